This design comes from an exercise in tuning for small area and a short achievable clock period on the open sky130 flow, not from production work. At most, simulation tests tie the RTL to the original design; equivalence was not proved. Order is by start time. A run may have started before the one above it ended, and the first run may already hold edits. Some runs may be left out. An edit can pass the tests and still lose a function that they never use. Function not checked in runs 2, 3, 5, 8 and 11: the RTL went through the layout flow alone. The flow treats the clock pin as an ideal source, which a real chip does not have.

==> flow/design.v <==
module y86_data_mem #(
    parameter int unsigned     WIDTH = 64,
    parameter int unsigned     DEPTH = 20,
    parameter longint unsigned BASE  = 1,
    parameter int unsigned     AW    = 64
) (
    input  logic             clk,
    input  logic             res,
    input  logic             req,
    input  logic             read,
    input  logic             write,
    input  logic [AW-1:0]    addr,
    input  logic [WIDTH-1:0] data,
    output logic             ready,
    output logic             done,
    output logic [WIDTH-1:0] valM,
    output logic             memerr,
    output logic             err_sticky,
    input  logic [AW-1:0]    dbg_addr,
    output logic [WIDTH-1:0] dbg_data
);
    localparam int unsigned   CW   = (DEPTH > 1) ? $clog2(DEPTH) : 1;
    localparam logic [AW-1:0] LO   = AW'(BASE);
    localparam logic [AW-1:0] HI   = AW'(BASE) + AW'(DEPTH - 1);
    localparam logic [CW-1:0] LAST = CW'(DEPTH - 1);
    localparam logic [0:0] S_CLEAR = 1'b0;
    localparam logic [0:0] S_RUN   = 1'b1;
    logic [WIDTH-1:0] mem [DEPTH];
    logic [0:0]       state_q, state_d;
    logic [CW-1:0]    clr_q, clr_d;
    logic             clr_we, wr_we;
    logic             ready_q, done_q, memerr_q, err_sticky_q;
    logic [WIDTH-1:0] valm_q;
    logic             in_range, dbg_in_range, accept, op_err;
    logic [CW-1:0]    idx, dbg_idx;
    assign in_range     = (addr >= LO) && (addr <= HI);
    assign idx          = CW'(addr - LO);
    assign dbg_in_range = (dbg_addr >= LO) && (dbg_addr <= HI);
    assign dbg_idx      = CW'(dbg_addr - LO);
    assign accept = req & ready_q;
    assign op_err = (read & write) | ((read | write) & ~in_range);
    always_ff @(posedge clk or posedge res) begin
        if (res) begin
            state_q <= S_CLEAR;
            clr_q   <= '0;
        end else begin
            state_q <= state_d;
            clr_q   <= clr_d;
        end
    end
    always_comb begin
        state_d = state_q;
        clr_d   = clr_q;
        clr_we  = 1'b0;
        wr_we   = 1'b0;
        case (state_q)
            S_CLEAR: begin
                clr_we = 1'b1;
                clr_d  = clr_q + CW'(1);
                if (clr_q == LAST) begin
                    state_d = S_RUN;
                    clr_d   = '0;
                end
            end
            S_RUN: begin
                wr_we = accept & write & ~op_err;
            end
            default: begin
                state_d = S_CLEAR;
                clr_d   = '0;
            end
        endcase
    end
    always_ff @(posedge clk) begin
        if (clr_we) begin
            mem[clr_q] <= '0;
        end else if (wr_we) begin
            mem[idx] <= data;
        end
    end
    always_ff @(posedge clk or posedge res) begin
        if (res) begin
            ready_q      <= 1'b0;
            done_q       <= 1'b0;
            memerr_q     <= 1'b0;
            valm_q       <= '0;
            err_sticky_q <= 1'b0;
        end else begin
            ready_q      <= (state_d == S_RUN);
            done_q       <= accept;
            err_sticky_q <= err_sticky_q | (accept & op_err);
            if (accept) begin
                memerr_q <= op_err;
                valm_q   <= (read & ~op_err) ? mem[idx] : '0;
            end
        end
    end
    assign ready      = ready_q;
    assign done       = done_q;
    assign valM       = valm_q;
    assign memerr     = memerr_q;
    assign err_sticky = err_sticky_q;
    assign dbg_data   = dbg_in_range ? mem[dbg_idx] : '0;
endmodule
==> flow/run.sh <==
#!/bin/bash
# synth_recipe.tcl (not shown) runs the flow's synth.tcl, then flattens the netlist and writes it again
# the make line also repeats each setting of config.mk as NAME=value (left out here)
make -C /OpenROAD-flow-scripts/flow DESIGN_CONFIG=/design/flow/config.mk WORK_HOME=/design/flow/orfs CLKGATE_MAP_FILE= SYNTH_SCRIPT=/design/flow/synth_recipe.tcl finish
==> flow/config.mk <==
export PLATFORM = sky130hd
export DESIGN_NAME = y86_data_mem
export DESIGN_NICKNAME = y86_data_mem
export VERILOG_FILES = /design/flow/design.v
export SDC_FILE = /design/flow/constraint.sdc
export NUM_CORES = 4
export LEC_CHECK = 0
export CAP_MARGIN = 20
export CORE_MARGIN = 2
export CORE_UTILIZATION = 40
export SLEW_MARGIN = 20
==> flow/constraint.sdc <==
create_clock -name core_clock -period 6.0 [get_ports {clk}]
set_input_delay 1.2000 -clock core_clock [delete_from_list [all_inputs] [get_ports {clk}]]
set_output_delay 1.2000 -clock core_clock [all_outputs]
set_load 0.01 [all_outputs]
==> impl_summary.log, run 1 <==
INFO  metric largest_area_contributor_in_the_synthesized_netlist = edfxtp_1
INFO  metric gr_util_met2 = 37.0%
INFO  metric initial_utilization = 40.3%
INFO  metric seq_total_area_yosys = 64.8%
INFO  metric floorplan.rows = 144
INFO  metric tritoncts = done
INFO  metric holdPathEnd = err_sticky_q
INFO  metric hpwl = 97.4 mm
INFO  metric synth_xor_area_share = 0.127%
INFO  metric route.detailed.wl_per_inst = 31.2 um
INFO  metric die-height = 398 um
INFO  metric r2r_start = state_q
INFO  metric min_period_over_period = 97.6%
INFO  metric end_kind = output port
INFO  metric dr_total_vias = 36870
INFO  metric diodes = 0
INFO  metric cap_viol_max_count = 0
INFO  metric timing.hold.worst.start = err_sticky_q
INFO  metric fp.dieArea = 158000 um2
INFO  metric post_synth_num_cell_types = 43
INFO  metric hold_path.class = register to register
INFO  metric finalCoreUtilization = 47.6%
INFO  metric fp.coreArea = 154000 um2
INFO  metric ys.warnings.count = 1
INFO  metric critical_path_peak_fanout = 64
INFO  metric reg2regPathDepth = 7
INFO  metric gr-usage-all-layers = 23.5%
INFO  metric synth_enable_flop_cells = 1280
INFO  metric clk_pin_slew_worst_paths = 50 ps
INFO  metric worstSkewPairLatency = 770 ps
INFO  metric critical_path.reg2reg.endpoint = mem[12][41]
INFO  metric worst-endpoint-arrival = 4660 ps
INFO  metric synth_seq_cells = 1353
INFO  metric final_period_minus_worst_setup_slack = 5860 ps
INFO  metric gp_congestion = 0.761
INFO  metric post_synth_mux_area_share = 23.2%
INFO  metric busiest_layer = met2
INFO  metric drt.antenna.violating_nets = 0
INFO  metric synth_compound_gate_area_share = 4.50%
INFO  metric run_status = timing/DRC/antenna clean
INFO  metric fin_skew = 22.8 ps
INFO  metric largest_cells_by_area_after_synthesis = edfxtp_1, mux4_2, dfrtp_1
INFO  metric worst-slew-pin-transition = 1070 ps
INFO  metric synth_largest_type_area_fraction = 61.9%
INFO  metric tritoncts_num_sinks = 1353
INFO  metric post_cts_resized = 0
INFO  metric post_synth_and_or_nand_nor_area_fraction = 5.21%
INFO  metric clockRootBuffer = clkbuf_16
INFO  metric groute.layer.met1.usage = 33.5%
INFO  metric synth_comb_area_leader = multiplexers
INFO  metric synth_adder_area_share = 0.121%
INFO  metric start_kind = primary input
INFO  metric postSynthCellCount = 3462
INFO  metric cp.required = 4800 ps
INFO  metric synthArstFlopShare = 5.40%
INFO  metric postSynthAreaPerCell = 17.9 um2
INFO  metric layout.filler_cells = 12844
INFO  metric slew_violations = 0
INFO  metric timing.hold.worst_path_depth = 1
INFO  metric ctsHoldBuffers = 0
INFO  metric detailedRoute.firstIterationViolations = 4138
INFO  metric timing.max_slew.rel_slack = 28.3%
INFO  metric final_area = 73400 um2
INFO  metric detail_route.vias_per_cell = 6.19
INFO  metric numCtsBuffers = 142
INFO  metric h_tree_level_count = 4
INFO  metric grt_max_degree = 103
INFO  metric antenna_found_initial = 3
INFO  metric grt_overflow_total = 0
INFO  metric drtPass1Iterations = 6
INFO  metric grt_pass1_wl = 266 mm
INFO  metric drc = 0
INFO  metric use_met3 = 4.57%
INFO  metric io_buffer_count = 328
INFO  metric first_global_vias = 37516
INFO  metric die_w = 398 um
INFO  metric reg2reg_setup_slack = 2580 ps
INFO  metric placed_cell_area = 68800 um2
INFO  metric syn_area = 62100 um2
INFO  metric yosys_most_used_dff = edfxtp_1
INFO  metric synth_common_cells = edfxtp_1, mux4_2, nand2_1, a21oi_1, clkbuf_1
INFO  metric setup_repair_after_global_routing_missed_its_margin = no
INFO  metric post-cts-setup-buffers = 0
INFO  metric final_nets = 4002
INFO  metric areaGrowthSynthToFinish = 18.1%
INFO  metric io_pins = 329
INFO  metric hold_viol = 0
INFO  metric layout-drive-gt1-share = 25.9%
INFO  metric setup-tns-final = 0 ps
INFO  metric post-synth-top-count-cell = edfxtp_1
INFO  metric final-setup-viol-count = 0
INFO  metric wirelength = 186 mm
INFO  metric max_freq = 171 MHz
INFO  metric clk_path_buf_depth = 3
INFO  metric path_class = primary input to output port
## worst max-delay path, cell delays in order
cell	delay, ps
clkdlybuf4s50_1	420
inv_1	180
ha_1	220
nor3b_1	430
xnor2_2	220
buf_12	510
nor2b_1	100
nor3_1	730
nor2_1	90
clkdlybuf4s50_1	510
## flip-flops by register name, indices dropped and copies added, names as in the netlist
name          count
valm_q           64
mem            1280
clr_q             5
err_sticky_q      1
memerr_q          1
done_q            1
state_q           1
## worst max path at each step
stage | startpoint | end | slack [ps] | cells past startpoint
after detailed placement | dbg_addr[1] | dbg_data[63] | 150 | 10
after global placement | dbg_addr[1] | dbg_data[63] | 200 | 11
after CTS | dbg_addr[1] | dbg_data[63] | 150 | 10
final | dbg_addr[1] | dbg_data[47] | 140 | 10
after global routing | dbg_addr[1] | dbg_data[47] | 80 | 10
after floorplan | addr[0] | mem[2][0] | 130 | 12
## logic make-up after synthesis
family          Yosys count
xor+xnor                  9
compound gates          484
fa+ha+maj                 6
mux                     641
flops                  1353
buf+inv                 274
simple gates            695
## routing by layer
metal  vias to the layer above  routed length, um
li1                      15068                  -
met4                         2               4830
met1                     19698              75900
met3                       291              17500
met2                      1811              87500
met5                         -                 13
## cell usage in the layout (no fill, tap or decap), drive strengths merged, types with 4 or more instances in the layout
cell	Yosys	layout
a21o	4	4
a21oi	269	269
a22oi	138	138
and3	64	64
buf	114	132
bufinv	0	9
clkbuf	151	198
clkdlybuf4s50	0	326
clkinv	0	43
dfrtp	73	73
edfxtp	1280	1280
ha	6	6
inv	9	13
mux4	640	640
nand2	345	345
nand2b	4	4
nand4	5	5
nor2	84	84
nor2b	66	66
nor3	78	78
nor4	36	36
o21ai	70	70
xnor2	5	5
xor2	4	4
## final cells by class
cell class	count	area [um2]	area share [%]
Clock buffer	198	3980	5.43
Clock inverter	59	541	0.737
Inverter	9	36.3	0.0495
Multi-Input combinational cell	1835	20900	28.6
Sequential cell	1353	40300	54.9
Tap cell	2044	2560	3.49
Timing Repair Buffer	458	5040	6.87
## metrics by stage
step | hold WS, ps | worst slack, ps | instances
floorplan | 512 | 125 | 3462
global placement | 453 | 202 | 5698
detailed placement | 465 | 152 | 5698
CTS | 478 | 149 | 5955
global route | 493 | 78.5 | 5956
finish | 469 | 143 | 5956
Power of run 1 is not shown: the default activity estimate is doubtful for this run.
==> run 2, diff against run 1 <==
==> flow/design.v (replaced) <==
module y86_dmem_rdmux (
    input  logic [19:0]      sel,
    input  logic [20*64-1:0] d,
    output logic [63:0]      q
);
    always_comb begin
        q = '0;
        for (int i = 0; i < 20; i++) q = q | (d[64*i +: 64] & {64{sel[i]}});
    end
endmodule
module y86_dmem_wrmux (
    input  logic        we,
    input  logic        wen,
    input  logic [63:0] wd,
    input  logic [63:0] q,
    output logic [63:0] d
);
    assign d = (wd & {64{we}}) | (q & {64{wen}});
endmodule
module y86_data_mem (
    input  logic        clk,
    input  logic        res,
    input  logic        req,
    input  logic        read,
    input  logic        write,
    input  logic [63:0] addr,
    input  logic [63:0] data,
    output logic        ready,
    output logic        done,
    output logic [63:0] valM,
    output logic        memerr,
    output logic        err_sticky,
    input  logic [63:0] dbg_addr,
    output logic [63:0] dbg_data
);
    logic [20*64-1:0] mem_q, mem_d;
    logic        ready_q, done_q, memerr_q, err_sticky_q;
    logic [4:0]  cnt_q;     
    logic [4:0]  ridx_q;    
    logic        a_hi0, in_range, op_err, wr_ok, rd_ok;
    assign a_hi0    = ~|addr[63:5];
    assign in_range = a_hi0 && (addr[4:0] != 5'd0) && (addr[4:0] <= 5'd20);
    assign op_err   = (read & write) | ((read | write) & ~in_range);
    assign wr_ok    = write & ~read & in_range;
    assign rd_ok    = read & ~write & in_range;
    logic [4:0]  wsel;
    logic        wen;
    logic [63:0] wdata;
    logic [19:0] we;
    assign wsel  = ready_q ? addr[4:0] : cnt_q;
    assign wen   = ready_q ? (req & wr_ok) : 1'b1;
    assign wdata = ready_q ? data : 64'd0;
    for (genvar i = 0; i < 20; i++) begin : g_ent
        assign we[i] = wen && wsel == 5'(i + 1);
        y86_dmem_wrmux u_wr (
            .we(we[i]), .wen(~we[i]), .wd(wdata), .q(mem_q[64*i +: 64]), .d(mem_d[64*i +: 64])
        );
    end
    always_ff @(posedge clk) mem_q <= mem_d;
    always_ff @(posedge clk or posedge res) begin
        if (res) begin
            ready_q <= 1'b0;
            cnt_q   <= 5'd1;
        end else begin
            cnt_q   <= cnt_q + 5'd1;
            if (cnt_q == 5'd20) ready_q <= 1'b1;
        end
    end
    always_ff @(posedge clk or posedge res) begin
        if (res) begin
            done_q       <= 1'b0;
            memerr_q     <= 1'b0;
            err_sticky_q <= 1'b0;
            ridx_q       <= 5'd0;
        end else begin
            done_q <= req & ready_q;
            if (req & ready_q) begin
                memerr_q     <= op_err;
                err_sticky_q <= err_sticky_q | op_err;
                ridx_q       <= rd_ok ? addr[4:0] : 5'd0;
            end
        end
    end
    logic        d_hi0;
    logic [19:0] rsel, dsel;
    assign d_hi0 = ~|dbg_addr[63:5];
    for (genvar i = 0; i < 20; i++) begin : g_sel
        assign rsel[i] = ridx_q == 5'(i + 1);
        assign dsel[i] = d_hi0 && dbg_addr[4:0] == 5'(i + 1);
    end
    y86_dmem_rdmux u_rd  (.sel(rsel), .d(mem_q), .q(valM));
    y86_dmem_rdmux u_dbg (.sel(dsel), .d(mem_q), .q(dbg_data));
    assign ready      = ready_q;
    assign done       = done_q;
    assign memerr     = memerr_q;
    assign err_sticky = err_sticky_q;
endmodule
==> flow/flow/run.sh (new file) <==
#!/bin/bash
# Standard synthesis and layout, with small port buffers and Yosys/ABC's buffers removed
# before placement (repair_design re-buffers what needs it).
set -euo pipefail
bash standard.sh \
  'BUFFER_PORTS_ARGS=-buffer_cell sky130_fd_sc_hd__buf_2' \
  REMOVE_ABC_BUFFERS=1 \
  finish > standard.log 2>&1
==> flow/standard.sh (new file) <==
#!/bin/bash
# synth_recipe.tcl (not shown) runs the flow's synth.tcl, then flattens the netlist and writes it again
# the make line also repeats each setting of config.mk as NAME=value (left out here)
make -C /OpenROAD-flow-scripts/flow DESIGN_CONFIG=/design/flow/config.mk WORK_HOME=/design/flow/orfs CLKGATE_MAP_FILE= SYNTH_SCRIPT=/design/flow/synth_recipe.tcl "${@:-finish}"
--- a/flow/config.mk
+++ b/flow/config.mk
@@ -9,3 +9,4 @@
 export CORE_MARGIN = 2
 export CORE_UTILIZATION = 40
 export SLEW_MARGIN = 20
+export SYNTH_HIERARCHICAL = 1
removed: flow/run.sh
==> impl_summary.log, run 2 <==
INFO  metric post-synth-top-count-cell = a22o_1
INFO  metric final-setup-viol-count = 0 (unchanged)
INFO  metric largest_cells_by_area_after_synthesis = dfxtp_1, a22o_1, buf_6
INFO  metric hold_path.class = primary input to async pin
INFO  metric ctsHoldBuffers = 0 (unchanged)
INFO  metric clk_pin_slew_worst_paths = 60 ps (about the same)
INFO  metric antenna_found_initial = 5 (+2)
INFO  metric placement.setup.worst_slack = 459 ps (+306 ps)
INFO  metric setup_repair_after_global_routing_missed_its_margin = no
INFO  metric drt.antenna.violating_nets = 0 (unchanged)
INFO  metric cp_cell_sequence = buf_2 > nor4_1 > nand4_1 > nor4_2 > buf_4 > or3b_1 > nor3_4 > buf_12 > a22o_1 > a221oi_1 > and3_1 > nand4_1 > buf_2
INFO  metric synth_largest_type_area_fraction = 45.0% (-17 points)
INFO  metric finalWorstSetupSlack = 365 ps (+221 ps)
INFO  metric dr_total_vias = 53355 (+45%)
INFO  metric critical_path_peak_fanout = 43 (-33%)
INFO  metric drc = 0 (unchanged)
INFO  metric grt_pass1_wl = 372 mm (+40%)
INFO  metric top_register = mem_q
INFO  metric synth_common_cells = a22o_1, dfxtp_1, a221oi_1, buf_6, a22oi_1
INFO  metric postSynthAreaPerCell = 11.4 um2 (-36%)
INFO  metric initial_utilization = 40.3% (about the same)
INFO  metric wirelength = 265 mm (+43%)
INFO  metric final_area = 63500 um2 (-13%)
INFO  metric die-height = 381 um (-4.2%)
INFO  metric layout_commonest_cell = a22o_1
INFO  metric io_pins = 329 (unchanged)
INFO  metric yosys_most_used_dff = dfxtp_1
INFO  metric critical_path_buf_inv_count = 4 (unchanged)
INFO  metric cap_viol_max_count = 0 (unchanged)
INFO  metric slew_violations = 0 (unchanged)
INFO  metric hpwl = 139 mm (+43%)
INFO  metric min_period_over_period = 93.9% (-3.7 points)
INFO  metric run_status = timing/DRC/antenna clean
INFO  metric largest_registers = mem_q (1280), cnt_q (5), ridx_q (5)
INFO  metric numCtsBuffers = 143 (+0.70%)
INFO  metric grt_max_degree = 65 (-37%)
INFO  metric largest_area_contributor_in_the_synthesized_netlist = dfxtp_1
INFO  metric ys.warnings.count = 8 (+7)
INFO  metric die_w = 381 um (-4.2%)
INFO  metric clk_path_buf_depth = 3 (unchanged)
INFO  metric route.detailed.wl_per_inst = 37.4 um (+20%)
INFO  metric fp.coreArea = 141000 um2 (-8.2%)
INFO  metric clockRootBuffer = clkbuf_16
INFO  metric tritoncts = done
INFO  metric worst-slew-pin-transition = 1350 ps (+275 ps)
INFO  metric layout-drive-gt1-share = 17.8% (-8.1 points)
INFO  metric detailedRoute.firstIterationViolations = 8226 (+99%)
INFO  metric seq_total_area_yosys = 45.6% (-19 points)
INFO  metric hold_viol = 0 (unchanged)
INFO  metric first_global_vias = 50531 (+35%)
INFO  metric post-cts-setup-buffers = 0 (unchanged)
INFO  metric syn_area = 57000 um2 (-8.2%)
INFO  metric areaGrowthSynthToFinish = 11.5%
INFO  metric cpLargestDelayFamily = simple AND/OR/NAND/NOR gates
INFO  metric largest_register_ffs = 1280 (unchanged)
INFO  metric post_cts_resized = 0 (unchanged)
INFO  metric synthArstFlopShare = 1.08% (-4.3 points)
INFO  metric detail_route.vias_per_cell = 7.52 (+22%)
INFO  metric final_period_minus_worst_setup_slack = 5640 ps (-221 ps)
INFO  metric start_kind = primary input
INFO  metric gr-usage-all-layers = 34.7% (+11 points)
INFO  metric drtPass1Iterations = 6 (unchanged)
INFO  metric synth_enable_flop_cells = 0 (-100%)
INFO  metric floorplan.rows = 138 (-4.2%)
INFO  metric max_freq = 177 MHz (+3.9%)
INFO  metric post_synth_num_cell_types = 56 (+30%)
INFO  metric io_buffer_count = 328 (unchanged)
INFO  metric crit_path_top_delay_cell = or3b_1
INFO  metric layout.filler_cells = 13137 (+2.3%)
INFO  metric h_tree_level_count = 4 (unchanged)
INFO  metric fp.dieArea = 146000 um2 (-8.1%)
INFO  metric most_frequent_cells_in_the_layout = a22o_1, dfxtp_1, a221oi_1
INFO  metric gp_congestion = 0.853 (+12%)
INFO  metric timing.max_slew.rel_slack = 10.0% (-18 points)
INFO  metric setup-tns-final = 0 ps (unchanged)
INFO  metric end_kind = output port
INFO  metric final_nets = 5288 (+32%)
INFO  metric cp.required = 4800 ps (about the same)
INFO  metric worstSkewPairLatency = 820 ps (+50 ps)
INFO  metric critPathMaxStageDelay = 530 ps (-200 ps)
INFO  metric grt_overflow_total = 0 (unchanged)
INFO  metric worst-endpoint-arrival = 4440 ps (-220 ps)
INFO  metric postSynthCellCount = 4995 (+44%)
INFO  metric fin_skew = 27.9 ps (+5.12 ps)
INFO  metric tritoncts_num_sinks = 1294 (-4.4%)
INFO  metric synth_seq_cells = 1294 (-4.4%)
INFO  metric placed_cell_area = 58700 um2 (-15%)
INFO  metric path_class = primary input to output port
[run 2: changes by cell type in the layout (fill, tap and decap cells not counted), sizes merged, moves of 118 or more]
cell / before / now
a22o: 1 / 1792
dfxtp: 0 / 1280
edfxtp: 1280 / 0
mux4: 640 / 0
a221oi: 0 / 512
buf: 132 / 529
nand2: 345 / 17
clkdlybuf4s50: 326 / 0
a21oi: 269 / 1
nand4: 5 / 136
a22oi: 138 / 256
[run 2: per-stage QoR]
stage	std cells	util (%)	hold WS [ps]
final	7092	44.9	457
after global placement	6830	41.5	476
after detailed placement	6832	41.5	479
after floorplan	4415	-	463
after global routing	7089	44.9	483
after CTS	7086	44.9	448
[run 2: path summary, 6_finish.rpt]
path	start	endpoint	slack, ps	cells past startpoint
worst max register to register	ready_q	mem_q[962]	1740	8
min in group core_clock	mem_q[1135]	mem_q[1135]	490	1
worst min register to register	mem_q[1135]	mem_q[1135]	490	1
worst max-delay path	dbg_addr[54]	dbg_data[21]	360	13
max in group asynchronous	res	ready_q	5110	2
worst min-delay path	res	ridx_q[4]	460	2
[run 2: cell families after synthesis]
logic type      after synthesis  share of synthesized area (%)
buf+inv                     585                           9.38
flops                      1294                           45.6
fa+ha+maj                     2                         0.0439
compound gates             2598                           39.5
simple gates                511                           5.40
mux                           2                         0.0351
xor+xnor                      3                         0.0461
[run 2: metal layers]
metal	share of wire [%]	track usage (%)	vias up
met5	0.0049	0	-
met4	6.0	18.4	2
met3	14	10.6	1088
met2	41	50.1	4613
met1	39	46.2	26485
li1	-	-	21167
[run 2: final cells by class]
type	instances	area [um2]	area share (%)
multi-input cells	3116	26400	41.5
diodes	4	10.0	0.0158
clock buffers	214	4270	6.72
flip-flops and latches	1294	26000	40.9
well taps	1890	2360	3.72
inverters	5	18.8	0.0295
clock inverters	40	470	0.741
repair buffers	529	4020	6.32
[run 2: per-module statistics from Yosys (local to each module, per instance)]
module          flops+latches  cells
y86_dmem_wrmux              0     78
y86_data_mem             1294   1619
y86_dmem_rdmux              0    908
Power of run 2 is not shown: the default activity estimate is doubtful for this run.
==> run 3, diff against run 2 <==
--- a/flow/design.v
+++ b/flow/design.v
@@ -6,6 +6,18 @@
     always_comb begin
         q = '0;
         for (int i = 0; i < 20; i++) q = q | (d[64*i +: 64] & {64{sel[i]}});
+    end
+endmodule
+module y86_dmem_rdmux_en (
+    input  logic [19:0]      sel,
+    input  logic             en,
+    input  logic [20*64-1:0] d,
+    output logic [63:0]      q
+);
+    always_comb begin
+        q = '0;
+        for (int i = 0; i < 20; i++) q = q | (d[64*i +: 64] & {64{sel[i]}});
+        q = q & {64{en}};
     end
 endmodule
 module y86_dmem_wrmux (
@@ -86,10 +98,10 @@
     assign d_hi0 = ~|dbg_addr[63:5];
     for (genvar i = 0; i < 20; i++) begin : g_sel
         assign rsel[i] = ridx_q == 5'(i + 1);
-        assign dsel[i] = d_hi0 && dbg_addr[4:0] == 5'(i + 1);
+        assign dsel[i] = dbg_addr[4:0] == 5'(i + 1);
     end
     y86_dmem_rdmux u_rd  (.sel(rsel), .d(mem_q), .q(valM));
-    y86_dmem_rdmux u_dbg (.sel(dsel), .d(mem_q), .q(dbg_data));
+    y86_dmem_rdmux_en u_dbg (.sel(dsel), .en(d_hi0), .d(mem_q), .q(dbg_data));
     assign ready      = ready_q;
     assign done       = done_q;
     assign memerr     = memerr_q;
--- a/flow/config.mk
+++ b/flow/config.mk
@@ -8,5 +8,6 @@
 export CAP_MARGIN = 20
 export CORE_MARGIN = 2
 export CORE_UTILIZATION = 40
+export CTS_BUF_LIST = sky130_fd_sc_hd__clkbuf_8
 export SLEW_MARGIN = 20
 export SYNTH_HIERARCHICAL = 1
==> impl_summary.log, run 3 <==
INFO  metric most_frequent_cells_in_the_layout = a22o_1, dfxtp_1, a22oi_1
INFO  metric largest_registers = mem_q (1280), cnt_q (5), ridx_q (5)
INFO  metric final-setup-viol-count = 0 (unchanged)
INFO  metric route.detailed.wl_per_inst = 41.2 um (+10%)
INFO  metric post_cts_resized = 0 (unchanged)
INFO  metric dr_total_vias = 56252 (+5.4%)
INFO  metric setup-tns-final = 0 ps (unchanged)
INFO  metric setup_repair_after_global_routing_missed_its_margin = no
INFO  metric fp.dieArea = 146000 um2 (+0.66%)
INFO  metric h_tree_level_count = 4 (unchanged)
INFO  metric initial_utilization = 40.4% (+0.12 points)
INFO  metric grt_overflow_total = 0 (unchanged)
INFO  metric wirelength = 298 mm (+12%)
INFO  metric top_register = mem_q
INFO  metric final_nets = 5369 (+1.5%)
INFO  metric antenna_found_initial = 9 (+4)
INFO  metric worst-endpoint-arrival = 4470 ps (+30 ps)
INFO  metric detail_route.vias_per_cell = 7.78 (+3.4%)
INFO  metric synth_common_cells = a22o_1, dfxtp_1, buf_6, a22oi_1, a221oi_1
INFO  metric die_w = 383 um (+0.33%)
INFO  metric worst_setup_path_startpoint = ridx_q[4]
INFO  metric hold_viol = 0 (unchanged)
INFO  metric cap_viol_max_count = 0 (unchanged)
INFO  metric grt_max_degree = 65 (unchanged)
INFO  metric clk_pin_slew_worst_paths = 60 ps (about the same)
INFO  metric worstSkewPairLatency = 1030 ps (+210 ps)
INFO  metric synth_largest_type_area_fraction = 44.7% (-0.30 points)
INFO  metric postSynthAreaPerCell = 11.4 um2 (-0.35%)
INFO  metric fin_skew = 38.2 ps (+10.3 ps)
INFO  metric path_class = register to output port
INFO  metric areaGrowthSynthToFinish = 10.3%
INFO  metric max_freq = 177 MHz (-0.53%)
INFO  metric gp_congestion = 0.903 (+5.9%)
INFO  metric detailedRoute.firstIterationViolations = 11769 (+43%)
INFO  metric io_buffer_count = 328 (unchanged)
INFO  metric die-height = 383 um (+0.33%)
INFO  metric synth_enable_flop_cells = 0 (unchanged)
INFO  metric yosys_most_used_dff = dfxtp_1
INFO  metric tritoncts_num_sinks = 1294 (unchanged)
INFO  metric post-synth-top-count-cell = a22o_1
INFO  metric cp.required = 4800 ps (about the same)
INFO  metric tritoncts = done
INFO  metric drt.antenna.violating_nets = 0 (unchanged)
INFO  metric start_kind = register
INFO  metric numCtsBuffers = 207 (+45%)
INFO  metric clk_path_buf_depth = 3 (unchanged)
INFO  metric syn_area = 57400 um2 (+0.67%)
INFO  metric io_pins = 329 (unchanged)
INFO  metric timing.max_slew.rel_slack = 9.65% (-0.35 points)
INFO  metric r2r_start = ready_q
INFO  metric synthArstFlopShare = 1.08% (unchanged)
INFO  metric seq_total_area_yosys = 45.3% (-0.30 points)
INFO  metric ys.warnings.count = 9 (+1)
INFO  metric slew_violations = 0 (unchanged)
INFO  metric largest_area_contributor_in_the_synthesized_netlist = dfxtp_1
INFO  metric run_status = timing/DRC/antenna clean
INFO  metric post_synth_num_cell_types = 46 (-18%)
INFO  metric gr-usage-all-layers = 38.6% (+3.9 points)
INFO  metric final_period_minus_worst_setup_slack = 5670 ps (+29.9 ps)
INFO  metric largest_cells_by_area_after_synthesis = dfxtp_1, a22o_1, buf_6
INFO  metric drc = 0 (unchanged)
INFO  metric critical_path_peak_fanout = 21 (-51%)
INFO  metric clockRootBuffer = clkbuf_8
INFO  metric end_kind = output port
INFO  metric drtPass1Iterations = 10 (+4)
INFO  metric layout-drive-gt1-share = 19.8% (+2.0 points)
INFO  metric postSynthCellCount = 5046 (+1.0%)
INFO  metric layout_commonest_cell = a22o_1
INFO  metric worst-slew-pin-transition = 1350 ps (+5.25 ps)
INFO  metric hpwl = 150 mm (+7.6%)
INFO  metric floorplan.rows = 138 (unchanged)
INFO  metric synth_seq_cells = 1294 (unchanged)
INFO  metric largest_register_ffs = 1280 (unchanged)
INFO  metric grt_pass1_wl = 410 mm (+10%)
INFO  metric post-cts-setup-buffers = 0 (unchanged)
INFO  metric hold_path.class = primary input to async pin
INFO  metric ctsHoldBuffers = 0 (unchanged)
INFO  metric min_period_over_period = 94.4% (+0.50 points)
INFO  metric fp.coreArea = 142000 um2 (+0.37%)
INFO  metric first_global_vias = 53057 (+5.0%)
## run 3: cell types whose count changed after synthesis, sizes merged, moves of 6 or more
| cell | before | now |
|---|---|---|
| and3 | 129 | 79 |
| a221oi | 512 | 448 |
| buf | 475 | 481 |
| nand2 | 17 | 28 |
| and2 | 64 | 72 |
| o21a | 4 | 64 |
| nor4 | 44 | 27 |
| a22oi | 256 | 384 |
| nor3 | 29 | 18 |
| a22o | 1792 | 1728 |
| nand3 | 19 | 87 |
## run 3: final timing paths
kind                       depth (start not counted)  slack [ps]          to
max                                                8         330    valM[47]
min                                                2         270      done_q
max reg2reg                                        8        2250  mem_q[967]
min reg2reg                                        1         500  mem_q[780]
max in group asynchronous                          2        5290     ready_q
min in group core_clock                            1         500  mem_q[780]
## run 3: final cells by class
cell class,count,area (um2)
multi-input combinational,3161,26700
tap,1890,2360
fill,13365,78600
antenna,4,10.0
timing repair buffer,500,3850
inverter,6,22.5
sequential,1294,26000
clock inverter,101,562
clock buffer,273,3760
## run 3: logic make-up after synthesis
| kind of cell | after synthesis | synth area share [%] |
|---|---|---|
| xor gates and xnor gates | 3 | 0.0458 |
| and+or+nand+nor | 509 | 5.06 |
| buffers and inverters | 591 | 9.16 |
| AOI/OAI and AO/OA | 2645 | 40.4 |
| muxes | 2 | 0.0371 |
| adders and majority gates | 2 | 0.0436 |
| DFF | 1294 | 45.3 |
## run 3: through the flow
stage                     util (%)  instance area [um2]  hold slack, ps  setup slack [ps]  instances
after floorplan                  -                52100             463             -2120       4461
after global placement        41.5                58900             477              1080       6849
after detailed placement      41.5                59000             483              1090       6851
after CTS                     44.6                63300             243               582       7225
after global routing          44.6                63300             329               478       7226
final                         44.6                63300             266               335       7229
## run 3: layer usage
metal / global-route usage, % / share of wire (%)
met1: 50.7 / 37
met5: 0.761 / 0.11
met4: 21.5 / 6.9
met3: 16.2 / 17
met2: 52.7 / 39
## run 3: critical path: stages, from the launching register on
cell and delay (ps):
dfrtp_1 480, or3_1 530, nor2_4 1080, buf_4 530, a22o_1 250, a221oi_1 50
and3_1 240, nand4_1 140, buf_2 160
## run 3: per-module statistics from Yosys, one instance, submodules excluded
module             flops+latches  copies in the design  cells inside
y86_data_mem                1294                     1          1599
y86_dmem_rdmux                 0                     1           908
y86_dmem_rdmux_en              0                     1           979
y86_dmem_wrmux                 0                    20            78
Power of run 3 is not shown: the default activity estimate is doubtful for this run.
==> run 4, diff against run 3 <==
--- a/flow/design.v
+++ b/flow/design.v
@@ -1,23 +1,31 @@
+module y86_dmem_dec (
+    input  logic [4:0]  a,
+    output logic [19:0] sel
+);
+    for (genvar i = 0; i < 20; i++) begin : g_sel
+        assign sel[i] = a == 5'(i + 1);
+    end
+endmodule
 module y86_dmem_rdmux (
     input  logic [19:0]      sel,
-    input  logic [20*64-1:0] d,
-    output logic [63:0]      q
+    input  logic [20*16-1:0] d,
+    output logic [15:0]      q
 );
     always_comb begin
         q = '0;
-        for (int i = 0; i < 20; i++) q = q | (d[64*i +: 64] & {64{sel[i]}});
+        for (int i = 0; i < 20; i++) q = q | (d[16*i +: 16] & {16{sel[i]}});
     end
 endmodule
 module y86_dmem_rdmux_en (
     input  logic [19:0]      sel,
     input  logic             en,
-    input  logic [20*64-1:0] d,
-    output logic [63:0]      q
+    input  logic [20*16-1:0] d,
+    output logic [15:0]      q
 );
     always_comb begin
         q = '0;
-        for (int i = 0; i < 20; i++) q = q | (d[64*i +: 64] & {64{sel[i]}});
-        q = q & {64{en}};
+        for (int i = 0; i < 20; i++) q = q | (d[16*i +: 16] & {16{sel[i]}});
+        q = q & {16{en}};
     end
 endmodule
 module y86_dmem_wrmux (
@@ -48,13 +56,15 @@
     logic [20*64-1:0] mem_q, mem_d;
     logic        ready_q, done_q, memerr_q, err_sticky_q;
     logic [4:0]  cnt_q;     
-    logic [4:0]  ridx_q;    
+    logic [19:0] rsel_q;    
     logic        a_hi0, in_range, op_err, wr_ok, rd_ok;
     assign a_hi0    = ~|addr[63:5];
     assign in_range = a_hi0 && (addr[4:0] != 5'd0) && (addr[4:0] <= 5'd20);
     assign op_err   = (read & write) | ((read | write) & ~in_range);
     assign wr_ok    = write & ~read & in_range;
     assign rd_ok    = read & ~write & in_range;
+    logic [19:0] asel;
+    y86_dmem_dec u_adec (.a(addr[4:0]), .sel(asel));
     logic [4:0]  wsel;
     logic        wen;
     logic [63:0] wdata;
@@ -83,25 +93,28 @@
             done_q       <= 1'b0;
             memerr_q     <= 1'b0;
             err_sticky_q <= 1'b0;
-            ridx_q       <= 5'd0;
+            rsel_q       <= '0;
         end else begin
             done_q <= req & ready_q;
             if (req & ready_q) begin
                 memerr_q     <= op_err;
                 err_sticky_q <= err_sticky_q | op_err;
-                ridx_q       <= rd_ok ? addr[4:0] : 5'd0;
+                rsel_q       <= asel & {20{rd_ok}};
             end
         end
     end
-    logic        d_hi0;
-    logic [19:0] rsel, dsel;
+    logic d_hi0;
     assign d_hi0 = ~|dbg_addr[63:5];
-    for (genvar i = 0; i < 20; i++) begin : g_sel
-        assign rsel[i] = ridx_q == 5'(i + 1);
-        assign dsel[i] = dbg_addr[4:0] == 5'(i + 1);
+    for (genvar s = 0; s < 4; s++) begin : g_slice
+        logic [20*16-1:0] ms;
+        logic [19:0]      dsel;
+        for (genvar i = 0; i < 20; i++) begin : g_ms
+            assign ms[16*i +: 16] = mem_q[64*i + 16*s +: 16];
+        end
+        y86_dmem_dec      u_ddec (.a(dbg_addr[4:0]), .sel(dsel));
+        y86_dmem_rdmux    u_rd   (.sel(rsel_q), .d(ms), .q(valM[16*s +: 16]));
+        y86_dmem_rdmux_en u_dbg  (.sel(dsel), .en(d_hi0), .d(ms), .q(dbg_data[16*s +: 16]));
     end
-    y86_dmem_rdmux u_rd  (.sel(rsel), .d(mem_q), .q(valM));
-    y86_dmem_rdmux_en u_dbg (.sel(dsel), .en(d_hi0), .d(mem_q), .q(dbg_data));
     assign ready      = ready_q;
     assign done       = done_q;
     assign memerr     = memerr_q;
--- a/flow/config.mk
+++ b/flow/config.mk
@@ -8,6 +8,7 @@
 export CAP_MARGIN = 20
 export CORE_MARGIN = 2
 export CORE_UTILIZATION = 40
-export CTS_BUF_LIST = sky130_fd_sc_hd__clkbuf_8
+export SETUP_SLACK_MARGIN = 1.5
 export SLEW_MARGIN = 20
 export SYNTH_HIERARCHICAL = 1
+export TNS_END_PERCENT = 5
==> impl_summary.log, run 4 <==
INFO  metric grt_max_degree = 65 (unchanged)
INFO  metric synth_largest_type_area_fraction = 43.5% (-1.2 points)
INFO  metric areaGrowthSynthToFinish = 11.4%
INFO  metric dr_total_vias = 57380 (+2.0%)
INFO  metric cap_viol_max_count = 0 (unchanged)
INFO  metric h_tree_level_count = 4 (unchanged)
INFO  metric clockRootBuffer = clkbuf_16
INFO  metric clk_pin_slew_worst_paths = 60 ps (about the same)
INFO  metric fp.dieArea = 150000 um2 (+2.7%)
INFO  metric setup_repair_after_global_routing_missed_its_margin = yes
INFO  metric hold_viol = 0 (unchanged)
INFO  metric seq_total_area_yosys = 44.7% (-0.56 points)
INFO  metric cpLargestDelayFamily = flip-flops
INFO  metric timing.max_slew.rel_slack = 11.2% (+1.6 points)
INFO  metric cp.required = 4800 ps (about the same)
INFO  metric critical_path_buf_inv_count = 2 (unchanged)
INFO  metric clk_path_buf_depth = 3 (unchanged)
INFO  metric top_register = mem_q
INFO  metric layout.filler_cells = 13634 (+2.0%)
INFO  metric fp.coreArea = 146000 um2 (+2.8%)
INFO  metric worst-slew-pin-transition = 1330 ps (-20.4 ps)
INFO  metric critPathMaxStageDelay = 1290 ps (+210 ps)
INFO  metric run_status = timing/DRC/antenna clean
INFO  metric io_buffer_count = 328 (unchanged)
INFO  metric final_period_minus_worst_setup_slack = 4810 ps (-857 ps)
INFO  metric largest_cells_by_area_after_synthesis = dfxtp_1, a22o_1, buf_6
INFO  metric path_class = register to output port
INFO  metric min_period_over_period = 80.1% (-14 points)
INFO  metric route.detailed.wl_per_inst = 41.7 um (+1.2%)
INFO  metric hold_slack = 475 ps (+209 ps)
INFO  metric synth_enable_flop_cells = 0 (unchanged)
INFO  metric drtPass1Iterations = 7 (-3)
INFO  metric end_kind = output port
INFO  metric gp_congestion = 0.935 (+3.5%)
INFO  metric ctsHoldBuffers = 0 (unchanged)
INFO  metric die-height = 388 um (+1.3%)
INFO  metric grt_overflow_total = 0 (unchanged)
INFO  metric layout_commonest_cell = a22o_1
INFO  metric worst-endpoint-arrival = 3610 ps (-860 ps)
INFO  metric largest_registers = mem_q (1280), rsel_q (20), cnt_q (5)
INFO  metric postSynthCellCount = 5237 (+3.8%)
INFO  metric ys.warnings.count = 9 (unchanged)
INFO  metric slew_violations = 0 (unchanged)
INFO  metric start_kind = register
INFO  metric largest_register_ffs = 1280 (unchanged)
INFO  metric final-setup-viol-count = 0 (unchanged)
INFO  metric synthArstFlopShare = 2.22% (+1.1 points)
INFO  metric die_w = 388 um (+1.3%)
INFO  metric grt_pass1_wl = 418 mm (+2.0%)
INFO  metric synth_seq_cells = 1309 (+1.2%)
INFO  metric hold_path.class = primary input to async pin
INFO  metric setup-tns-final = 0 ps (unchanged)
INFO  metric tritoncts_num_sinks = 1309 (+1.2%)
INFO  metric critical_path_peak_fanout = 46 (+120%)
INFO  metric layout-drive-gt1-share = 21.7% (+2.0 points)
INFO  metric first_global_vias = 53699 (+1.2%)
INFO  metric io_pins = 329 (unchanged)
INFO  metric largest_area_contributor_in_the_synthesized_netlist = dfxtp_1
INFO  metric numCtsBuffers = 139 (-33%)
INFO  metric post-synth-top-count-cell = a22o_1
INFO  metric most_frequent_cells_in_the_layout = a22o_1, dfxtp_1, a22oi_1
INFO  metric syn_area = 58900 um2 (+2.7%)
INFO  metric final_nets = 5500 (+2.4%)
INFO  metric gr-usage-all-layers = 38.2% (-0.42 points)
INFO  metric initial_utilization = 40.4% (about the same)
INFO  metric drc = 0 (unchanged)
INFO  metric post_synth_num_cell_types = 54 (+17%)
INFO  metric fin_skew = 26.7 ps (-11.5 ps)
INFO  metric detail_route.vias_per_cell = 7.82 (+0.50%)
INFO  metric worstSkewPairLatency = 820 ps (-210 ps)
INFO  metric postSynthAreaPerCell = 11.3 um2 (-1.0%)
INFO  metric cp_cell_sequence = buf_4 > a22o_1 > a221oi_1 > and3_1 > nand4_1 > buf_2
INFO  metric yosys_most_used_dff = dfxtp_1
INFO  metric tritoncts = done
INFO  metric crit_path_top_delay_cell = dfrtp_4
INFO  metric detailedRoute.firstIterationViolations = 11221 (-4.7%)
INFO  metric wirelength = 306 mm (+2.7%)
INFO  metric drt.antenna.violating_nets = 0 (unchanged)
INFO  metric floorplan.rows = 140 (+1.4%)
INFO  metric antenna_found_initial = 13 (+4)
INFO  metric hpwl = 163 mm (+9.0%)
INFO  metric max_freq = 208 MHz (+18%)
INFO  metric synth_common_cells = a22o_1, dfxtp_1, a22oi_1, buf_6, a221oi_1
==> run 4: changes by cell type after synthesis, sizes merged, moves of 5 or more <==
| cell | previous run | this run |
|---|---|---|
| o21a | 64 | 70 |
| nor4b | 0 | 10 |
| dfrtp | 13 | 28 |
| nor2 | 40 | 86 |
| a22o | 1728 | 1750 |
| or3b | 1 | 15 |
| nor4 | 27 | 50 |
| nor3 | 18 | 29 |
| clkbuf | 104 | 161 |
| nand3 | 87 | 71 |
| and3 | 79 | 64 |
| or2 | 1 | 6 |
| and2 | 72 | 65 |
==> run 4: kinds of logic after synthesis <==
kind of cell | after synthesis | synth area share [%]
buffers and inverters | 653 | 9.23
AO/OA/AOI/OAI | 2670 | 39.9
XOR/XNOR | 3 | 0.0446
adder cells (fa/ha/maj) | 2 | 0.0425
multiplexers | 3 | 0.0531
AND/OR/NAND/NOR | 597 | 5.97
flip-flops | 1309 | 44.7
==> run 4: through the flow <==
stage                     std cells  setup slack [ps]  instance area [um2]  util (%)
after CTS                      7319              1320                65300      44.8
final                          7337              1190                65700      45.0
after global routing           7331              1350                65700      45.0
after detailed placement       7065               888                60400      41.4
after floorplan                4594             -1930                53500         -
after global placement         7065               934                60400      41.4
==> run 4: layer usage <==
layer  share of wire [%]  routed length, um  vias up  GRT usage (%)
met5               0.039                119        -              0
met2                  40             121000     6033           53.8
met4                 8.4              25800       18           25.6
met3                  16              49100     1781           14.5
met1                  36             110000    27725           48.2
li1                    -                  -    21823              -
==> run 4: path summary, 6_finish.rpt <==
kind / startpoint / endpoint / slack (ps) / cells after the start
max: rsel_q[4] / valM[19] / 1190 / 6
min: res / err_sticky_q / 480 / 3
max reg2reg: ready_q / mem_q[642] / 1950 / 7
min reg2reg: mem_q[585] / mem_q[585] / 500 / 1
max in group asynchronous: res / rsel_q[9] / 5190 / 3
min in group core_clock: mem_q[585] / mem_q[585] / 500 / 1
==> run 4: cell type report <==
cell class | count | area (um2) | area share [%]
timing repair buffer | 566 | 4000 | 6.09
antenna | 7 | 17.5 | 0.0267
clock buffer | 192 | 3960 | 6.03
tap | 1917 | 2400 | 3.65
sequential | 1309 | 26400 | 40.2
multi-input combinational | 3275 | 27900 | 42.5
inverter | 10 | 37.5 | 0.0572
clock inverter | 61 | 893 | 1.36
==> run 4: what timing repair did <==
action                     4_1_cts  5_1_grt
setup endpoints to repair       78       95
gates resized for setup         21       35
cloned                           0        1
setup buffers                    1        9
pin swaps                        0        2
==> run 4: Yosys stat by module, one instance, submodules excluded <==
module	cells	times used
y86_dmem_dec	33	5
y86_data_mem	1584	1
y86_dmem_wrmux	78	20
y86_dmem_rdmux	232	4
y86_dmem_rdmux_en	250	4
==> run 4: worst min-delay path, cell delays in order <==
cell	delay [ps]
buf_2	90
inv_1	40
buf_4	350
Power of run 4 is not shown: the default activity estimate is doubtful for this run.
==> run 5, diff against run 4 <==
--- a/flow/design.v
+++ b/flow/design.v
@@ -6,27 +6,42 @@
         assign sel[i] = a == 5'(i + 1);
     end
 endmodule
-module y86_dmem_rdmux (
-    input  logic [19:0]      sel,
-    input  logic [20*16-1:0] d,
-    output logic [15:0]      q
+module y86_dmem_aoi222 (
+    input  logic a1, a2, b1, b2, c1, c2,
+    output logic y
 );
-    always_comb begin
-        q = '0;
-        for (int i = 0; i < 20; i++) q = q | (d[16*i +: 16] & {16{sel[i]}});
+    assign y = ~((a1 & a2) | (b1 & b2) | (c1 & c2));
+endmodule
+module y86_dmem_rdbit (
+    input  logic [19:0] sel,
+    input  logic [19:0] d,
+    input  logic        en,
+    output logic        q
+);
+    logic [6:0] t;
+    for (genvar k = 0; k < 6; k++) begin : g_aoi
+        y86_dmem_aoi222 u_g (
+            .a1(sel[3*k]), .a2(d[3*k]), .b1(sel[3*k+1]), .b2(d[3*k+1]),
+            .c1(sel[3*k+2]), .c2(d[3*k+2]), .y(t[k])
+        );
     end
+    assign t[6] = ~((sel[18] & d[18]) | (sel[19] & d[19]));
+    assign q = (~&t[3:0] | ~&t[6:4]) & en;
 endmodule
-module y86_dmem_rdmux_en (
-    input  logic [19:0]      sel,
-    input  logic             en,
-    input  logic [20*16-1:0] d,
-    output logic [15:0]      q
+module y86_dmem_rdbit_noen (
+    input  logic [19:0] sel,
+    input  logic [19:0] d,
+    output logic        q
 );
-    always_comb begin
-        q = '0;
-        for (int i = 0; i < 20; i++) q = q | (d[16*i +: 16] & {16{sel[i]}});
-        q = q & {16{en}};
+    logic [6:0] t;
+    for (genvar k = 0; k < 6; k++) begin : g_aoi
+        y86_dmem_aoi222 u_g (
+            .a1(sel[3*k]), .a2(d[3*k]), .b1(sel[3*k+1]), .b2(d[3*k+1]),
+            .c1(sel[3*k+2]), .c2(d[3*k+2]), .y(t[k])
+        );
     end
+    assign t[6] = ~((sel[18] & d[18]) | (sel[19] & d[19]));
+    assign q = ~&t[3:0] | ~&t[6:4];
 endmodule
 module y86_dmem_wrmux (
     input  logic        we,
@@ -106,14 +121,16 @@
     logic d_hi0;
     assign d_hi0 = ~|dbg_addr[63:5];
     for (genvar s = 0; s < 4; s++) begin : g_slice
-        logic [20*16-1:0] ms;
-        logic [19:0]      dsel;
-        for (genvar i = 0; i < 20; i++) begin : g_ms
-            assign ms[16*i +: 16] = mem_q[64*i + 16*s +: 16];
+        logic [19:0] dsel;
+        y86_dmem_dec u_ddec (.a(dbg_addr[4:0]), .sel(dsel));
+        for (genvar b = 16 * s; b < 16 * s + 16; b++) begin : g_bit
+            logic [19:0] mb;
+            for (genvar i = 0; i < 20; i++) begin : g_mb
+                assign mb[i] = mem_q[64*i + b];
+            end
+            y86_dmem_rdbit_noen u_rd  (.sel(rsel_q), .d(mb), .q(valM[b]));
+            y86_dmem_rdbit      u_dbg (.sel(dsel), .d(mb), .en(d_hi0), .q(dbg_data[b]));
         end
-        y86_dmem_dec      u_ddec (.a(dbg_addr[4:0]), .sel(dsel));
-        y86_dmem_rdmux    u_rd   (.sel(rsel_q), .d(ms), .q(valM[16*s +: 16]));
-        y86_dmem_rdmux_en u_dbg  (.sel(dsel), .en(d_hi0), .d(ms), .q(dbg_data[16*s +: 16]));
     end
     assign ready      = ready_q;
     assign done       = done_q;
==> impl_summary.log, run 5 <==
INFO  metric run_status = timing/DRC/antenna clean
INFO  metric cp_cell_sequence = buf_4 > a222oi_1 > and4_1 > nand4_1 > buf_2
INFO  metric syn_area = 54700 um2 (-7.2%)
INFO  metric drc = 0 (unchanged)
INFO  metric h_tree_level_count = 4 (unchanged)
INFO  metric seq_total_area_yosys = 48.2% (+3.4 points)
INFO  metric worst-slew-pin-transition = 1180 ps (-156 ps)
INFO  metric layout_commonest_cell = a22o_1
INFO  metric detailedRoute.firstIterationViolations = 12909 (+15%)
INFO  metric largest_registers = mem_q (1280), rsel_q (20), cnt_q (5)
INFO  metric post-synth-top-count-cell = a22o_1
INFO  metric gr_util_met2 = 49.5% (-4.3 points)
INFO  metric final_area = 63200 um2 (-3.8%)
INFO  metric reg2reg_setup_slack = 2240 ps (+290 ps)
INFO  metric largest_register_ffs = 1280 (unchanged)
INFO  metric synth_seq_cells = 1309 (unchanged)
INFO  metric layout-drive-gt1-share = 21.5% (-0.29 points)
INFO  metric setup_repair_after_global_routing_missed_its_margin = yes
INFO  metric antenna_found_initial = 15 (+2)
INFO  metric path_class = register to output port
INFO  metric dr_total_vias = 52699 (-8.2%)
INFO  metric yosys_most_used_dff = dfxtp_1
INFO  metric hold_viol = 0 (unchanged)
INFO  metric busiest_layer = met2
INFO  metric ys.warnings.count = 7 (-2)
INFO  metric groute.layer.met1.usage = 45.3% (-2.8 points)
INFO  metric hold_path.class = register to register
INFO  metric initial_utilization = 40.3% (-0.046 points)
INFO  metric r2r_start = ready_q
INFO  metric die-height = 374 um (-3.6%)
INFO  metric top_register = mem_q
INFO  metric drt.antenna.violating_nets = 0 (unchanged)
INFO  metric crit_path_top_delay_cell = dfrtp_4
INFO  metric largest_cells_by_area_after_synthesis = dfxtp_1, a22o_1, a222oi_1
INFO  metric clk_path_buf_depth = 3 (unchanged)
INFO  metric synth_common_cells = a22o_1, dfxtp_1, a222oi_1, buf_6, nand4_1
INFO  metric worstSkewPairLatency = 810 ps (about the same)
INFO  metric cap_viol_max_count = 0 (unchanged)
INFO  metric cp.required = 4800 ps (about the same)
INFO  metric critical_path.reg2reg.endpoint = mem_q[918]
INFO  metric synth_largest_type_area_fraction = 46.8% (+3.3 points)
INFO  metric areaGrowthSynthToFinish = 15.4%
INFO  metric grt_overflow_total = 0 (unchanged)
INFO  metric most_frequent_cells_in_the_layout = a22o_1, dfxtp_1, a222oi_1
INFO  metric grt_max_degree = 65 (unchanged)
INFO  metric finalCoreUtilization = 46.6% (+1.6 points)
INFO  metric first_global_vias = 49821 (-7.2%)
INFO  metric min_period_over_period = 77.9% (-2.2 points)
INFO  metric clk_pin_slew_worst_paths = 60 ps (about the same)
INFO  metric final-setup-viol-count = 0 (unchanged)
INFO  metric critical_path_peak_fanout = 43 (-6.5%)
INFO  metric end_kind = output port
INFO  metric drtPass1Iterations = 14 (+7)
INFO  metric timing.hold.worst_path_depth = 1
INFO  metric start_kind = register
INFO  metric route.detailed.wl_per_inst = 37.6 um (-9.7%)
INFO  metric critPathMaxStageDelay = 800 ps (-490 ps)
INFO  metric numCtsBuffers = 141 (+1.4%)
INFO  metric io_buffer_count = 328 (unchanged)
INFO  metric hpwl = 142 mm (-13%)
INFO  metric post_synth_num_cell_types = 52 (-3.7%)
INFO  metric synth_enable_flop_cells = 0 (unchanged)
INFO  metric placed_cell_area = 57600 um2 (-4.6%)
INFO  metric worst-endpoint-arrival = 3480 ps (-130 ps)
INFO  metric tritoncts_num_sinks = 1309 (unchanged)
INFO  metric final_nets = 5084 (-7.6%)
INFO  metric max_freq = 214 MHz (+2.8%)
INFO  metric synthArstFlopShare = 2.22% (unchanged)
INFO  metric die_w = 374 um (-3.6%)
INFO  metric timing.hold.worst.start = mem_q[87]
INFO  metric gr-usage-all-layers = 34.2% (-4.0 points)
INFO  metric tritoncts = done
INFO  metric io_pins = 329 (unchanged)
INFO  metric layout.filler_cells = 12346 (-9.4%)
INFO  metric detail_route.vias_per_cell = 7.77 (-0.69%)
INFO  metric timing.max_slew.rel_slack = 21.6% (+10 points)
INFO  metric holdPathEnd = mem_q[87]
INFO  metric fp.coreArea = 136000 um2 (-7.0%)
INFO  metric slew_violations = 0 (unchanged)
INFO  metric ctsHoldBuffers = 0 (unchanged)
INFO  metric hold_slack = 496 ps (+20.5 ps)
INFO  metric fp.dieArea = 140000 um2 (-7.1%)
INFO  metric postSynthAreaPerCell = 12.1 um2 (+7.5%)
INFO  metric critical_path_buf_inv_count = 2 (unchanged)
INFO  metric final_period_minus_worst_setup_slack = 4680 ps (-133 ps)
INFO  metric largest_area_contributor_in_the_synthesized_netlist = dfxtp_1
INFO  metric clockRootBuffer = clkbuf_16
INFO  metric floorplan.rows = 135 (-3.6%)
INFO  metric grt_pass1_wl = 358 mm (-15%)
INFO  metric wirelength = 255 mm (-17%)
INFO  metric reg2regPathDepth = 7 (unchanged)
INFO  metric fin_skew = 40.8 ps (+14.1 ps)
INFO  metric gp_congestion = 0.938 (+0.26%)
INFO  metric cpLargestDelayFamily = flip-flops
INFO  metric postSynthCellCount = 4525 (-14%)
INFO  metric use_met3 = 11.0% (-3.5 points)
## run 5: cell families after synthesis
family          synth area share [%]
compound gates                  38.9
flops                           48.2
simple gates                    6.58
buf+inv                         6.19
xor+xnor                      0.0480
mux                           0.0572
fa+ha+maj                     0.0457
## run 5: worst register-to-register path, stage by stage, from the launching register on
cell,delay [ps]
dfrtp_4,690
or2_2,390
a21o_1,200
or4_1,550
o21ai_2,410
nand2_4,550
buf_4,600
a22o_1,280
## run 5: layer usage
metal | wire (um) | vias to the layer above | part of all wire (%)
met5 | 99 | - | 0.039
met2 | 105000 | 4954 | 41
li1 | - | 20956 | -
met1 | 96400 | 25745 | 38
met3 | 38700 | 1030 | 15
met4 | 14800 | 14 | 5.8
## run 5: layout make-up
cell class                 count  area (um2)  area share (%)
clock buffer                 204        4240            6.72
timing repair buffer         532        3720            5.89
inverter                      10        37.5          0.0594
tap                         1781        2230            3.53
antenna                        8        20.0          0.0317
clock inverter                50         654            1.04
sequential                  1309       26400            41.9
multi-input combinational   2891       25800            40.9
## run 5: repair_timing
action                     in CTS  in global routing
pin swaps                       7                 12
setup endpoints to repair      64                 72
setup buffers                   7                  8
gates resized for setup        40                 48
gates cloned                    0                  5
## run 5: through the flow
step / instances / setup TNS (ps) / worst slack, ps
global route: 6778 / 0 / 1350
floorplan: 4210 / -129990 / -2030
CTS: 6763 / 0 / 1340
global placement: 6502 / 0 / 893
detailed placement: 6502 / 0 / 686
finish: 6785 / 0 / 1320
## run 5: worst max-delay path by stage
| stage | cells after the start | from | endpoint |
|---|---|---|---|
| after floorplan | 5 | dbg_addr[29] | dbg_data[0] |
| after global placement | 7 | dbg_addr[0] | dbg_data[35] |
| after detailed placement | 7 | dbg_addr[0] | dbg_data[35] |
| after CTS | 8 | dbg_addr[2] | dbg_data[19] |
| after global routing | 9 | dbg_addr[0] | dbg_data[49] |
| final | 5 | rsel_q[15] | valM[48] |
## run 5: modules after synthesis, one instance, submodules excluded
module	flops+latches	times used	cells	area, um2
y86_dmem_rdbit	0	64	4	27.5
y86_dmem_dec	0	5	33	188
y86_dmem_rdbit_noen	0	64	3	27.5
y86_data_mem	1309	1	1584	28100
y86_dmem_aoi222	0	768	1	10.0
y86_dmem_wrmux	0	20	78	723
Power of run 5 is not shown: the default activity estimate is doubtful for this run.
==> run 6, diff against run 5 <==
--- a/flow/design.v
+++ b/flow/design.v
@@ -1,9 +1,24 @@
+module y86_dmem_nor2 (
+    input  logic a,
+    input  logic b,
+    output logic y
+);
+    assign y = ~(a | b);
+endmodule
 module y86_dmem_dec (
     input  logic [4:0]  a,
     output logic [19:0] sel
 );
+    logic [3:0] lo_n;
+    logic [5:0] hi_n;
+    for (genvar j = 0; j < 4; j++) begin : g_lo
+        assign lo_n[j] = ~(a[1:0] == 2'(j));
+    end
+    for (genvar k = 0; k < 6; k++) begin : g_hi
+        assign hi_n[k] = ~(a[4:2] == 3'(k));
+    end
     for (genvar i = 0; i < 20; i++) begin : g_sel
-        assign sel[i] = a == 5'(i + 1);
+        y86_dmem_nor2 u_n (.a(lo_n[(i + 1) % 4]), .b(hi_n[(i + 1) / 4]), .y(sel[i]));
     end
 endmodule
 module y86_dmem_aoi222 (
@@ -45,12 +60,12 @@
 endmodule
 module y86_dmem_wrmux (
     input  logic        we,
-    input  logic        wen,
+    input  logic        hold,
     input  logic [63:0] wd,
     input  logic [63:0] q,
     output logic [63:0] d
 );
-    assign d = (wd & {64{we}}) | (q & {64{wen}});
+    assign d = (wd & {64{we}}) | (q & {64{hold}});
 endmodule
 module y86_data_mem (
     input  logic        clk,
@@ -71,26 +86,25 @@
     logic [20*64-1:0] mem_q, mem_d;
     logic        ready_q, done_q, memerr_q, err_sticky_q;
     logic [4:0]  cnt_q;     
-    logic [19:0] rsel_q;    
+    logic [4:0]  ridx_q;    
     logic        a_hi0, in_range, op_err, wr_ok, rd_ok;
     assign a_hi0    = ~|addr[63:5];
     assign in_range = a_hi0 && (addr[4:0] != 5'd0) && (addr[4:0] <= 5'd20);
     assign op_err   = (read & write) | ((read | write) & ~in_range);
     assign wr_ok    = write & ~read & in_range;
     assign rd_ok    = read & ~write & in_range;
-    logic [19:0] asel;
-    y86_dmem_dec u_adec (.a(addr[4:0]), .sel(asel));
-    logic [4:0]  wsel;
-    logic        wen;
-    logic [63:0] wdata;
-    logic [19:0] we;
-    assign wsel  = ready_q ? addr[4:0] : cnt_q;
-    assign wen   = ready_q ? (req & wr_ok) : 1'b1;
-    assign wdata = ready_q ? data : 64'd0;
+    logic        wr_go, ld;
+    logic [4:0]  wa;
+    logic [19:0] wsel, we, hold;
+    assign wr_go = ready_q & req & wr_ok;
+    assign ld    = wr_go | ~ready_q;
+    assign wa    = ready_q ? addr[4:0] : cnt_q;
+    y86_dmem_dec u_wdec (.a(wa), .sel(wsel));
     for (genvar i = 0; i < 20; i++) begin : g_ent
-        assign we[i] = wen && wsel == 5'(i + 1);
+        assign we[i]   = wr_go & wsel[i];
+        assign hold[i] = ~(ld & wsel[i]);
         y86_dmem_wrmux u_wr (
-            .we(we[i]), .wen(~we[i]), .wd(wdata), .q(mem_q[64*i +: 64]), .d(mem_d[64*i +: 64])
+            .we(we[i]), .hold(hold[i]), .wd(data), .q(mem_q[64*i +: 64]), .d(mem_d[64*i +: 64])
         );
     end
     always_ff @(posedge clk) mem_q <= mem_d;
@@ -108,27 +122,28 @@
             done_q       <= 1'b0;
             memerr_q     <= 1'b0;
             err_sticky_q <= 1'b0;
-            rsel_q       <= '0;
+            ridx_q       <= 5'd0;
         end else begin
             done_q <= req & ready_q;
             if (req & ready_q) begin
                 memerr_q     <= op_err;
                 err_sticky_q <= err_sticky_q | op_err;
-                rsel_q       <= asel & {20{rd_ok}};
+                ridx_q       <= rd_ok ? addr[4:0] : 5'd0;
             end
         end
     end
     logic d_hi0;
     assign d_hi0 = ~|dbg_addr[63:5];
     for (genvar s = 0; s < 4; s++) begin : g_slice
-        logic [19:0] dsel;
+        logic [19:0] dsel, rsel;
         y86_dmem_dec u_ddec (.a(dbg_addr[4:0]), .sel(dsel));
+        y86_dmem_dec u_rdec (.a(ridx_q), .sel(rsel));
         for (genvar b = 16 * s; b < 16 * s + 16; b++) begin : g_bit
             logic [19:0] mb;
             for (genvar i = 0; i < 20; i++) begin : g_mb
                 assign mb[i] = mem_q[64*i + b];
             end
-            y86_dmem_rdbit_noen u_rd  (.sel(rsel_q), .d(mb), .q(valM[b]));
+            y86_dmem_rdbit_noen u_rd  (.sel(rsel), .d(mb), .q(valM[b]));
             y86_dmem_rdbit      u_dbg (.sel(dsel), .d(mb), .en(d_hi0), .q(dbg_data[b]));
         end
     end
==> flow/flow/run.sh (replaced) <==
#!/bin/bash
# Standard synthesis and layout, with small port buffers, Yosys/ABC's buffers removed
# before placement (repair_design re-buffers what needs it), and timing repair free to
# resize gates across footprints.
set -euo pipefail
bash standard.sh \
  'BUFFER_PORTS_ARGS=-buffer_cell sky130_fd_sc_hd__buf_2' \
  REMOVE_ABC_BUFFERS=1 \
  MATCH_CELL_FOOTPRINT=0 \
  finish > standard.log 2>&1
--- a/flow/config.mk
+++ b/flow/config.mk
@@ -8,7 +8,7 @@
 export CAP_MARGIN = 20
 export CORE_MARGIN = 2
 export CORE_UTILIZATION = 40
-export SETUP_SLACK_MARGIN = 1.5
+export SETUP_SLACK_MARGIN = 2.0
 export SLEW_MARGIN = 20
 export SYNTH_HIERARCHICAL = 1
-export TNS_END_PERCENT = 5
+export TNS_END_PERCENT = 10
==> impl_summary.log, run 6 <==
INFO  metric run_status = timing/DRC/antenna clean
INFO  metric hpwl = 133 mm (-5.7%)
INFO  metric dr_total_vias = 52490 (-0.40%)
INFO  metric layout-drive-gt1-share = 24.1% (+2.6 points)
INFO  metric min_period_over_period = 78.2% (+0.25 points)
INFO  metric initial_utilization = 40.3% (-0.042 points)
INFO  metric end_kind = output port
INFO  metric synth_enable_flop_cells = 0 (unchanged)
INFO  metric tritoncts = done
INFO  metric layout.filler_cells = 12093 (-2.0%)
INFO  metric critical_path_peak_fanout = 4 (-91%)
INFO  metric top_register = mem_q
INFO  metric grt_max_degree = 65 (unchanged)
INFO  metric drtPass1Iterations = 13 (-1)
INFO  metric antenna_found_initial = 12 (-3)
INFO  metric final_period_minus_worst_setup_slack = 4690 ps (+15.2 ps)
INFO  metric ys.warnings.count = 7 (unchanged)
INFO  metric setup-tns-final = 0 ps (unchanged)
INFO  metric worst-slew-pin-transition = 1240 ps (+65.2 ps)
INFO  metric syn_area = 53800 um2 (-1.7%)
INFO  metric clk_pin_slew_worst_paths = 60 ps (about the same)
INFO  metric m1_wl = 92.7 mm (-3.8%)
INFO  metric seq_total_area_yosys = 48.3% (+0.14 points)
INFO  metric r2r_start = ready_q
INFO  metric dr_wl_met3 = 35.3 mm (-8.6%)
INFO  metric largest_registers = mem_q (1280), cnt_q (5), ridx_q (5)
INFO  metric reg2regPathDepth = 6 (-1)
INFO  metric highest_layer = met5
INFO  metric post_synth_num_cell_types = 39 (-25%)
INFO  metric critical_path.reg2reg.endpoint = mem_q[1215]
INFO  metric grt_overflow_total = 0 (unchanged)
INFO  metric path_class = register to output port
INFO  metric postSynthAreaPerCell = 12.0 um2 (-0.52%)
INFO  metric cpLargestDelayFamily = simple AND/OR/NAND/NOR gates
INFO  metric worst-endpoint-arrival = 3490 ps (about the same)
INFO  metric synthArstFlopShare = 1.08% (-1.1 points)
INFO  metric gp_congestion = 0.918 (-2.0%)
INFO  metric io_buffer_count = 328 (unchanged)
INFO  metric max_freq = 213 MHz (-0.32%)
INFO  metric detail_route.vias_per_cell = 7.60 (-2.2%)
INFO  metric reg2reg_setup_slack = 2550 ps (+310 ps)
INFO  metric hold_path.class = primary input to async pin
INFO  metric gr-usage-all-layers = 32.8% (-1.4 points)
INFO  metric die-height = 371 um (-0.85%)
INFO  metric die_w = 371 um (-0.85%)
INFO  metric postSynthCellCount = 4471 (-1.2%)
INFO  metric tritoncts_num_sinks = 1294 (-1.1%)
INFO  metric worstSkewPairLatency = 800 ps (about the same)
INFO  metric fp.dieArea = 137000 um2 (-1.7%)
INFO  metric fin_skew = 36.6 ps (-4.22 ps)
INFO  metric hold_viol = 0 (unchanged)
INFO  metric drc = 0 (unchanged)
INFO  metric areaGrowthSynthToFinish = 19.0%
INFO  metric io_pins = 329 (unchanged)
INFO  metric most_frequent_cells_in_the_layout = dfxtp_1, a22o_1, a222oi_1
INFO  metric h_tree_level_count = 4 (unchanged)
INFO  metric synth_common_cells = dfxtp_1, a22o_1, a222oi_1, buf_6, nor2_1
INFO  metric clockRootBuffer = clkbuf_16
INFO  metric final-setup-viol-count = 0 (unchanged)
INFO  metric met2_length = 102 mm (-2.8%)
INFO  metric largest_register_ffs = 1280 (unchanged)
INFO  metric drt.antenna.violating_nets = 0 (unchanged)
INFO  metric synth_seq_cells = 1294 (-1.1%)
INFO  metric cp_cell_sequence = buf_12 > or3b_4 > nor2_2 > buf_6 > a222oi_1 > nand4_1 > buf_2
INFO  metric cp.required = 4800 ps (about the same)
INFO  metric yosys_most_used_dff = dfxtp_1
INFO  metric critical_path_buf_inv_count = 3 (+1)
INFO  metric route.detailed.wl_per_inst = 35.3 um (-6.2%)
INFO  metric post-synth-top-count-cell = dfxtp_1
INFO  metric grt_pass1_wl = 338 mm (-5.4%)
INFO  metric final_nets = 5224 (+2.8%)
INFO  metric finalCoreUtilization = 48.0% (+1.4 points)
INFO  metric layout_commonest_cell = dfxtp_1
INFO  metric fp.coreArea = 133000 um2 (-1.6%)
INFO  metric setup_repair_after_global_routing_missed_its_margin = yes
INFO  metric synth_largest_type_area_fraction = 47.6% (+0.81 points)
INFO  metric slew_violations = 0 (unchanged)
INFO  metric first_global_vias = 48214 (-3.2%)
INFO  metric wirelength = 244 mm (-4.4%)
INFO  metric largest_cells_by_area_after_synthesis = dfxtp_1, a22o_1, a222oi_1
INFO  metric cap_viol_max_count = 0 (unchanged)
INFO  metric detailedRoute.firstIterationViolations = 11926 (-7.6%)
INFO  metric clk_path_buf_depth = 3 (unchanged)
INFO  metric largest_area_contributor_in_the_synthesized_netlist = dfxtp_1
INFO  metric critPathMaxStageDelay = 700 ps (-100 ps)
INFO  metric layoutNonFillerInstCount = 6910 (+1.8%)
INFO  metric crit_path_top_delay_cell = a222oi_1
INFO  metric start_kind = register
INFO  metric numPlacedInstances = 6493 (-0.14%)
INFO  metric worst_setup_path_startpoint = ridx_q[2]
INFO  metric timing.max_slew.rel_slack = 17.3% (-4.3 points)
INFO  metric numCtsBuffers = 142 (+0.71%)
INFO  metric floorplan.rows = 134 (-0.74%)
## run 6: area by class of cell
type / count / area (um2) / share of cell area (%)
flip-flops and latches: 1294 / 26000 / 40.6
multi-input cells: 2887 / 25400 / 39.6
repair buffers: 695 / 5610 / 8.76
clock buffers: 211 / 4300 / 6.72
well taps: 1768 / 2210 / 3.46
clock inverters: 46 / 510 / 0.798
inverters: 5 / 18.8 / 0.0293
diodes: 4 / 10.0 / 0.0156
## run 6: how the worst max path moves through the flow
stage	endpoint	slack, ps	cells after the start
floorplan	dbg_data[0]	-2030	5
global placement	dbg_data[63]	1180	9
detailed placement	dbg_data[63]	1180	9
CTS	dbg_data[45]	1510	9
global route	valM[45]	1380	7
finish	valM[45]	1310	7
## run 6: metal layers
metal	vias to the layer above	GRT usage, %
li1	21099	-
met1	25778	43.6
met2	4713	48.1
met3	888	9.75
met4	12	16.5
met5	-	0
## run 6: cell families after synthesis
logic type      after synthesis  synth area share [%]
simple gates                625                  6.46
flops                      1294                  48.3
xor+xnor                      3                0.0489
compound gates             2255                  39.1
buf+inv                     290                  5.96
fa+ha+maj                     2                0.0465
mux                           2                0.0419
## run 6: repair_timing
item | 4_1_cts | 5_1_grt
setup buffers | 37 | 90
pin swaps | 52 | 74
cloned | 12 | 13
endpoints found under the setup margin | 128 | 326
hold buffers | 0 | 0
resized for setup | 166 | 144
## run 6: Yosys stat by module, one instance, submodules excluded
module	cell area (um2)	flip-flops and latches	cells inside	copies in the design
y86_dmem_rdbit_noen	27.5	0	3	64
y86_dmem_dec	70.1	0	10	9
y86_dmem_wrmux	723	0	78	20
y86_dmem_aoi222	10.0	0	1	768
y86_dmem_nor2	3.75	0	1	180
y86_data_mem	26800	1294	1425	1
y86_dmem_rdbit	27.5	0	4	64
## run 6: stage by stage
stage                     area, um2  setup slack, ps  hold WS, ps
after floorplan               50600            -2030          460
after global placement        56300             1180          472
after detailed placement      56300             1180          478
after CTS                     62200             1510          447
after global routing          64000             1380          501
final                         64000             1310          455
Power of run 6 is not shown: the default activity estimate is doubtful for this run.
==> run 7, diff against run 6 <==
--- a/flow/flow/run.sh
+++ b/flow/flow/run.sh
@@ -4,7 +4,7 @@
 # resize gates across footprints.
 set -euo pipefail
 bash standard.sh \
-  'BUFFER_PORTS_ARGS=-buffer_cell sky130_fd_sc_hd__buf_2' \
+  'BUFFER_PORTS_ARGS=-buffer_cell sky130_fd_sc_hd__buf_1' \
   REMOVE_ABC_BUFFERS=1 \
   MATCH_CELL_FOOTPRINT=0 \
   finish > standard.log 2>&1
--- a/flow/config.mk
+++ b/flow/config.mk
@@ -8,6 +8,8 @@
 export CAP_MARGIN = 20
 export CORE_MARGIN = 2
 export CORE_UTILIZATION = 40
+export CTS_CLUSTER_DIAMETER = 80
+export CTS_CLUSTER_SIZE = 25
 export SETUP_SLACK_MARGIN = 2.0
 export SLEW_MARGIN = 20
 export SYNTH_HIERARCHICAL = 1
==> impl_summary.log, run 7 <==
INFO  metric fp.coreArea = 133000 um2 (unchanged)
INFO  metric slew_violations = 0 (unchanged)
INFO  metric worstSkewPairLatency = 690 ps (-110 ps)
INFO  metric largest_registers = mem_q (1280), cnt_q (5), ridx_q (5)
INFO  metric dr_wl_met3 = 37.3 mm (+5.6%)
INFO  metric die_w = 371 um (unchanged)
INFO  metric gp_congestion = 0.915 (-0.40%)
INFO  metric final-seq-area = 26000 um2 (unchanged)
INFO  metric dr_total_vias = 51678 (-1.5%)
INFO  metric largest_cells_by_area_after_synthesis = dfxtp_1, a22o_1, a222oi_1
INFO  metric layoutNonFillerInstCount = 6765 (-2.1%)
INFO  metric ys.warnings.count = 7 (unchanged)
INFO  metric most_frequent_cells_in_the_layout = dfxtp_1, a22o_1, a222oi_1
INFO  metric worst-endpoint-arrival = 3330 ps (-160 ps)
INFO  metric critical_path_peak_fanout = 8 (+4)
INFO  metric seq_total_area_yosys = 48.3% (unchanged)
INFO  metric final_area = 60800 um2 (-5.0%)
INFO  metric ctsHoldBuffers = 0 (unchanged)
INFO  metric largest_area_contributor_in_the_synthesized_netlist = dfxtp_1
INFO  metric antenna_found_initial = 16 (+4)
INFO  metric die-height = 371 um (unchanged)
INFO  metric clk_path_buf_depth = 3 (unchanged)
INFO  metric postSynthCellCount = 4471 (unchanged)
INFO  metric layout-drive-gt1-share = 16.2% (-7.9 points)
INFO  metric gr-usage-all-layers = 33.3% (+0.52 points)
INFO  metric hold_path.class = register to register
INFO  metric worst-slew-pin-transition = 1190 ps (-53.4 ps)
INFO  metric layout_commonest_cell = dfxtp_1
INFO  metric largest_register_ffs = 1280 (unchanged)
INFO  metric synth_common_cells = dfxtp_1, a22o_1, a222oi_1, buf_6, nor2_1
INFO  metric route.detailed.wl_per_inst = 36.7 um (+4.0%)
INFO  metric start_kind = primary input
INFO  metric run_status = timing/DRC/antenna clean
INFO  metric setup_repair_after_global_routing_missed_its_margin = yes
INFO  metric timing.max_slew.rel_slack = 20.8% (+3.6 points)
INFO  metric detailedRoute.firstIterationViolations = 12774 (+7.1%)
INFO  metric syn_area = 53800 um2 (unchanged)
INFO  metric synthArstFlopShare = 1.08% (unchanged)
INFO  metric initial_utilization = 40.3% (unchanged)
INFO  metric met2_length = 103 mm (+1.0%)
INFO  metric highest_layer = met5
INFO  metric final_period_minus_worst_setup_slack = 4530 ps (-156 ps)
INFO  metric cap_viol_max_count = 0 (unchanged)
INFO  metric postSynthAreaPerCell = 12.0 um2 (unchanged)
INFO  metric drtPass1Iterations = 14 (+1)
INFO  metric detail_route.vias_per_cell = 7.64 (+0.56%)
INFO  metric tritoncts = done
INFO  metric synth_enable_flop_cells = 0 (unchanged)
INFO  metric io_pins = 329 (unchanged)
INFO  metric top_register = mem_q
INFO  metric max_freq = 221 MHz (+3.4%)
INFO  metric areaGrowthSynthToFinish = 13.1%
INFO  metric io_buffer_count = 328 (unchanged)
INFO  metric clk_pin_slew_worst_paths = 70 ps (about the same)
INFO  metric hold_viol = 0 (unchanged)
INFO  metric layout.filler_cells = 12436 (+2.8%)
INFO  metric yosys_most_used_dff = dfxtp_1
INFO  metric grt_overflow_total = 0 (unchanged)
INFO  metric floorplan.rows = 134 (unchanged)
INFO  metric numPlacedInstances = 6520 (+0.42%)
INFO  metric drt.antenna.violating_nets = 0 (unchanged)
INFO  metric end_kind = output port
INFO  metric multiInputGateArea = 25400 um2 (+0.12%)
INFO  metric tritoncts_num_sinks = 1294 (unchanged)
INFO  metric path_class = primary input to output port
INFO  metric m1_wl = 93.7 mm (+1.0%)
INFO  metric synth_seq_cells = 1294 (unchanged)
INFO  metric clockRootBuffer = clkbuf_16
INFO  metric final-setup-viol-count = 0 (unchanged)
INFO  metric first_global_vias = 47284 (-1.9%)
INFO  metric grt_max_degree = 65 (unchanged)
INFO  metric post-synth-top-count-cell = dfxtp_1
INFO  metric h_tree_level_count = 3 (-1)
INFO  metric final_nets = 5151 (-1.4%)
INFO  metric drc = 0 (unchanged)
INFO  metric wirelength = 248 mm (+1.8%)
INFO  metric fin_skew = 30.3 ps (-6.30 ps)
INFO  metric synth_largest_type_area_fraction = 47.6% (unchanged)
INFO  metric numCtsBuffers = 73 (-49%)
INFO  metric hpwl = 139 mm (+4.6%)
INFO  metric fp.dieArea = 137000 um2 (unchanged)
INFO  metric placed_cell_area = 56200 um2 (-0.28%)
INFO  metric min_period_over_period = 75.6% (-2.6 points)
INFO  metric post_synth_num_cell_types = 39 (unchanged)
INFO  metric cp.required = 4800 ps (about the same)
INFO  metric grt_pass1_wl = 341 mm (+0.71%)
## run 7: routing by layer
layer | up-vias | GRT usage [%]
met2 | 4782 | 48.9
met3 | 893 | 9.88
met4 | 14 | 16.0
met5 | - | 0
met1 | 25116 | 44.5
li1 | 20873 | -
## run 7: cell type report
cell class / instances / area share, %
Timing Repair Buffer: 690 / 7.94
Multi-Input combinational cell: 2888 / 41.7
Sequential cell: 1294 / 42.7
Clock inverter: 33 / 0.669
Clock buffer: 80 / 3.22
Tap cell: 1768 / 3.64
Inverter: 5 / 0.0309
Antenna cell: 7 / 0.0288
## run 7: critical path, stage by stage
cell	delay (ps)
buf_12	130
clkbuf_16	170
buf_8	130
buf_6	110
or3_4	350
nor2_4	250
buf_2	410
a222oi_1	140
nand2_1	90
o31a_1	160
buf_1	180
## run 7: path summary, 6_finish.rpt
kind / slack (ps) / endpoint / from / depth (start not counted)
setup / recovery: 1470 / dbg_data[27] / dbg_addr[2] / 11
max in group asynchronous: 5060 / ridx_q[3] / res / 2
min in group asynchronous: 520 / cnt_q[1] / res / 2
hold / removal: 500 / mem_q[310] / mem_q[310] / 1
setup reg to reg: 2520 / mem_q[1057] / ready_q / 6
hold reg to reg: 500 / mem_q[310] / mem_q[310] / 1
## run 7: kinds of logic after synthesis
group | share of synthesized area (%)
compound gates | 39.1
flops | 48.3
simple gates | 6.46
buf+inv | 5.96
xor+xnor | 0.0489
mux | 0.0419
fa+ha+maj | 0.0465
## run 7: per-stage QoR
step | setup WS [ps] | hold WS (ps) | setup TNS, ps | util [%]
after floorplan | -2030 | 460 | -129990 | -
after global placement | 707 | 472 | 0 | 42.1
after detailed placement | 640 | 477 | 0 | 42.1
after CTS | 1470 | 500 | 0 | 44.5
after global routing | 1490 | 514 | 0 | 45.6
final | 1470 | 499 | 0 | 45.6
## run 7: what timing repair did
action                                  in CTS  in global routing
setup buffers                               43                 58
gates cloned                                 4                 12
gates resized for setup                    139                163
endpoints found under the setup margin     128                283
pin swaps                                   24                 68
## run 7: Yosys stat by module (local to each module, per instance)
module / flops+latches / cell area [um2]
y86_dmem_rdbit: 0 / 27.5
y86_dmem_rdbit_noen: 0 / 27.5
y86_dmem_dec: 0 / 70.1
y86_dmem_aoi222: 0 / 10.0
y86_dmem_nor2: 0 / 3.75
y86_dmem_wrmux: 0 / 723
y86_data_mem: 1294 / 26800
Power of run 7 is not shown: the default activity estimate is doubtful for this run.
==> run 8, diff against run 7 <==
--- a/flow/design.v
+++ b/flow/design.v
@@ -5,21 +5,35 @@
 );
     assign y = ~(a | b);
 endmodule
+module y86_dmem_predec (
+    input  logic [4:0] a,
+    output logic [3:0] lo_n,
+    output logic [5:0] hi_n
+);
+    for (genvar j = 0; j < 4; j++) begin : g_lo
+        assign lo_n[j] = ~(a[1:0] == 2'(j));
+    end
+    for (genvar k = 0; k < 6; k++) begin : g_hi
+        assign hi_n[k] = ~(a[4:2] == 3'(k));
+    end
+endmodule
+module y86_dmem_seldec (
+    input  logic [3:0]  lo_n,
+    input  logic [5:0]  hi_n,
+    output logic [19:0] sel
+);
+    for (genvar i = 0; i < 20; i++) begin : g_sel
+        y86_dmem_nor2 u_n (.a(lo_n[(i + 1) % 4]), .b(hi_n[(i + 1) / 4]), .y(sel[i]));
+    end
+endmodule
 module y86_dmem_dec (
     input  logic [4:0]  a,
     output logic [19:0] sel
 );
     logic [3:0] lo_n;
     logic [5:0] hi_n;
-    for (genvar j = 0; j < 4; j++) begin : g_lo
-        assign lo_n[j] = ~(a[1:0] == 2'(j));
-    end
-    for (genvar k = 0; k < 6; k++) begin : g_hi
-        assign hi_n[k] = ~(a[4:2] == 3'(k));
-    end
-    for (genvar i = 0; i < 20; i++) begin : g_sel
-        y86_dmem_nor2 u_n (.a(lo_n[(i + 1) % 4]), .b(hi_n[(i + 1) / 4]), .y(sel[i]));
-    end
+    y86_dmem_predec u_p (.a(a), .lo_n(lo_n), .hi_n(hi_n));
+    y86_dmem_seldec u_s (.lo_n(lo_n), .hi_n(hi_n), .sel(sel));
 endmodule
 module y86_dmem_aoi222 (
     input  logic a1, a2, b1, b2, c1, c2,
@@ -86,7 +100,8 @@
     logic [20*64-1:0] mem_q, mem_d;
     logic        ready_q, done_q, memerr_q, err_sticky_q;
     logic [4:0]  cnt_q;     
-    logic [4:0]  ridx_q;    
+    logic [3:0]  rlo_n_q;
+    logic [5:0]  rhi_n_q;
     logic        a_hi0, in_range, op_err, wr_ok, rd_ok;
     assign a_hi0    = ~|addr[63:5];
     assign in_range = a_hi0 && (addr[4:0] != 5'd0) && (addr[4:0] <= 5'd20);
@@ -117,18 +132,23 @@
             if (cnt_q == 5'd20) ready_q <= 1'b1;
         end
     end
+    logic [3:0]  alo_n;
+    logic [5:0]  ahi_n;
+    y86_dmem_predec u_apre (.a(addr[4:0]), .lo_n(alo_n), .hi_n(ahi_n));
     always_ff @(posedge clk or posedge res) begin
         if (res) begin
             done_q       <= 1'b0;
             memerr_q     <= 1'b0;
             err_sticky_q <= 1'b0;
-            ridx_q       <= 5'd0;
+            rlo_n_q      <= '1;
+            rhi_n_q      <= '1;
         end else begin
             done_q <= req & ready_q;
             if (req & ready_q) begin
                 memerr_q     <= op_err;
                 err_sticky_q <= err_sticky_q | op_err;
-                ridx_q       <= rd_ok ? addr[4:0] : 5'd0;
+                rlo_n_q      <= alo_n;
+                rhi_n_q      <= rd_ok ? ahi_n : 6'h3f;
             end
         end
     end
@@ -137,7 +157,7 @@
     for (genvar s = 0; s < 4; s++) begin : g_slice
         logic [19:0] dsel, rsel;
         y86_dmem_dec u_ddec (.a(dbg_addr[4:0]), .sel(dsel));
-        y86_dmem_dec u_rdec (.a(ridx_q), .sel(rsel));
+        y86_dmem_seldec u_rdec (.lo_n(rlo_n_q), .hi_n(rhi_n_q), .sel(rsel));
         for (genvar b = 16 * s; b < 16 * s + 16; b++) begin : g_bit
             logic [19:0] mb;
             for (genvar i = 0; i < 20; i++) begin : g_mb
==> impl_summary.log, run 8 <==
INFO  metric groute.layer.met1.usage = 43.2% (-1.2 points)
INFO  metric dr_total_vias = 51011 (-1.3%)
INFO  metric critical_path_peak_fanout = 16 (+8)
INFO  metric critPathMaxStageDelay = 420 ps (about the same)
INFO  metric reg2regPathDepth = 7 (+1)
INFO  metric largest_registers = mem_q (1280), rhi_n_q (6), cnt_q (5)
INFO  metric path_class = primary input to output port
INFO  metric timing.max_slew.rel_slack = 20.8% (-0.063 points)
INFO  metric drc = 0 (unchanged)
INFO  metric seq_total_area_yosys = 48.6% (+0.31 points)
INFO  metric first_global_vias = 46933 (-0.74%)
INFO  metric use_met3 = 11.1% (+1.2 points)
INFO  metric numCtsBuffers = 60 (-18%)
INFO  metric syn_area = 53700 um2 (-0.12%)
INFO  metric hold_path.class = register to register
INFO  metric layout.filler_cells = 12460 (+0.19%)
INFO  metric io_buffer_count = 328 (unchanged)
INFO  metric hpwl = 139 mm (-0.31%)
INFO  metric synth_seq_cells = 1299 (+0.39%)
INFO  metric min_period_over_period = 76.9% (+1.4 points)
INFO  metric critical_path.reg2reg.endpoint = mem_q[1178]
INFO  metric placed_cell_area = 56300 um2 (+0.29%)
INFO  metric h_tree_level_count = 2 (-1)
INFO  metric busiest_layer = met2
INFO  metric clk_path_buf_depth = 3 (unchanged)
INFO  metric antenna_found_initial = 24 (+8)
INFO  metric layout-drive-gt1-share = 13.1% (-3.1 points)
INFO  metric max_freq = 217 MHz (-1.8%)
INFO  metric run_status = timing/DRC/antenna clean
INFO  metric clockRootBuffer = clkbuf_16
INFO  metric fp.coreArea = 133000 um2 (unchanged)
INFO  metric multiInputGateArea = 24900 um2 (-2.0%)
INFO  metric areaGrowthSynthToFinish = 9.33%
INFO  metric cap_viol_max_count = 0 (unchanged)
INFO  metric setup_repair_after_global_routing_missed_its_margin = yes
INFO  metric end_kind = output port
INFO  metric worst-slew-pin-transition = 1190 ps (+0.941 ps)
INFO  metric route.detailed.wl_per_inst = 37.0 um (+0.81%)
INFO  metric most_frequent_cells_in_the_layout = dfxtp_1, a22o_1, a222oi_1
INFO  metric gr-usage-all-layers = 33.2% (-0.11 points)
INFO  metric post_synth_num_cell_types = 39 (unchanged)
INFO  metric tritoncts = done
INFO  metric die_w = 370 um (about the same)
INFO  metric fin_skew = 35.4 ps (+5.09 ps)
INFO  metric gr_util_met2 = 48.9% (about the same)
INFO  metric yosys_most_used_dff = dfxtp_1
INFO  metric detail_route.vias_per_cell = 7.71 (+0.96%)
INFO  metric timing.hold.worst_path_depth = 1 (unchanged)
INFO  metric tritoncts_num_sinks = 1299 (+0.39%)
INFO  metric ys.warnings.count = 7 (unchanged)
INFO  metric hold_viol = 0 (unchanged)
INFO  metric reg2reg_setup_slack = 2560 ps (+40 ps)
INFO  metric final_period_minus_worst_setup_slack = 4620 ps (+81.7 ps)
INFO  metric timing.hold.worst.start = mem_q[285]
INFO  metric wirelength = 245 mm (-1.4%)
INFO  metric drt.antenna.violating_nets = 0 (unchanged)
INFO  metric largest_register_ffs = 1280 (unchanged)
INFO  metric final_nets = 5022 (-2.5%)
INFO  metric largest_area_contributor_in_the_synthesized_netlist = dfxtp_1
INFO  metric postSynthCellCount = 4461 (-0.22%)
INFO  metric gp_congestion = 0.924 (+1.0%)
INFO  metric synth_common_cells = dfxtp_1, a22o_1, a222oi_1, buf_6, nor2_1
INFO  metric worstSkewPairLatency = 740 ps (+50 ps)
INFO  metric top_register = mem_q
INFO  metric io_pins = 329 (unchanged)
INFO  metric drtPass1Iterations = 17 (+3)
INFO  metric synth_enable_flop_cells = 0 (unchanged)
INFO  metric post-synth-top-count-cell = dfxtp_1
INFO  metric floorplan.rows = 134 (unchanged)
INFO  metric postSynthAreaPerCell = 12.0 um2 (+0.11%)
INFO  metric final-seq-area = 26100 um2 (+0.46%)
INFO  metric grt_pass1_wl = 340 mm (-0.22%)
INFO  metric largest_cells_by_area_after_synthesis = dfxtp_1, a22o_1, a222oi_1
INFO  metric start_kind = primary input
INFO  metric synthArstFlopShare = 1.46% (+0.38 points)
INFO  metric synth_largest_type_area_fraction = 47.7% (+0.057 points)
INFO  metric detailedRoute.firstIterationViolations = 11613 (-9.1%)
INFO  metric final_area = 58700 um2 (-3.4%)
INFO  metric numPlacedInstances = 6505 (-0.23%)
INFO  metric die-height = 370 um (about the same)
INFO  metric worst-endpoint-arrival = 3420 ps (+90 ps)
INFO  metric grt_max_degree = 65 (unchanged)
INFO  metric holdPathEnd = mem_q[285]
INFO  metric crit_path_top_delay_cell = o31a_1
INFO  metric slew_violations = 0 (unchanged)
INFO  metric initial_utilization = 40.3% (-0.048 points)
INFO  metric grt_overflow_total = 0 (unchanged)
INFO  metric layoutNonFillerInstCount = 6614 (-2.2%)
INFO  metric cp_cell_sequence = buf_4 > buf_2 > or3b_4 > nor2_1 > buf_6 > a222oi_1 > nand4_1 > o31a_1 > buf_1
INFO  metric clk_pin_slew_worst_paths = 100 ps (+30 ps)
INFO  metric r2r_start = ready_q
INFO  metric fp.dieArea = 137000 um2 (-0.12%)
INFO  metric final-setup-viol-count = 0 (unchanged)
INFO  metric cp.required = 4800 ps (about the same)
INFO  metric layout_commonest_cell = dfxtp_1
[run 8: cell count changes after synthesis, moves of 5 or more]
cell and change:
a22o_1 -5, dfrtp_1 -5, dfstp_2 +10, nand2_1 +9
nand2b_1 -6, nand3b_1 -6, o22a_1 +6, or3b_1 -9
[run 8: area by class of cell]
cell class,count,share of cell area [%]
Clock inverter,11,0.211
Inverter,5,0.0320
Clock buffer,68,2.64
Sequential cell,1299,44.5
Timing Repair Buffer,587,6.51
Tap cell,1768,3.77
Antenna cell,6,0.0256
Multi-Input combinational cell,2870,42.4
[run 8: kinds of logic after synthesis]
family | Yosys count | synth area share, %
xor gates and xnor gates | 3 | 0.0489
adders and majority gates | 2 | 0.0466
DFF | 1299 | 48.6
AOI/OAI and AO/OA | 2256 | 39.2
buffers and inverters | 292 | 5.96
muxes | 2 | 0.0419
and+or+nand+nor | 607 | 6.13
[run 8: per-stage QoR]
step	worst slack (ps)	setup TNS (ps)	hold WS (ps)	util, %
2_1_floorplan	-2030	-129990	460	-
3_3_place_gp	889	0	472	42.2
3_5_place_dp	870	0	475	42.2
4_1_cts	1410	0	506	43.6
5_1_grt	1370	0	516	44.0
6_report	1380	0	507	44.0
[run 8: metal layers]
layer / up-vias / part of all wire [%] / routed length [um]
met2: 4603 / 42 / 102000
met1: 24872 / 37 / 91600
met4: 36 / 6.0 / 14800
met5: - / 0.090 / 221
met3: 962 / 15 / 36500
li1: 20538 / - / -
[run 8: Yosys stat by module (local to each module, per instance), a selection]
module	times used	cells	cell area, um2	flip-flops and latches
y86_dmem_aoi222	768	1	10.0	0
y86_dmem_wrmux	20	78	723	0
y86_data_mem	1	1445	27000	1299
y86_dmem_rdbit_noen	64	3	27.5	0
y86_dmem_rdbit	64	4	27.5	0
y86_dmem_nor2	180	1	3.75	0
y86_dmem_predec	6	10	70.1	0
[run 8: critical path, delay by kind of cell]
family          cells  cell delay [ps]
buf+inv             4              720
simple gates        3              670
compound gates      2              820
[run 8: repair_timing]
action / CTS / global route
setup endpoints to repair: 156 / 357
hold endpoints to repair: 0 / 0
gates cloned: 3 / 7
setup buffers: 4 / 6
hold buffers: 0 / 0
gates resized for setup: 73 / 102
pin swaps: 7 / 17
[run 8: worst max-delay path by stage]
stage / slack (ps) / cells past startpoint / endpoint / from
after floorplan: -2030 / 5 / dbg_data[0] / dbg_addr[29]
after global placement: 890 / 8 / dbg_data[30] / dbg_addr[4]
after detailed placement: 870 / 7 / dbg_data[19] / dbg_addr[4]
after CTS: 1410 / 9 / dbg_data[46] / dbg_addr[3]
after global routing: 1370 / 9 / dbg_data[19] / dbg_addr[28]
final: 1380 / 9 / dbg_data[29] / dbg_addr[3]
Power of run 8 is not shown: the default activity estimate is doubtful for this run.
==> run 9, diff against run 8 <==
--- a/flow/design.v
+++ b/flow/design.v
@@ -4,6 +4,44 @@
     output logic y
 );
     assign y = ~(a | b);
+endmodule
+module y86_dmem_nor3 (
+    input  logic a, b, c,
+    output logic y
+);
+    assign y = ~(a | b | c);
+endmodule
+module y86_dmem_nor4 (
+    input  logic a, b, c, d,
+    output logic y
+);
+    assign y = ~(a | b | c | d);
+endmodule
+module y86_dmem_nand3 (
+    input  logic a, b, c,
+    output logic y
+);
+    assign y = ~(a & b & c);
+endmodule
+module y86_dmem_nand4 (
+    input  logic a, b, c, d,
+    output logic y
+);
+    assign y = ~(a & b & c & d);
+endmodule
+module y86_dmem_zero59 (
+    input  logic [58:0] x,
+    output logic [3:0]  z_n
+);
+    logic [14:0] g;    
+    for (genvar k = 0; k < 14; k++) begin : g_l1
+        y86_dmem_nor4 u_n (.a(x[4*k]), .b(x[4*k+1]), .c(x[4*k+2]), .d(x[4*k+3]), .y(g[k]));
+    end
+    y86_dmem_nor3 u_n14 (.a(x[56]), .b(x[57]), .c(x[58]), .y(g[14]));
+    for (genvar j = 0; j < 3; j++) begin : g_l2
+        y86_dmem_nand4 u_a (.a(g[4*j]), .b(g[4*j+1]), .c(g[4*j+2]), .d(g[4*j+3]), .y(z_n[j]));
+    end
+    y86_dmem_nand3 u_a3 (.a(g[12]), .b(g[13]), .c(g[14]), .y(z_n[3]));
 endmodule
 module y86_dmem_predec (
     input  logic [4:0] a,
@@ -152,10 +190,12 @@
             end
         end
     end
-    logic d_hi0;
-    assign d_hi0 = ~|dbg_addr[63:5];
+    logic [3:0] d_hi_n;
+    y86_dmem_zero59 u_dz (.x(dbg_addr[63:5]), .z_n(d_hi_n));
     for (genvar s = 0; s < 4; s++) begin : g_slice
         logic [19:0] dsel, rsel;
+        logic        d_hi0;    
+        y86_dmem_nor4 u_dz (.a(d_hi_n[0]), .b(d_hi_n[1]), .c(d_hi_n[2]), .d(d_hi_n[3]), .y(d_hi0));
         y86_dmem_dec u_ddec (.a(dbg_addr[4:0]), .sel(dsel));
         y86_dmem_seldec u_rdec (.lo_n(rlo_n_q), .hi_n(rhi_n_q), .sel(rsel));
         for (genvar b = 16 * s; b < 16 * s + 16; b++) begin : g_bit
==> flow/flow/run.sh (replaced) <==
#!/bin/bash
# Standard synthesis and layout, with small port buffers, Yosys/ABC's buffers removed
# before placement (repair_design re-buffers what needs it), timing repair free to resize
# gates across footprints, and an extra sizing-only timing repair after clock tree
# synthesis (flow/upsize.tcl). Each tool's output goes to a log file of its own here.
set -euo pipefail
ARGS=(
  'BUFFER_PORTS_ARGS=-buffer_cell sky130_fd_sc_hd__buf_1'
  REMOVE_ABC_BUFFERS=1
  MATCH_CELL_FOOTPRINT=0
)
bash standard.sh "${ARGS[@]}" cts > standard_to_cts.log 2>&1
UPSIZE_MARGIN=2.0 openroad -no_init -exit flow/upsize.tcl > upsize.log 2>&1
bash standard.sh "${ARGS[@]}" finish > standard.log 2>&1
==> flow/flow/upsize.tcl (new file) <==
# Extra timing repair after clock tree synthesis: gate sizing and pin swaps only (no new
# buffers), on every endpoint short of the margin, then placement legalised again.
set P $::env(FLOW_HOME)/platforms/sky130hd
set R orfs/results/sky130hd/y86_data_mem/base
read_liberty $P/lib/sky130_fd_sc_hd__tt_025C_1v80.lib
read_db $R/4_cts.odb
read_sdc $R/4_cts.sdc
source $P/setRC.tcl
set_dont_use [get_lib_cells {sky130_fd_sc_hd__probe* sky130_fd_sc_hd__lpflow*}]
estimate_parasitics -placement
puts "before: wns [worst_slack -max] area [rsz::design_area]"
repair_timing -setup -setup_margin $::env(UPSIZE_MARGIN) -repair_tns 100 -sequence "sizeup,swap" -verbose
detailed_placement
check_placement -verbose
estimate_parasitics -placement
puts "after: wns [worst_slack -max] area [rsz::design_area]"
write_db $R/4_cts.odb
==> impl_summary.log, run 9 <==
INFO  metric final-setup-viol-count = 0 (unchanged)
INFO  metric post-synth-top-count-cell = dfxtp_1
INFO  metric numCtsBuffers = 68 (+13%)
INFO  metric setup-tns-final = 0 ps (unchanged)
INFO  metric hpwl = 135 mm (-3.2%)
INFO  metric drt.antenna.violating_nets = 0 (unchanged)
INFO  metric first_global_vias = 47951 (+2.2%)
INFO  metric holdPathEnd = mem_q[316]
INFO  metric route.detailed.wl_per_inst = 35.7 um (-3.6%)
INFO  metric syn_area = 53900 um2 (+0.24%)
INFO  metric detailedRoute.firstIterationViolations = 12200 (+5.1%)
INFO  metric finalWorstSetupSlack = 1540 ps (+158 ps)
INFO  metric layout-drive-gt1-share = 16.6% (+3.4 points)
INFO  metric worst-slew-pin-transition = 1310 ps (+119 ps)
INFO  metric most_frequent_cells_in_the_layout = dfxtp_1, a22o_1, a222oi_1
INFO  metric seq_total_area_yosys = 48.5% (-0.12 points)
INFO  metric synth_common_cells = dfxtp_1, a22o_1, a222oi_1, buf_6, nor2_1
INFO  metric dr_total_vias = 50914 (-0.19%)
INFO  metric fp.coreArea = 134000 um2 (+0.13%)
INFO  metric min_period_over_period = 74.3% (-2.6 points)
INFO  metric worst-endpoint-arrival = 3260 ps (-160 ps)
INFO  metric placement.setup.worst_slack = 918 ps (+47.8 ps)
INFO  metric gp_congestion = 0.897 (-2.9%)
INFO  metric clk_path_buf_depth = 3 (unchanged)
INFO  metric yosys_most_used_dff = dfxtp_1
INFO  metric fin_skew = 36.9 ps (+1.49 ps)
INFO  metric synthArstFlopShare = 1.46% (unchanged)
INFO  metric antenna_found_initial = 5 (-79%)
INFO  metric synth_largest_type_area_fraction = 47.6% (-0.12 points)
INFO  metric cp.required = 4800 ps (about the same)
INFO  metric timing.hold.worst_path_depth = 1 (unchanged)
INFO  metric drc = 0 (unchanged)
INFO  metric path_class = primary input to output port
INFO  metric wirelength = 238 mm (-2.6%)
INFO  metric tritoncts_num_sinks = 1299 (unchanged)
INFO  metric run_status = timing/DRC/antenna clean
INFO  metric slew_violations = 0 (unchanged)
INFO  metric largest_cells_by_area_after_synthesis = dfxtp_1, a22o_1, a222oi_1
INFO  metric timing.max_slew.rel_slack = 12.8% (-8.0 points)
INFO  metric grt_max_degree = 65 (unchanged)
INFO  metric reg2reg_setup_slack = 2390 ps (-170 ps)
INFO  metric areaGrowthSynthToFinish = 12.8%
INFO  metric critical_path_peak_fanout = 8 (-8)
INFO  metric ys.warnings.count = 7 (unchanged)
INFO  metric ctsHoldBuffers = 0 (unchanged)
INFO  metric hold_viol = 0 (unchanged)
INFO  metric hold_path.class = register to register
INFO  metric postSynthCellCount = 4463 (+0.045%)
INFO  metric clk_pin_slew_worst_paths = 90 ps (about the same)
INFO  metric worstSkewPairLatency = 700 ps (-40 ps)
INFO  metric setup_repair_after_global_routing_missed_its_margin = yes
INFO  metric floorplan.rows = 134 (unchanged)
INFO  metric reg2regPathDepth = 6 (-1)
INFO  metric layout.filler_cells = 12168 (-2.3%)
INFO  metric h_tree_level_count = 3 (+1)
INFO  metric detail_route.vias_per_cell = 7.62 (-1.2%)
INFO  metric start_kind = primary input
INFO  metric postSynthAreaPerCell = 12.1 um2 (+0.20%)
INFO  metric worst_setup_path_startpoint = dbg_addr[4]
INFO  metric timing.hold.worst.start = mem_q[316]
INFO  metric clockRootBuffer = clkbuf_16
INFO  metric grt_pass1_wl = 336 mm (-1.3%)
INFO  metric post_synth_num_cell_types = 41 (+5.1%)
INFO  metric io_pins = 329 (unchanged)
INFO  metric top_register = mem_q
INFO  metric layout_commonest_cell = dfxtp_1
INFO  metric end_kind = output port
INFO  metric final_nets = 5079 (+1.1%)
INFO  metric r2r_start = ready_q
INFO  metric tritoncts = done
INFO  metric drtPass1Iterations = 14 (-3)
INFO  metric synth_enable_flop_cells = 0 (unchanged)
INFO  metric largest_register_ffs = 1280 (unchanged)
INFO  metric grt_overflow_total = 0 (unchanged)
INFO  metric final_period_minus_worst_setup_slack = 4460 ps (-158 ps)
INFO  metric largest_registers = mem_q (1280), rhi_n_q (6), cnt_q (5)
INFO  metric synth_seq_cells = 1299 (unchanged)
INFO  metric initial_utilization = 40.3% (+0.048 points)
INFO  metric die-height = 371 um (+0.12%)
INFO  metric max_freq = 224 MHz (+3.5%)
INFO  metric fp.dieArea = 138000 um2 (+0.24%)
INFO  metric io_buffer_count = 328 (unchanged)
INFO  metric largest_area_contributor_in_the_synthesized_netlist = dfxtp_1
INFO  metric hold_slack = 501 ps (-5.62 ps)
INFO  metric die_w = 371 um (+0.12%)
INFO  metric critical_path.reg2reg.endpoint = mem_q[1133]
INFO  metric finalCoreUtilization = 45.5% (+1.5 points)
INFO  metric cap_viol_max_count = 0 (unchanged)
INFO  metric gr-usage-all-layers = 32.6% (-0.61 points)
[run 9: cell types whose count changed in the layout (fill, tap and decap cells not counted), moves of 9 or more]
cell	change
buf_6	+53
buf_4	-51
nor2_1	-46
nor2_4	+37
buf_12	+33
buf_1	-25
buf_2	+20
and4_1	-16
buf_8	+14
nor4_2	+11
and4_2	+10
clkbuf_16	+9
nor4_1	-9
[run 9: area by class of cell]
| type | count | area (um2) | share of cell area (%) |
|---|---|---|---|
| Inverter | 5 | 18.8 | 0.0309 |
| Clock inverter | 22 | 246 | 0.406 |
| Sequential cell | 1299 | 26100 | 43.0 |
| Antenna cell | 1 | 2.50 | 0.00412 |
| Multi-Input combinational cell | 2872 | 25400 | 41.8 |
| Tap cell | 1768 | 2210 | 3.64 |
| Clock buffer | 81 | 1850 | 3.05 |
| Timing Repair Buffer | 634 | 4880 | 8.03 |
[run 9: worst max path at each step]
stage                   end  slack [ps]  cells after the start
6_report        dbg_data[8]        1540                     10
5_1_grt         dbg_data[2]        1560                      9
4_1_cts         dbg_data[5]        1600                      9
3_5_place_dp   dbg_data[23]         920                      8
3_3_place_gp   dbg_data[23]         950                      8
2_1_floorplan      mem_q[0]         200                      6
[run 9: critical path, cell delays in order]
cell,delay (ps)
buf_12,120
buf_8,130
or3b_4,270
nor2_4,40
buf_6,140
buf_8,130
a222oi_1,390
nand4_1,260
o31a_1,400
buf_2,160
[run 9: cells by family after synthesis]
family / Yosys count / share of synthesized area, %
compound gates: 2256 / 39.1
flops: 1299 / 48.5
fa+ha+maj: 2 / 0.0465
mux: 2 / 0.0418
simple gates: 609 / 6.35
xor+xnor: 3 / 0.0488
buf+inv: 292 / 5.95
[run 9: routing by layer]
metal  share of wire [%]  GRT usage [%]
met1                  38           43.3
met2                  41           46.8
met3                  16           11.8
met4                 4.9           15.1
met5               0.031          0.140
[run 9: Yosys stat by module (local to each module, per instance), a selection]
module | cells | area, um2 | flops+latches | times used
y86_data_mem | 1424 | 26800 | 1299 | 1
y86_dmem_wrmux | 78 | 723 | 0 | 20
y86_dmem_predec | 10 | 70.1 | 0 | 6
y86_dmem_rdbit | 4 | 27.5 | 0 | 64
y86_dmem_rdbit_noen | 3 | 27.5 | 0 | 64
y86_dmem_nor4 | 1 | 12.5 | 0 | 18
y86_dmem_aoi222 | 1 | 10.0 | 0 | 768
y86_dmem_nor3 | 1 | 10.0 | 0 | 1
y86_dmem_nand4 | 1 | 6.26 | 0 | 3
y86_dmem_nand3 | 1 | 5.00 | 0 | 1
y86_dmem_nor2 | 1 | 3.75 | 0 | 180
[run 9: repair_timing]
action | in CTS | in global routing
setup endpoints to repair | 138 | 381
pin swaps | 48 | 78
setup buffers | 22 | 41
gates resized for setup | 128 | 70
gates cloned | 6 | 2
[run 9: metrics by stage]
step,cell area [um2],std cells
floorplan,50700,4176
global placement,56300,6500
detailed placement,56300,6500
CTS,59100,6631
global route,60800,6682
finish,60800,6682
Power of run 9 is not shown: the default activity estimate is doubtful for this run.
==> run 10, diff against run 9 <==
==> flow/flow/run.sh (replaced) <==
#!/bin/bash
# Standard synthesis and layout, with small port buffers, Yosys/ABC's buffers removed
# before placement (repair_design re-buffers what needs it), and timing repair free to
# resize gates across footprints.
set -euo pipefail
bash standard.sh \
  'BUFFER_PORTS_ARGS=-buffer_cell sky130_fd_sc_hd__buf_1' \
  REMOVE_ABC_BUFFERS=1 \
  MATCH_CELL_FOOTPRINT=0 \
  finish > standard.log 2>&1
removed: flow/flow/upsize.tcl
==> impl_summary.log, run 10 <==
INFO  metric run_status = timing/DRC/antenna clean
INFO  metric syn_area = 53900 um2 (unchanged)
INFO  metric final_nets = 5120 (+0.81%)
INFO  metric largest_area_contributor_in_the_synthesized_netlist = dfxtp_1
INFO  metric synthArstFlopShare = 1.46% (unchanged)
INFO  metric placed_cell_area = 56300 um2 (unchanged)
INFO  metric fp.coreArea = 134000 um2 (unchanged)
INFO  metric grt_pass1_wl = 335 mm (-0.24%)
INFO  metric fp.dieArea = 138000 um2 (unchanged)
INFO  metric cap_viol_max_count = 0 (unchanged)
INFO  metric synth_largest_type_area_fraction = 47.6% (unchanged)
INFO  metric die_w = 371 um (unchanged)
INFO  metric clockRootBuffer = clkbuf_16
INFO  metric tritoncts = done
INFO  metric largest_register_ffs = 1280 (unchanged)
INFO  metric wirelength = 240 mm (+0.86%)
INFO  metric gr-usage-all-layers = 32.5% (-0.047 points)
INFO  metric first_global_vias = 47743 (-0.43%)
INFO  metric largest_registers = mem_q (1280), rhi_n_q (6), cnt_q (5)
INFO  metric path_class = primary input to output port
INFO  metric drt.antenna.violating_nets = 0 (unchanged)
INFO  metric layout-drive-gt1-share = 15.4% (-1.2 points)
INFO  metric hold_viol = 0 (unchanged)
INFO  metric hpwl = 135 mm (unchanged)
INFO  metric max_freq = 224 MHz (-0.18%)
INFO  metric detailedRoute.firstIterationViolations = 12133 (-0.55%)
INFO  metric h_tree_level_count = 3 (unchanged)
INFO  metric timing.max_slew.rel_slack = 16.4% (+3.5 points)
INFO  metric clk_pin_slew_worst_paths = 100 ps (about the same)
INFO  metric grt_overflow_total = 0 (unchanged)
INFO  metric postSynthCellCount = 4463 (unchanged)
INFO  metric reg2regPathDepth = 6 (unchanged)
INFO  metric timing.hold.worst_path_depth = 1 (unchanged)
INFO  metric fin_skew = 38.2 ps (+1.32 ps)
INFO  metric top_register = mem_q
INFO  metric synth_seq_cells = 1299 (unchanged)
INFO  metric layout_commonest_cell = dfxtp_1
INFO  metric grt_max_degree = 65 (unchanged)
INFO  metric io_buffer_count = 328 (unchanged)
INFO  metric initial_utilization = 40.3% (unchanged)
INFO  metric final_area = 60500 um2 (-0.47%)
INFO  metric final-setup-viol-count = 0 (unchanged)
INFO  metric post-synth-top-count-cell = dfxtp_1
INFO  metric tritoncts_num_sinks = 1299 (unchanged)
INFO  metric setup_repair_after_global_routing_missed_its_margin = yes
INFO  metric slew_violations = 0 (unchanged)
INFO  metric final_period_minus_worst_setup_slack = 4470 ps (+7.98 ps)
INFO  metric gp_congestion = 0.897 (unchanged)
INFO  metric yosys_most_used_dff = dfxtp_1
INFO  metric antenna_found_initial = 6 (+1)
INFO  metric largest_cells_by_area_after_synthesis = dfxtp_1, a22o_1, a222oi_1
INFO  metric detail_route.vias_per_cell = 7.61 (about the same)
INFO  metric synth_enable_flop_cells = 0 (unchanged)
INFO  metric dr_total_vias = 51214 (+0.59%)
INFO  metric drc = 0 (unchanged)
INFO  metric clk_path_buf_depth = 3 (unchanged)
INFO  metric die-height = 371 um (unchanged)
INFO  metric postSynthAreaPerCell = 12.1 um2 (unchanged)
INFO  metric drtPass1Iterations = 12 (-2)
INFO  metric finalCoreUtilization = 45.3% (-0.21 points)
INFO  metric most_frequent_cells_in_the_layout = dfxtp_1, a22o_1, a222oi_1
INFO  metric post_synth_num_cell_types = 41 (unchanged)
INFO  metric critical_path_peak_fanout = 8 (unchanged)
INFO  metric ys.warnings.count = 7 (unchanged)
INFO  metric worst-endpoint-arrival = 3270 ps (about the same)
INFO  metric floorplan.rows = 134 (unchanged)
INFO  metric synth_common_cells = dfxtp_1, a22o_1, a222oi_1, buf_6, nor2_1
INFO  metric setup-tns-final = 0 ps (unchanged)
INFO  metric seq_total_area_yosys = 48.5% (unchanged)
INFO  metric io_pins = 329 (unchanged)
INFO  metric route.detailed.wl_per_inst = 35.7 um (+0.20%)
INFO  metric areaGrowthSynthToFinish = 12.3%
INFO  metric worstSkewPairLatency = 700 ps (about the same)
INFO  metric start_kind = primary input
INFO  metric min_period_over_period = 74.4% (+0.13 points)
INFO  metric worst-slew-pin-transition = 1250 ps (-53.1 ps)
INFO  metric cp.required = 4800 ps (about the same)
INFO  metric end_kind = output port
INFO  metric numCtsBuffers = 68 (unchanged)
INFO  metric hold_path.class = register to register
[run 10: layout make-up]
type	count	area, um2
antenna	4	10.0
clock buffer	81	1850
clock inverter	22	246
fill	12223	73100
inverter	5	18.8
multi-input combinational	2872	25100
sequential	1299	26100
tap	1768	2210
timing repair buffer	675	4890
[run 10: layer usage]
| metal | vias up | global-route usage, % | part of all wire, % |
|---|---|---|---|
| met5 | - | 0.105 | 0.022 |
| met2 | 4511 | 46.4 | 41 |
| li1 | 20773 | - | - |
| met4 | 8 | 15.5 | 5.0 |
| met3 | 839 | 12.0 | 15 |
| met1 | 25083 | 43.2 | 39 |
[run 10: worst max-delay path: stages]
cell,delay [ps]
buf_12,120
buf_8,130
or3b_4,290
nor2_4,40
buf_6,140
buf_8,140
a222oi_1,380
nand4_1,260
o31a_1,400
buf_2,160
[run 10: Yosys stat by module (local to each module, per instance), a selection]
module / area [um2] / times used / cells inside / flops+latches
y86_data_mem: 26800 / 1 / 1424 / 1299
y86_dmem_aoi222: 10.0 / 768 / 1 / 0
y86_dmem_nand3: 5.00 / 1 / 1 / 0
y86_dmem_nor3: 10.0 / 1 / 1 / 0
y86_dmem_nor4: 12.5 / 18 / 1 / 0
y86_dmem_predec: 70.1 / 6 / 10 / 0
y86_dmem_rdbit: 27.5 / 64 / 4 / 0
y86_dmem_rdbit_noen: 27.5 / 64 / 3 / 0
[run 10: cell families (layout without fill, tap and decap cells)]
family,Yosys count,after routing,synth area share (%)
compound gates,2256,2256,39.1
xor+xnor,3,3,0.0488
fa+ha+maj,2,2,0.0465
buf+inv,292,783,5.95
flops,1299,1299,48.5
mux,2,2,0.0418
other cells,0,4,0
simple gates,609,609,6.35
[run 10: path summary, 6_finish.rpt]
path / startpoint / slack, ps / to
min in group asynchronous: res / 930 / done_q
max in group asynchronous: res / 4500 / cnt_q[2]
max: dbg_addr[4] / 1530 / dbg_data[8]
min reg2reg: mem_q[316] / 500 / mem_q[316]
min: mem_q[316] / 500 / mem_q[316]
max reg2reg: ready_q / 2470 / mem_q[1140]
[run 10: metrics by stage]
| step | hold slack [ps] | setup slack, ps | cells |
|---|---|---|---|
| 2_1_floorplan | 460 | 200 | 4176 |
| 3_3_place_gp | 473 | 950 | 6500 |
| 3_5_place_dp | 478 | 918 | 6500 |
| 4_1_cts | 504 | 1600 | 6631 |
| 5_1_grt | 518 | 1550 | 6723 |
| 6_report | 501 | 1530 | 6726 |
[run 10: what timing repair did]
item                                    4_1_cts  5_1_grt
endpoints found under the setup margin      138      468
pin swaps                                    48      112
setup buffers                                22       76
gates resized for setup                     128      142
hold buffers                                  0        0
gates cloned                                  6       10
Power of run 10 is not shown: the default activity estimate is doubtful for this run.
==> run 11, diff against run 10 <==
--- a/flow/design.v
+++ b/flow/design.v
@@ -63,6 +63,48 @@
     for (genvar i = 0; i < 20; i++) begin : g_sel
         y86_dmem_nor2 u_n (.a(lo_n[(i + 1) % 4]), .b(hi_n[(i + 1) / 4]), .y(sel[i]));
     end
+endmodule
+module y86_dmem_inv (
+    input  logic a,
+    output logic y
+);
+    assign y = ~a;
+endmodule
+module y86_dmem_nand2 (
+    input  logic a, b,
+    output logic y
+);
+    assign y = ~(a & b);
+endmodule
+module y86_dmem_fpredec (
+    input  logic [4:0] a,
+    output logic [3:0] lo_n,
+    output logic [5:0] hi_n
+);
+    logic [4:0] an;
+    for (genvar b = 0; b < 5; b++) begin : g_inv
+        y86_dmem_inv u_i (.a(a[b]), .y(an[b]));
+    end
+    for (genvar j = 0; j < 4; j++) begin : g_lo
+        y86_dmem_nand2 u_n (
+            .a(j[0] ? a[0] : an[0]), .b(j[1] ? a[1] : an[1]), .y(lo_n[j])
+        );
+    end
+    for (genvar k = 0; k < 6; k++) begin : g_hi
+        y86_dmem_nand3 u_n (
+            .a(k[0] ? a[2] : an[2]), .b(k[1] ? a[3] : an[3]), .c(k[2] ? a[4] : an[4]),
+            .y(hi_n[k])
+        );
+    end
+endmodule
+module y86_dmem_fdec (
+    input  logic [4:0]  a,
+    output logic [19:0] sel
+);
+    logic [3:0] lo_n;
+    logic [5:0] hi_n;
+    y86_dmem_fpredec u_p (.a(a), .lo_n(lo_n), .hi_n(hi_n));
+    y86_dmem_seldec  u_s (.lo_n(lo_n), .hi_n(hi_n), .sel(sel));
 endmodule
 module y86_dmem_dec (
     input  logic [4:0]  a,
@@ -196,7 +238,7 @@
         logic [19:0] dsel, rsel;
         logic        d_hi0;    
         y86_dmem_nor4 u_dz (.a(d_hi_n[0]), .b(d_hi_n[1]), .c(d_hi_n[2]), .d(d_hi_n[3]), .y(d_hi0));
-        y86_dmem_dec u_ddec (.a(dbg_addr[4:0]), .sel(dsel));
+        y86_dmem_fdec u_ddec (.a(dbg_addr[4:0]), .sel(dsel));
         y86_dmem_seldec u_rdec (.lo_n(rlo_n_q), .hi_n(rhi_n_q), .sel(rsel));
         for (genvar b = 16 * s; b < 16 * s + 16; b++) begin : g_bit
             logic [19:0] mb;
==> impl_summary.log, run 11 <==
INFO  metric worstSetupEndpoint = dbg_data[19]
INFO  metric reg2regPathDepth = 6 (unchanged)
INFO  metric synth_seq_cells = 1299 (unchanged)
INFO  metric synthArstFlopShare = 1.46% (unchanged)
INFO  metric grt_pass1_wl = 334 mm (-0.11%)
INFO  metric clk_pin_slew_worst_paths = 100 ps (about the same)
INFO  metric r2r_start = ready_q
INFO  metric cp.required = 4800 ps (about the same)
INFO  metric finalCoreUtilization = 45.9% (+0.66 points)
INFO  metric max_freq = 221 MHz (-1.2%)
INFO  metric grt_max_degree = 65 (unchanged)
INFO  metric post-synth-top-count-cell = dfxtp_1
INFO  metric hpwl = 136 mm (+0.93%)
INFO  metric slew_violations = 0 (unchanged)
INFO  metric clk_path_buf_depth = 3 (unchanged)
INFO  metric synth_largest_type_area_fraction = 47.6% (about the same)
INFO  metric end_kind = output port
INFO  metric worst_setup_path_startpoint = dbg_addr[2]
INFO  metric tritoncts = done
INFO  metric layout-drive-gt1-share = 17.0% (+1.7 points)
INFO  metric largest_register_ffs = 1280 (unchanged)
INFO  metric seq_total_area_yosys = 48.5% (about the same)
INFO  metric largest_area_contributor_in_the_synthesized_netlist = dfxtp_1
INFO  metric setup-tns-final = 0 ps (unchanged)
INFO  metric die_w = 371 um (about the same)
INFO  metric final_nets = 5182 (+1.2%)
INFO  metric run_status = timing/DRC/antenna clean
INFO  metric layout_commonest_cell = dfxtp_1
INFO  metric die-height = 371 um (about the same)
INFO  metric route.detailed.wl_per_inst = 35.6 um (-0.42%)
INFO  metric ys.warnings.count = 7 (unchanged)
INFO  metric most_frequent_cells_in_the_layout = dfxtp_1, a22o_1, a222oi_1
INFO  metric critical_path_peak_fanout = 9 (+1)
INFO  metric floorplan.rows = 134 (unchanged)
INFO  metric cap_viol_max_count = 0 (unchanged)
INFO  metric worstSkewPairLatency = 750 ps (+50 ps)
INFO  metric hold_path.class = register to register
INFO  metric critPathMaxStageDelay = 420 ps (+20 ps)
INFO  metric synth_enable_flop_cells = 0 (unchanged)
INFO  metric drc = 0 (unchanged)
INFO  metric syn_area = 53800 um2 (about the same)
INFO  metric largest_cells_by_area_after_synthesis = dfxtp_1, a22o_1, a222oi_1
INFO  metric numCtsBuffers = 60 (-12%)
INFO  metric gp_congestion = 0.875 (-2.5%)
INFO  metric fin_skew = 31.1 ps (-7.05 ps)
INFO  metric yosys_most_used_dff = dfxtp_1
INFO  metric dr_total_vias = 51435 (+0.43%)
INFO  metric drt.antenna.violating_nets = 0 (unchanged)
INFO  metric layoutNonFillerInstCount = 6779 (+0.79%)
INFO  metric cp_cell_sequence = buf_8 > inv_1 > nand3_2 > nor2_4 > buf_4 > a222oi_1 > nand4_1 > o31a_1 > clkbuf_2
INFO  metric detail_route.vias_per_cell = 7.59 (-0.35%)
INFO  metric antenna_found_initial = 18 (+12)
INFO  metric areaGrowthSynthToFinish = 13.8%
INFO  metric critical_path.reg2reg.endpoint = mem_q[21]
INFO  metric post_synth_num_cell_types = 41 (unchanged)
INFO  metric crit_path_top_delay_cell = o31a_1
INFO  metric clockRootBuffer = clkbuf_16
INFO  metric numPlacedInstances = 6503 (+0.046%)
INFO  metric timing.max_slew.rel_slack = 17.3% (+0.93 points)
INFO  metric io_buffer_count = 328 (unchanged)
INFO  metric gr-usage-all-layers = 32.4% (-0.14 points)
INFO  metric final-setup-viol-count = 0 (unchanged)
INFO  metric fp.coreArea = 133000 um2 (-0.13%)
INFO  metric worst-slew-pin-transition = 1240 ps (-14.0 ps)
INFO  metric wirelength = 241 mm (+0.36%)
INFO  metric first_global_vias = 47358 (-0.81%)
INFO  metric reg2reg_setup_slack = 2570 ps (+100 ps)
INFO  metric largest_registers = mem_q (1280), rhi_n_q (6), cnt_q (5)
INFO  metric top_register = mem_q
INFO  metric h_tree_level_count = 2 (-1)
INFO  metric hold_slack = 506 ps (+5.10 ps)
INFO  metric setup_repair_after_global_routing_missed_its_margin = yes
INFO  metric fp.dieArea = 138000 um2 (about the same)
INFO  metric grt_overflow_total = 0 (unchanged)
INFO  metric start_kind = primary input
INFO  metric path_class = primary input to output port
INFO  metric final_period_minus_worst_setup_slack = 4520 ps (+53.3 ps)
INFO  metric postSynthCellCount = 4483 (+0.45%)
INFO  metric ctsHoldBuffers = 0 (unchanged)
INFO  metric tritoncts_num_sinks = 1299 (unchanged)
INFO  metric worst-endpoint-arrival = 3320 ps (+50 ps)
INFO  metric min_period_over_period = 75.3% (+0.89 points)
INFO  metric hold_viol = 0 (unchanged)
INFO  metric io_pins = 329 (unchanged)
INFO  metric detailedRoute.firstIterationViolations = 11951 (-1.5%)
INFO  metric synth_common_cells = dfxtp_1, a22o_1, a222oi_1, buf_6, nor2_1
INFO  metric initial_utilization = 40.3% (about the same)
INFO  metric postSynthAreaPerCell = 12.0 um2 (-0.49%)
INFO  metric drtPass1Iterations = 15 (+3)
INFO  metric layout.filler_cells = 12092 (-1.1%)
-- run 11: cell count changes in the layout (fill, tap and decap cells not counted), sizes merged, moves of 10 or more --
cell,previous run,this run
nand2,106,118
or3b,18,6
nand3,4,28
buf,662,702
inv,14,24
-- run 11: cells by family after synthesis --
kind of cell | after synthesis | share of synthesized area, %
buffers and inverters | 312 | 6.09
AO/OA/AOI/OAI | 2256 | 39.1
AND/OR/NAND/NOR | 609 | 6.17
flip-flops | 1299 | 48.5
adder cells (fa/ha/maj) | 2 | 0.0465
XOR/XNOR | 3 | 0.0488
multiplexers | 2 | 0.0418
-- run 11: area by class of cell --
type                    instances  area (um2)  share of cell area (%)
flip-flops and latches       1299       26100                    42.7
multi-input cells            2873       25400                    41.5
repair buffers                724        5590                    9.12
well taps                    1768        2210                    3.61
clock buffers                  70        1630                    2.66
clock inverters                10         148                   0.241
inverters                      25         128                   0.208
diodes                         10        25.0                  0.0408
-- run 11: repair_timing --
item	4_1_cts	5_1_grt
pin swaps	134	144
gates cloned	17	18
endpoints found under the setup margin	436	945
setup buffers	71	78
resized for setup	248	215
-- run 11: Yosys stat by module, one instance, submodules excluded, a selection --
module	flip-flops and latches	copies in the design	cell area [um2]
y86_data_mem	1299	1	26800
y86_dmem_inv	0	20	3.75
y86_dmem_nand2	0	16	3.75
y86_dmem_nor2	0	180	3.75
y86_dmem_nor3	0	1	10.0
y86_dmem_nor4	0	18	12.5
y86_dmem_rdbit	0	64	27.5
y86_dmem_rdbit_noen	0	64	27.5
y86_dmem_wrmux	0	20	723
-- run 11: layer usage --
layer,GRT usage [%],vias to the layer above,part of all wire [%]
met2,46.2,4511,41
met4,14.9,14,5.0
met1,43.6,25301,38
met5,1.05,-,0.11
met3,11.3,719,15
li1,-,20890,-
-- run 11: through the flow --
step                      cell area, um2  setup slack, ps
after floorplan                    50600              200
after global placement             56200              971
after detailed placement           56200              897
after CTS                          59700             1680
after global routing               61300             1520
final                              61300             1480
-- run 11: critical path, delay by kind of cell --
family | cells | cell delay (ps)
buffers and inverters | 4 | 890
AND/OR/NAND/NOR | 3 | 660
AO/OA/AOI/OAI | 2 | 550
-- run 11: worst min-delay path by stage --
stage / from / endpoint / slack [ps] / cells past startpoint
after floorplan: mem_q[1000] / mem_q[1000] / 460 / 1
after global placement: mem_q[47] / mem_q[47] / 470 / 1
after detailed placement: mem_q[305] / mem_q[305] / 480 / 1
after CTS: mem_q[105] / mem_q[105] / 510 / 1
after global routing: mem_q[863] / mem_q[863] / 520 / 1
final: mem_q[474] / mem_q[474] / 510 / 1
Power of run 11 is not shown: the default activity estimate is doubtful for this run.

[static timing again, ports no longer ideal]
The flow's constraints put no driver on any port. The routed layouts listed below were extracted and timed again, unchanged, in two steps.
Step 1 (the two cells are an assumption about what drives the block):
set clk [get_ports {clk}]
set_driving_cell -lib_cell sky130_fd_sc_hd__clkbuf_16 $clk
set_driving_cell -lib_cell sky130_fd_sc_hd__buf_2 [delete_from_list [all_inputs] $clk]
Step 2 also shifts input and output timing later by t, the mid clock arrival at the registers, as if the neighbouring blocks saw the same clock.
Slacks: ideal ports / drivers / drivers and shift; pairs: ideal ports / drivers.
run | shift t [ns] | setup slack, ns | worst hold slack (ns)
run 1 | 0.839 | 0.143 / 0.116 / 0.116 | 0.469 / 0.469 / 0.469
run 2 | 0.870 | 0.365 / 0.346 / 0.346 | 0.457 / 0.398 / 0.494
run 3 | 1.074 | 0.335 / 0.255 / 0.894 | 0.266 / 0.211 / 0.496
run 4 | 0.883 | 1.192 / 1.111 / 1.191 | 0.475 / 0.424 / 0.501
run 5 | 0.863 | 1.325 / 1.243 / 1.190 | 0.496 / 0.471 / 0.496
run 6 | 0.856 | 1.310 / 1.236 / 1.199 | 0.455 / 0.399 / 0.494
run 7 | 0.766 | 1.466 / 1.404 / 1.248 | 0.499 / 0.454 / 0.499
run 8 | 0.802 | 1.384 / 1.163 / 0.999 | 0.507 / 0.507 / 0.507
run 9 | 0.757 | 1.542 / 1.363 / 1.040 | 0.501 / 0.501 / 0.501
run 10 | 0.758 | 1.534 / 1.318 / 1.051 | 0.501 / 0.501 / 0.501
run 11 | 0.810 | 1.481 / 1.431 / 1.065 | 0.506 / 0.506 / 0.506
After both steps every run listed still meets setup and hold. For run 9, which loses most, drivers alone change the setup slack by -0.179 ns; drivers and shift together by -0.502 ns.
